This is an optimization exercise on Yosys and OpenROAD, whose aim is small area and a short achievable clock period, not a production implementation. At most, simulation tests tie the RTL to the original design; equivalence was not proved. Order is by start time. A run may have started before the one above it ended, and the first run may already hold edits. The series may have gaps, and a smaller design here may also do less where the tests do not look. No functional check of the RTL was part of run 3.

[run.sh]
#!/bin/bash
# synth_recipe.tcl (not shown) runs the flow's synth.tcl, then flattens the netlist and writes it again
# the make line also repeats each setting of config.mk as NAME=value (left out here)
make -C /OpenROAD-flow-scripts/flow DESIGN_CONFIG=/design/flow/config.mk WORK_HOME=/design/flow/orfs CLKGATE_MAP_FILE= SYNTH_SCRIPT=/design/flow/synth_recipe.tcl finish
[config.mk]
export PLATFORM = sky130hd
export DESIGN_NAME = motorCtrlAvs
export DESIGN_NICKNAME = motorCtrlAvs
export VERILOG_FILES = /design/flow/design.v
export SDC_FILE = /design/flow/constraint.sdc
export NUM_CORES = 4
export LEC_CHECK = 0
export CAP_MARGIN = 20
export CORE_MARGIN = 2
export CORE_UTILIZATION = 40
export SLEW_MARGIN = 20
[constraint.sdc]
create_clock -name core_clock -period 5.0 [get_ports {clk}]
set_input_delay 1.0000 -clock core_clock [delete_from_list [all_inputs] [get_ports {clk}]]
set_output_delay 1.0000 -clock core_clock [all_outputs]
set_load 0.01 [all_outputs]
[design.v]
`default_nettype none
package motorCtrlPkg;
    localparam int motorCount  = 4;
    localparam int wordWidth   = 32;
    localparam int addrWidth   = 5;
    localparam int sensorWidth = 34;
    localparam int sampleWidth = 16;
    localparam int adcWidth    = 12;
    localparam int fifoDepth   = 8;
    localparam int addrPwmDuty    = 0;
    localparam int addrDriverDir  = 1;
    localparam int addrFbDir      = 2;
    localparam int addrControl    = 3;
    localparam int addrFifoStatus = 4;
    localparam int addrMotorBase  = 7;
    localparam int motorStride    = 5;
    localparam int offEncoder = 0;
    localparam int offSpeed   = 1;
    localparam int offVolt    = 2;
    localparam int offAmp     = 3;
    localparam int clearAllBit = 31;
    localparam logic [wordWidth-1:0] reservedPattern = 32'hDEADBEEF;
    typedef union packed {
        logic [sampleWidth-1:0] raw;
        struct packed {
            logic                zero;
            logic [2:0]          channel;
            logic [adcWidth-1:0] adc;
        } field;
    } adcSample_u;
endpackage
`default_nettype wire
`timescale 1ns/1ps
`default_nettype none
module sensorFifo #(
    parameter int dataWidth = motorCtrlPkg::wordWidth,
    parameter int depth     = motorCtrlPkg::fifoDepth
) (
    input  wire                  clk,
    input  wire                  reset_n,
    input  wire                  clear,
    input  wire                  push,
    input  wire  [dataWidth-1:0] pushData,
    input  wire                  pop,
    output logic [dataWidth-1:0] head,
    output logic                 notEmpty
);
    localparam int ptrWidth = (depth > 1) ? $clog2(depth) : 1;
    localparam int cntWidth = $clog2(depth + 1);
    localparam logic [ptrWidth-1:0] lastPtr   = ptrWidth'(depth - 1);
    localparam logic [cntWidth-1:0] fullCount = cntWidth'(depth);
    logic [dataWidth-1:0] mem [depth];
    logic [ptrWidth-1:0]  rdPtr;
    logic [ptrWidth-1:0]  wrPtr;
    logic [cntWidth-1:0]  count;
    logic                 doPush;
    logic                 doPop;
    function automatic logic [ptrWidth-1:0] nextPtr(input logic [ptrWidth-1:0] ptr);
        nextPtr = (ptr == lastPtr) ? {ptrWidth{1'b0}} : ptr + 1'b1;
    endfunction
    assign doPop  = pop && notEmpty && !clear;
    assign doPush = push && !clear && ((count != fullCount) || doPop);
    always_ff @(posedge clk or negedge reset_n) begin
        if (!reset_n) begin
            rdPtr <= '0;
            wrPtr <= '0;
            count <= '0;
        end else if (clear) begin
            rdPtr <= '0;
            wrPtr <= '0;
            count <= '0;
        end else begin
            if (doPush) begin
                wrPtr <= nextPtr(wrPtr);
            end
            if (doPop) begin
                rdPtr <= nextPtr(rdPtr);
            end
            case ({doPush, doPop})
                2'b10:   count <= count + 1'b1;
                2'b01:   count <= count - 1'b1;
                default: count <= count;
            endcase
        end
    end
    always_ff @(posedge clk) begin
        if (doPush) begin
            mem[wrPtr] <= pushData;
        end
    end
    assign head     = mem[rdPtr];
    assign notEmpty = (count != '0);
endmodule
`default_nettype wire
`timescale 1ns/1ps
`default_nettype none
module feedbackBank (
    input  wire                                   clk,
    input  wire                                   reset_n,
    input  wire                                   clearAll,
    input  wire  [motorCtrlPkg::motorCount*motorCtrlPkg::wordWidth-1:0]    speedIn,
    input  wire  [motorCtrlPkg::motorCount*motorCtrlPkg::sensorWidth-1:0]  sensorIn,
    input  wire  [motorCtrlPkg::motorCount-1:0]   popSpeed,
    input  wire  [motorCtrlPkg::motorCount-1:0]   popVolt,
    input  wire  [motorCtrlPkg::motorCount-1:0]   popAmp,
    output logic [motorCtrlPkg::motorCount*motorCtrlPkg::wordWidth-1:0]    speedHead,
    output logic [motorCtrlPkg::motorCount*motorCtrlPkg::sampleWidth-1:0]  voltHead,
    output logic [motorCtrlPkg::motorCount*motorCtrlPkg::sampleWidth-1:0]  ampHead,
    output logic [motorCtrlPkg::wordWidth-1:0]    fifoStatus
);
    logic [motorCtrlPkg::motorCount-1:0] speedNotEmpty;
    logic [motorCtrlPkg::motorCount-1:0] voltNotEmpty;
    logic [motorCtrlPkg::motorCount-1:0] ampNotEmpty;
    for (genvar m = 0; m < motorCtrlPkg::motorCount; m = m + 1) begin : gMotor
        logic                                 speedPush;
        logic [motorCtrlPkg::wordWidth-1:0]   speedData;
        logic                                 voltPush;
        logic                                 ampPush;
        logic [motorCtrlPkg::sampleWidth-1:0] voltData;
        logic [motorCtrlPkg::sampleWidth-1:0] ampData;
        assign speedPush = speedIn[m*motorCtrlPkg::wordWidth + motorCtrlPkg::wordWidth-1];
        assign speedData = {1'b0, speedIn[m*motorCtrlPkg::wordWidth +: motorCtrlPkg::wordWidth-1]};
        assign voltPush = sensorIn[m*motorCtrlPkg::sensorWidth + motorCtrlPkg::sensorWidth-1];
        assign ampPush  = sensorIn[m*motorCtrlPkg::sensorWidth + motorCtrlPkg::sensorWidth-2];
        assign voltData = sensorIn[m*motorCtrlPkg::sensorWidth + motorCtrlPkg::sampleWidth +: motorCtrlPkg::sampleWidth];
        assign ampData  = sensorIn[m*motorCtrlPkg::sensorWidth +: motorCtrlPkg::sampleWidth];
        sensorFifo #(
            .dataWidth (motorCtrlPkg::wordWidth),
            .depth     (motorCtrlPkg::fifoDepth)
        ) speedFifo (
            .clk      (clk),
            .reset_n  (reset_n),
            .clear    (clearAll),
            .push     (speedPush),
            .pushData (speedData),
            .pop      (popSpeed[m]),
            .head     (speedHead[m*motorCtrlPkg::wordWidth +: motorCtrlPkg::wordWidth]),
            .notEmpty (speedNotEmpty[m])
        );
        sensorFifo #(
            .dataWidth (motorCtrlPkg::sampleWidth),
            .depth     (motorCtrlPkg::fifoDepth)
        ) voltFifo (
            .clk      (clk),
            .reset_n  (reset_n),
            .clear    (clearAll),
            .push     (voltPush),
            .pushData (voltData),
            .pop      (popVolt[m]),
            .head     (voltHead[m*motorCtrlPkg::sampleWidth +: motorCtrlPkg::sampleWidth]),
            .notEmpty (voltNotEmpty[m])
        );
        sensorFifo #(
            .dataWidth (motorCtrlPkg::sampleWidth),
            .depth     (motorCtrlPkg::fifoDepth)
        ) ampFifo (
            .clk      (clk),
            .reset_n  (reset_n),
            .clear    (clearAll),
            .push     (ampPush),
            .pushData (ampData),
            .pop      (popAmp[m]),
            .head     (ampHead[m*motorCtrlPkg::sampleWidth +: motorCtrlPkg::sampleWidth]),
            .notEmpty (ampNotEmpty[m])
        );
    end
    always_comb begin
        fifoStatus = '0;
        for (int i = 0; i < motorCtrlPkg::motorCount; i++) begin
            fifoStatus[i] = speedNotEmpty[i];
            fifoStatus[8 + 2*i] = voltNotEmpty[i];
            fifoStatus[9 + 2*i] = ampNotEmpty[i];
        end
    end
endmodule
`default_nettype wire
`timescale 1ns/1ps
`default_nettype none
module motorRegFile (
    input  wire                                   clk,
    input  wire                                   reset_n,
    input  wire  [motorCtrlPkg::addrWidth-1:0]    address,
    input  wire                                   read,
    input  wire                                   write,
    input  wire  [motorCtrlPkg::wordWidth-1:0]    writedata,
    input  wire  [motorCtrlPkg::wordWidth-1:0]    fbDirection,
    input  wire  [motorCtrlPkg::motorCount*motorCtrlPkg::wordWidth-1:0]    encoder,
    input  wire  [motorCtrlPkg::wordWidth-1:0]    fifoStatus,
    input  wire  [motorCtrlPkg::motorCount*motorCtrlPkg::wordWidth-1:0]    speedHead,
    input  wire  [motorCtrlPkg::motorCount*motorCtrlPkg::sampleWidth-1:0]  voltHead,
    input  wire  [motorCtrlPkg::motorCount*motorCtrlPkg::sampleWidth-1:0]  ampHead,
    output logic [motorCtrlPkg::wordWidth-1:0]    readdata,
    output logic                                  waitrequest,
    output logic [motorCtrlPkg::wordWidth-1:0]    pwmDuty,
    output logic [motorCtrlPkg::wordWidth-1:0]    driverDir,
    output logic [motorCtrlPkg::wordWidth-1:0]    motorCtrl,
    output logic [motorCtrlPkg::motorCount-1:0]   popSpeed,
    output logic [motorCtrlPkg::motorCount-1:0]   popVolt,
    output logic [motorCtrlPkg::motorCount-1:0]   popAmp
);
    logic                               inMotor;
    logic [1:0]                         motorIdx;
    logic [2:0]                         motorOff;
    logic [motorCtrlPkg::wordWidth-1:0] readNext;
    motorCtrlPkg::adcSample_u           voltSample;
    motorCtrlPkg::adcSample_u           ampSample;
    assign waitrequest = 1'b0;
    always_comb begin
        inMotor  = 1'b0;
        motorIdx = '0;
        motorOff = '0;
        for (int m = 0; m < motorCtrlPkg::motorCount; m++) begin
            if (address >= motorCtrlPkg::addrMotorBase + m * motorCtrlPkg::motorStride &&
                address < motorCtrlPkg::addrMotorBase + (m + 1) * motorCtrlPkg::motorStride) begin
                inMotor  = 1'b1;
                motorIdx = 2'(m);
                motorOff = 3'(address - (motorCtrlPkg::addrMotorBase +
                                         m * motorCtrlPkg::motorStride));
            end
        end
    end
    always_comb begin
        popSpeed = '0;
        popVolt  = '0;
        popAmp   = '0;
        if (read && inMotor) begin
            case (motorOff)
                motorCtrlPkg::offSpeed: popSpeed[motorIdx] = 1'b1;
                motorCtrlPkg::offVolt:  popVolt[motorIdx]  = 1'b1;
                motorCtrlPkg::offAmp:   popAmp[motorIdx]   = 1'b1;
                default: ;
            endcase
        end
    end
    assign voltSample.raw = voltHead[motorIdx*motorCtrlPkg::sampleWidth +: motorCtrlPkg::sampleWidth];
    assign ampSample.raw  = ampHead[motorIdx*motorCtrlPkg::sampleWidth +: motorCtrlPkg::sampleWidth];
    always_comb begin
        readNext = motorCtrlPkg::reservedPattern;
        case (address)
            motorCtrlPkg::addrPwmDuty:    readNext = pwmDuty;
            motorCtrlPkg::addrDriverDir:  readNext = driverDir;
            motorCtrlPkg::addrFbDir:      readNext = fbDirection;
            motorCtrlPkg::addrControl:    readNext = motorCtrl;
            motorCtrlPkg::addrFifoStatus: readNext = fifoStatus;
            default: begin
                if (inMotor) begin
                    case (motorOff)
                        motorCtrlPkg::offEncoder: readNext = encoder[motorIdx*motorCtrlPkg::wordWidth +: motorCtrlPkg::wordWidth];
                        motorCtrlPkg::offSpeed:   readNext = speedHead[motorIdx*motorCtrlPkg::wordWidth +: motorCtrlPkg::wordWidth];
                        motorCtrlPkg::offVolt: begin
                            readNext = {{(motorCtrlPkg::wordWidth - motorCtrlPkg::adcWidth){1'b0}},
                                        voltSample.field.adc};
                        end
                        motorCtrlPkg::offAmp: begin
                            readNext = {{(motorCtrlPkg::wordWidth - motorCtrlPkg::adcWidth){1'b0}},
                                        ampSample.field.adc};
                        end
                        default: ;
                    endcase
                end
            end
        endcase
    end
    always_ff @(posedge clk or negedge reset_n) begin
        if (!reset_n) begin
            readdata  <= '0;
            pwmDuty   <= '0;
            driverDir <= '0;
            motorCtrl <= '0;
        end else begin
            if (read) begin
                readdata <= readNext;
            end
            if (write) begin
                case (address)
                    motorCtrlPkg::addrPwmDuty:   pwmDuty   <= writedata;
                    motorCtrlPkg::addrDriverDir: driverDir <= writedata;
                    motorCtrlPkg::addrControl:   motorCtrl <= writedata;
                    default: ;
                endcase
            end
        end
    end
endmodule
`default_nettype wire
`timescale 1ns/1ps
`default_nettype none
module motorCtrlAvs (
    input  wire                                   clk,
    input  wire                                   reset_n,
    input  wire  [motorCtrlPkg::addrWidth-1:0]    address,
    input  wire                                   read,
    input  wire                                   write,
    input  wire  [motorCtrlPkg::wordWidth-1:0]    writedata,
    output logic [motorCtrlPkg::wordWidth-1:0]    readdata,
    output logic                                  waitrequest,
    input  wire  [motorCtrlPkg::wordWidth-1:0]    fbDirection,
    input  wire  [motorCtrlPkg::motorCount*motorCtrlPkg::wordWidth-1:0]    encoder,
    input  wire  [motorCtrlPkg::motorCount*motorCtrlPkg::wordWidth-1:0]    speedIn,
    input  wire  [motorCtrlPkg::motorCount*motorCtrlPkg::sensorWidth-1:0]  sensorIn,
    output logic [motorCtrlPkg::wordWidth-1:0]    pwmDuty,
    output logic [motorCtrlPkg::wordWidth-1:0]    driverDir,
    output logic [motorCtrlPkg::wordWidth-1:0]    motorCtrl
);
    logic [motorCtrlPkg::wordWidth-1:0]   fifoStatus;
    logic [motorCtrlPkg::motorCount*motorCtrlPkg::wordWidth-1:0]   speedHead;
    logic [motorCtrlPkg::motorCount*motorCtrlPkg::sampleWidth-1:0] voltHead;
    logic [motorCtrlPkg::motorCount*motorCtrlPkg::sampleWidth-1:0] ampHead;
    logic [motorCtrlPkg::motorCount-1:0]  popSpeed;
    logic [motorCtrlPkg::motorCount-1:0]  popVolt;
    logic [motorCtrlPkg::motorCount-1:0]  popAmp;
    logic                                 clearAll;
    assign clearAll = motorCtrl[motorCtrlPkg::clearAllBit];
    motorRegFile regFile (
        .clk         (clk),
        .reset_n     (reset_n),
        .address     (address),
        .read        (read),
        .write       (write),
        .writedata   (writedata),
        .fbDirection (fbDirection),
        .encoder     (encoder),
        .fifoStatus  (fifoStatus),
        .speedHead   (speedHead),
        .voltHead    (voltHead),
        .ampHead     (ampHead),
        .readdata    (readdata),
        .waitrequest (waitrequest),
        .pwmDuty     (pwmDuty),
        .driverDir   (driverDir),
        .motorCtrl   (motorCtrl),
        .popSpeed    (popSpeed),
        .popVolt     (popVolt),
        .popAmp      (popAmp)
    );
    feedbackBank fbBank (
        .clk        (clk),
        .reset_n    (reset_n),
        .clearAll   (clearAll),
        .speedIn    (speedIn),
        .sensorIn   (sensorIn),
        .popSpeed   (popSpeed),
        .popVolt    (popVolt),
        .popAmp     (popAmp),
        .speedHead  (speedHead),
        .voltHead   (voltHead),
        .ampHead    (ampHead),
        .fifoStatus (fifoStatus)
    );
endmodule
`default_nettype wire
==> results of run 1 <==
[through the flow]
stage	std cells	setup WS (ns)	setup TNS, ns
2_1_floorplan	4580	-0.517	-124.17
3_3_place_gp	8137	-0.270	-32.01
3_5_place_dp	8137	-0.267	-52.94
4_1_cts	8524	0.627	0
5_1_grt	8542	0.346	0
6_report	8563	0.561	0
[cell type report]
class | instances | area, µm² | area share (%)
multi-input cells | 2243 | 23800 | 22.9
well taps | 2788 | 3490 | 3.35
diodes | 39 | 97.6 | 0.0939
clock inverters | 115 | 1240 | 1.19
flip-flops and latches | 2008 | 59100 | 56.8
inverters | 32 | 120 | 0.116
clock buffers | 272 | 5650 | 5.43
repair buffers | 1066 | 10500 | 10.1
[cell usage in the layout, fill, tap and decap left out, types with 37 or more instances in the layout]
| master | instances |
|---|---|
| a22oi_1 | 47 |
| clkbuf_1 | 46 |
| ha_1 | 79 |
| clkbuf_16 | 210 |
| o21ai_0 | 78 |
| nor3_1 | 69 |
| clkdlybuf4s50_1 | 558 |
| buf_4 | 418 |
| clkinv_2 | 40 |
| a31oi_1 | 37 |
| diode_2 | 39 |
| dfrtp_1 | 235 |
| nand2_1 | 161 |
| mux4_2 | 441 |
| edfxtp_1 | 1760 |
| nand3_1 | 71 |
| a21oi_1 | 120 |
| mux2i_1 | 246 |
| o211ai_1 | 82 |
| buf_12 | 88 |
| nor2_1 | 96 |
| nand4_1 | 85 |
| mux2_2 | 115 |
[critical path, cell delays in order]
cell	delay (ns)
clkdlybuf4s50_1	0.46
buf_4	0.17
inv_1	0.09
ha_1	0.18
a21o_1	0.22
a211o_4	0.39
mux2_4	0.33
a211o_4	0.29
buf_12	0.16
nor4_1	0.38
buf_4	0.20
o21bai_1	0.15
or2_2	0.43
nor3_4	0.21
buf_12	0.26
[kinds of logic after synthesis]
logic type | count (synthesis) | synth area share (%)
other cells | 1 | 0.00448
flops | 2008 | 70.6
buf+inv | 329 | 1.55
compound gates | 567 | 4.80
xor+xnor | 19 | 0.199
mux | 805 | 16.4
simple gates | 760 | 4.91
fa+ha+maj | 91 | 1.47
[metal layers]
| layer | GRT usage [%] | up-vias | routed length, µm |
|---|---|---|---|
| met5 | 0 | - | 463 |
| met4 | 12.3 | 76 | 14600 |
| met3 | 5.79 | 542 | 21900 |
| met2 | 39.5 | 2023 | 127000 |
| met1 | 31.9 | 25700 | 102000 |
| li1 | - | 20900 | - |
[sequential cells by signal, indices dropped and copies added, names as in the netlist, 16 cells and up]
register,count
fbBank.gMotor.ampFifo.count,16
fbBank.gMotor.ampFifo.mem,384
fbBank.gMotor.speedFifo.count,16
fbBank.gMotor.speedFifo.mem,992
fbBank.gMotor.voltFifo.count,16
fbBank.gMotor.voltFifo.mem,384
regFile.driverDir,32
regFile.motorCtrl,32
regFile.pwmDuty,32
regFile.readdata,32
[how the worst max path moves through the flow]
stage                           from  slack [ns]                                              end
after floorplan           address[2]       -0.52   fbBank.gMotor[3].speedFifo.mem[1][0]$_DFFE_PP_
after global placement    address[2]       -0.27  fbBank.gMotor[0].speedFifo.count[3]$_DFFE_PN0P_
after detailed placement  address[2]       -0.27  fbBank.gMotor[2].speedFifo.mem[1][28]$_DFFE_PP_
after CTS                 address[2]        0.63  fbBank.gMotor[2].speedFifo.mem[1][23]$_DFFE_PP_
after global routing      address[2]        0.35  fbBank.gMotor[2].speedFifo.mem[1][23]$_DFFE_PP_
final                     address[2]        0.56  fbBank.gMotor[2].speedFifo.mem[1][23]$_DFFE_PP_
==> results.cfg, run 1 <==
[route]
wirelength_um = 266000
vias = 49200
final_antenna_net_count = 0
post_drt_wl_per_cell_um = 31.0
drtIter0Drc = 5291
vias_per_cell = 5.75
drtPass1Iterations = 6
drc = 0

[synth]
ys_ff_latch = 2008
syn_nets = 5136
async_flop_share_pct = 12.4
synth_top_area_share_pct = 63.2
ys_warn_count = 4
avgSynthCellArea_um2 = 18.3
synth_ff_type = edfxtp_1
ys_top_cells_by_count = edfxtp_1 (1,760), mux4_2 (441), dfrtp_1 (248), mux2i_1 (246), clkbuf_1 (178)
synth.yosys.seq_area_share_pct = 70.6
synth_edf_count = 1760
yosysMostFrequentCell = edfxtp_1
ys_top_cells_by_area = edfxtp_1 (63%), mux4_2 (12%), dfrtp_1 (7.4%), mux2i_1 (2.9%), mux2_2 (1.5%)
syn_inst = 4580
syn_area_um2 = 83600
ys_types = 101
yosys.area.top_type = edfxtp_1

[timing]
whs_ns = 0.161
hold_viol = 0
final.setup_skew_ns = 0.0718
worst_slew_pin_slew_ns = 1.11
slew_headroom_pct = 25.9
setup_viol = 0
clock.fmax_mhz = 225
slew_violations = 0
period_minus_slack_ns = 4.44
finalCritPeriodShare_pct = 88.8
grt_setup_unrepaired = no

[floorplan]
fp.dieArea_um2 = 213000
start_util_pct = 40.3
die_h_um = 461
ios = 594
design.core.area_um2 = 207000
fp-row-count = 167
die_w_um = 461

[clock_tree]
cts_buffers = 205
h-tree-depth = 4
cts_buffer_depth = 3
post_cts_resized = 0
ctsHoldBuffers = 0
post_cts_buffers = 0
cts_root_buf = clkbuf_16
cts_tree = built
clock_sinks = 2008
clkLatencyLatePin_ns = 0.87
clk_pin_slew_ns = 0.07

[critical_path]
reg2reg_depth = 7
r2r_slack_ns = 1.60
endpoint_kind = flip-flop
crit_path_start_kind = primary input
reg2reg_to = regFile.readdata[7]$_DFFE_PN0P_
r2r-start = fbBank.gMotor[2].speedFifo.rdPtr[0]$_DFFE_PN0P_
cp_max_fo = 26
critical_path_required_ns = 5.54
cp.arrival_ns = 4.98
critPathKind = primary input to flip-flop

[placement]
io_buffers = 560
gp_congestion = 0.902
dp_hpwl_um = 191000
dpl_cell_area_um2 = 97000

[global_routing]
grt_overflow = 0
grt_pass1_wl_um = 371000
grt_pass1_vias = 49200
grt_antenna_before_repair = 92
grt_max_degree = 93
grtUsageTotal_pct = 24.8

[run]
drv_cap = 0

[finish]
finalNetCount = 6112
nFillCells = 17100
area_growth_pct = 24.4
layout.core_utilization_pct = 50.1
final_cell_area_um2 = 104000
layout-drive-gt1-share_pct = 26.3

[worst_hold_path]
hold_path_class = primary input to async pin

[run_status]
status = timing/DRC/antenna clean
Power of run 1 is not shown: the default activity estimate is doubtful for this run.
==> run 2, diff against run 1 <==
==> design.v (replaced) <==
`default_nettype none
package motorCtrlPkg;
    localparam int motorCount  = 4;
    localparam int wordWidth   = 32;
    localparam int addrWidth   = 5;
    localparam int sensorWidth = 34;
    localparam int sampleWidth = 16;
    localparam int adcWidth    = 12;
    localparam int fifoDepth   = 8;
    localparam int addrPwmDuty    = 0;
    localparam int addrDriverDir  = 1;
    localparam int addrFbDir      = 2;
    localparam int addrControl    = 3;
    localparam int addrFifoStatus = 4;
    localparam int addrMotorBase  = 7;
    localparam int motorStride    = 5;
    localparam int offEncoder = 0;
    localparam int offSpeed   = 1;
    localparam int offVolt    = 2;
    localparam int offAmp     = 3;
    localparam int clearAllBit = 31;
    localparam logic [wordWidth-1:0] reservedPattern = 32'hDEADBEEF;
    typedef union packed {
        logic [sampleWidth-1:0] raw;
        struct packed {
            logic                zero;
            logic [2:0]          channel;
            logic [adcWidth-1:0] adc;
        } field;
    } adcSample_u;
endpackage
`default_nettype wire
`timescale 1ns/1ps
`default_nettype none
module sensorFifo #(
    parameter int dataWidth = motorCtrlPkg::wordWidth,
    parameter int depth     = motorCtrlPkg::fifoDepth
) (
    input  wire                  clk,
    input  wire                  reset_n,
    input  wire                  clear,
    input  wire                  push,
    input  wire  [dataWidth-1:0] pushData,
    input  wire                  pop,
    output logic [dataWidth-1:0] head,
    output logic                 notEmpty
);
    localparam int idxWidth = (depth > 1) ? $clog2(depth) : 1;
    localparam logic [idxWidth-1:0] lastIdx = idxWidth'(depth - 1);
    logic [dataWidth-1:0] mem [depth];
    logic [idxWidth-1:0]  idx;
    logic                 empty;
    logic                 full;
    logic                 doPush;
    logic                 doPop;
    assign full     = !empty && (idx == lastIdx);
    assign notEmpty = !empty;
    assign doPop    = pop && !empty;
    assign doPush   = push && (!full || pop);
    always_ff @(posedge clk or negedge reset_n) begin
        if (!reset_n) begin
            idx   <= '0;
            empty <= 1'b1;
        end else if (clear) begin
            idx   <= '0;
            empty <= 1'b1;
        end else if (doPush && !doPop) begin
            if (empty) empty <= 1'b0;
            else       idx   <= idx + 1'b1;
        end else if (doPop && !doPush) begin
            if (idx == '0) empty <= 1'b1;
            else           idx   <= idx - 1'b1;
        end
    end
    always_ff @(posedge clk) begin
        if (push && (!full || pop)) begin
            mem[0] <= pushData;
            for (int i = 1; i < depth; i++) mem[i] <= mem[i-1];
        end
    end
    always_comb begin
        head = '0;
        for (int i = 0; i < depth; i++)
            head = head | ({dataWidth{idx == idxWidth'(i)}} & mem[i]);
    end
endmodule
`default_nettype wire
`timescale 1ns/1ps
`default_nettype none
module feedbackBank (
    input  wire                                   clk,
    input  wire                                   reset_n,
    input  wire                                   clearAll,
    input  wire  [motorCtrlPkg::motorCount*motorCtrlPkg::wordWidth-1:0]    speedIn,
    input  wire  [motorCtrlPkg::motorCount*motorCtrlPkg::sensorWidth-1:0]  sensorIn,
    input  wire  [motorCtrlPkg::motorCount-1:0]   popSpeed,
    input  wire  [motorCtrlPkg::motorCount-1:0]   popVolt,
    input  wire  [motorCtrlPkg::motorCount-1:0]   popAmp,
    output logic [motorCtrlPkg::motorCount*(motorCtrlPkg::wordWidth-1)-1:0] speedHead,
    output logic [motorCtrlPkg::motorCount*motorCtrlPkg::adcWidth-1:0]     voltHead,
    output logic [motorCtrlPkg::motorCount*motorCtrlPkg::adcWidth-1:0]     ampHead,
    output logic [motorCtrlPkg::wordWidth-1:0]    fifoStatus
);
    localparam int sw = motorCtrlPkg::wordWidth - 1;
    localparam int aw = motorCtrlPkg::adcWidth;
    localparam int ss = motorCtrlPkg::sensorWidth;
    localparam int sp = motorCtrlPkg::sampleWidth;
    logic [motorCtrlPkg::motorCount-1:0] speedNotEmpty;
    logic [motorCtrlPkg::motorCount-1:0] voltNotEmpty;
    logic [motorCtrlPkg::motorCount-1:0] ampNotEmpty;
    for (genvar m = 0; m < motorCtrlPkg::motorCount; m = m + 1) begin : gMotor
        sensorFifo #(.dataWidth(sw), .depth(motorCtrlPkg::fifoDepth)) speedFifo (
            .clk      (clk),
            .reset_n  (reset_n),
            .clear    (clearAll),
            .push     (speedIn[m*32 + 31]),
            .pushData (speedIn[m*32 +: sw]),
            .pop      (popSpeed[m]),
            .head     (speedHead[m*sw +: sw]),
            .notEmpty (speedNotEmpty[m])
        );
        sensorFifo #(.dataWidth(aw), .depth(motorCtrlPkg::fifoDepth)) voltFifo (
            .clk      (clk),
            .reset_n  (reset_n),
            .clear    (clearAll),
            .push     (sensorIn[m*ss + ss - 1]),
            .pushData (sensorIn[m*ss + sp +: aw]),
            .pop      (popVolt[m]),
            .head     (voltHead[m*aw +: aw]),
            .notEmpty (voltNotEmpty[m])
        );
        sensorFifo #(.dataWidth(aw), .depth(motorCtrlPkg::fifoDepth)) ampFifo (
            .clk      (clk),
            .reset_n  (reset_n),
            .clear    (clearAll),
            .push     (sensorIn[m*ss + ss - 2]),
            .pushData (sensorIn[m*ss +: aw]),
            .pop      (popAmp[m]),
            .head     (ampHead[m*aw +: aw]),
            .notEmpty (ampNotEmpty[m])
        );
    end
    always_comb begin
        fifoStatus = '0;
        for (int i = 0; i < motorCtrlPkg::motorCount; i++) begin
            fifoStatus[i]       = speedNotEmpty[i];
            fifoStatus[8 + 2*i] = voltNotEmpty[i];
            fifoStatus[9 + 2*i] = ampNotEmpty[i];
        end
    end
endmodule
`default_nettype wire
`timescale 1ns/1ps
`default_nettype none
module motorRegFile (
    input  wire                                   clk,
    input  wire                                   reset_n,
    input  wire  [motorCtrlPkg::addrWidth-1:0]    address,
    input  wire                                   read,
    input  wire                                   write,
    input  wire  [motorCtrlPkg::wordWidth-1:0]    writedata,
    input  wire  [motorCtrlPkg::wordWidth-1:0]    fbDirection,
    input  wire  [motorCtrlPkg::motorCount*motorCtrlPkg::wordWidth-1:0]    encoder,
    input  wire  [motorCtrlPkg::wordWidth-1:0]    fifoStatus,
    input  wire  [motorCtrlPkg::motorCount*(motorCtrlPkg::wordWidth-1)-1:0] speedHead,
    input  wire  [motorCtrlPkg::motorCount*motorCtrlPkg::adcWidth-1:0]     voltHead,
    input  wire  [motorCtrlPkg::motorCount*motorCtrlPkg::adcWidth-1:0]     ampHead,
    output logic [motorCtrlPkg::wordWidth-1:0]    readdata,
    output logic                                  waitrequest,
    output logic [motorCtrlPkg::wordWidth-1:0]    pwmDuty,
    output logic [motorCtrlPkg::wordWidth-1:0]    driverDir,
    output logic [motorCtrlPkg::wordWidth-1:0]    motorCtrl,
    output logic [motorCtrlPkg::motorCount-1:0]   popSpeed,
    output logic [motorCtrlPkg::motorCount-1:0]   popVolt,
    output logic [motorCtrlPkg::motorCount-1:0]   popAmp
);
    localparam int ww = motorCtrlPkg::wordWidth;
    localparam int sw = motorCtrlPkg::wordWidth - 1;
    localparam int aw = motorCtrlPkg::adcWidth;
    logic [31:0]   hit;
    logic [ww-1:0] readNext;
    assign waitrequest = 1'b0;
    always_comb begin
        for (int a = 0; a < 32; a++) hit[a] = (address == 5'(a));
    end
    always_comb begin
        for (int m = 0; m < motorCtrlPkg::motorCount; m++) begin
            popSpeed[m] = read && hit[motorCtrlPkg::addrMotorBase + m*motorCtrlPkg::motorStride + motorCtrlPkg::offSpeed];
            popVolt[m]  = read && hit[motorCtrlPkg::addrMotorBase + m*motorCtrlPkg::motorStride + motorCtrlPkg::offVolt];
            popAmp[m]   = read && hit[motorCtrlPkg::addrMotorBase + m*motorCtrlPkg::motorStride + motorCtrlPkg::offAmp];
        end
    end
    always_comb begin
        logic reserved;
        reserved = hit[5] | hit[6];
        for (int a = 27; a < 32; a++) reserved = reserved | hit[a];
        readNext = ({ww{hit[motorCtrlPkg::addrPwmDuty]}}    & pwmDuty)
                 | ({ww{hit[motorCtrlPkg::addrDriverDir]}}  & driverDir)
                 | ({ww{hit[motorCtrlPkg::addrFbDir]}}      & fbDirection)
                 | ({ww{hit[motorCtrlPkg::addrControl]}}    & motorCtrl)
                 | ({ww{hit[motorCtrlPkg::addrFifoStatus]}} & fifoStatus);
        for (int m = 0; m < motorCtrlPkg::motorCount; m++) begin
            reserved = reserved | hit[motorCtrlPkg::addrMotorBase + m*motorCtrlPkg::motorStride + 4];
            readNext = readNext
                | ({ww{hit[motorCtrlPkg::addrMotorBase + m*motorCtrlPkg::motorStride + motorCtrlPkg::offEncoder]}}
                   & encoder[m*ww +: ww])
                | ({ww{hit[motorCtrlPkg::addrMotorBase + m*motorCtrlPkg::motorStride + motorCtrlPkg::offSpeed]}}
                   & {1'b0, speedHead[m*sw +: sw]})
                | ({ww{hit[motorCtrlPkg::addrMotorBase + m*motorCtrlPkg::motorStride + motorCtrlPkg::offVolt]}}
                   & {{(ww-aw){1'b0}}, voltHead[m*aw +: aw]})
                | ({ww{hit[motorCtrlPkg::addrMotorBase + m*motorCtrlPkg::motorStride + motorCtrlPkg::offAmp]}}
                   & {{(ww-aw){1'b0}}, ampHead[m*aw +: aw]});
        end
        readNext = readNext | ({ww{reserved}} & motorCtrlPkg::reservedPattern);
    end
    always_ff @(posedge clk or negedge reset_n) begin
        if (!reset_n) begin
            readdata  <= '0;
            pwmDuty   <= '0;
            driverDir <= '0;
            motorCtrl <= '0;
        end else begin
            if (read) readdata <= readNext;
            if (write && hit[motorCtrlPkg::addrPwmDuty])   pwmDuty   <= writedata;
            if (write && hit[motorCtrlPkg::addrDriverDir]) driverDir <= writedata;
            if (write && hit[motorCtrlPkg::addrControl])   motorCtrl <= writedata;
        end
    end
endmodule
`default_nettype wire
`timescale 1ns/1ps
`default_nettype none
module motorCtrlAvs (
    input  wire                                   clk,
    input  wire                                   reset_n,
    input  wire  [motorCtrlPkg::addrWidth-1:0]    address,
    input  wire                                   read,
    input  wire                                   write,
    input  wire  [motorCtrlPkg::wordWidth-1:0]    writedata,
    output logic [motorCtrlPkg::wordWidth-1:0]    readdata,
    output logic                                  waitrequest,
    input  wire  [motorCtrlPkg::wordWidth-1:0]    fbDirection,
    input  wire  [motorCtrlPkg::motorCount*motorCtrlPkg::wordWidth-1:0]    encoder,
    input  wire  [motorCtrlPkg::motorCount*motorCtrlPkg::wordWidth-1:0]    speedIn,
    input  wire  [motorCtrlPkg::motorCount*motorCtrlPkg::sensorWidth-1:0]  sensorIn,
    output logic [motorCtrlPkg::wordWidth-1:0]    pwmDuty,
    output logic [motorCtrlPkg::wordWidth-1:0]    driverDir,
    output logic [motorCtrlPkg::wordWidth-1:0]    motorCtrl
);
    logic [motorCtrlPkg::wordWidth-1:0]   fifoStatus;
    logic [motorCtrlPkg::motorCount*(motorCtrlPkg::wordWidth-1)-1:0] speedHead;
    logic [motorCtrlPkg::motorCount*motorCtrlPkg::adcWidth-1:0]     voltHead;
    logic [motorCtrlPkg::motorCount*motorCtrlPkg::adcWidth-1:0]     ampHead;
    logic [motorCtrlPkg::motorCount-1:0]  popSpeed;
    logic [motorCtrlPkg::motorCount-1:0]  popVolt;
    logic [motorCtrlPkg::motorCount-1:0]  popAmp;
    logic                                 clearAll;
    assign clearAll = motorCtrl[motorCtrlPkg::clearAllBit];
    motorRegFile regFile (
        .clk         (clk),
        .reset_n     (reset_n),
        .address     (address),
        .read        (read),
        .write       (write),
        .writedata   (writedata),
        .fbDirection (fbDirection),
        .encoder     (encoder),
        .fifoStatus  (fifoStatus),
        .speedHead   (speedHead),
        .voltHead    (voltHead),
        .ampHead     (ampHead),
        .readdata    (readdata),
        .waitrequest (waitrequest),
        .pwmDuty     (pwmDuty),
        .driverDir   (driverDir),
        .motorCtrl   (motorCtrl),
        .popSpeed    (popSpeed),
        .popVolt     (popVolt),
        .popAmp      (popAmp)
    );
    feedbackBank fbBank (
        .clk        (clk),
        .reset_n    (reset_n),
        .clearAll   (clearAll),
        .speedIn    (speedIn),
        .sensorIn   (sensorIn),
        .popSpeed   (popSpeed),
        .popVolt    (popVolt),
        .popAmp     (popAmp),
        .speedHead  (speedHead),
        .voltHead   (voltHead),
        .ampHead    (ampHead),
        .fifoStatus (fifoStatus)
    );
endmodule
`default_nettype wire
==> run 2 against run 1 <==
  * Cell count fell by 8.8%
  * Via count decreased by 5.0%
  * First-iteration DRC count increased by 38%
  * Synthesized area is 9.8% lower
  * Global-route usage shrank 1.1 points
  * Critical path type is now flip-flop to flip-flop
  * Largest cell class unchanged
==> results.cfg, run 2 <==
[run_status]
status = timing/DRC/antenna clean

[clock_tree]
cts_tree = built
cts_root_buf = clkbuf_16
h-tree-depth = 4
post_cts_resized = 0
post_cts_buffers = 0
ctsHoldBuffers = 0
cts_buffers = 202
clk_pin_slew_ns = 0.06
clock_sinks = 1936
clkLatencyLatePin_ns = 0.86
cts_buffer_depth = 3

[global_routing]
grt_antenna_before_repair = 35
grt_overflow = 0
grtUsageTotal_pct = 23.7
grt_max_degree = 114
grt_pass1_wl_um = 331000
grt_pass1_vias = 45500

[timing]
finalCritPeriodShare_pct = 78.2
grt_setup_unrepaired = no
slew_violations = 0
hold_viol = 0
final.setup_skew_ns = 0.0714
worst_slew_pin_slew_ns = 1.14
clock.fmax_mhz = 256
period_minus_slack_ns = 3.91
slew_headroom_pct = 23.8
setup_viol = 0

[finish]
layout-drive-gt1-share_pct = 15.8
area_growth_pct = 21.8
register_area_um2 = 57300
multi_input_area_um2 = 16900
largest_reg_flops = 992
final_cell_mix = edfxtp_1 (1,760), clkdlybuf4s50_1 (557), a222oi_1 (285)
nFillCells = 15700
largest-register = fbBank.gMotor.speedFifo.mem
final_common_cell = edfxtp_1
fin_cells = 7812
finalNetCount = 5665
reg_top3 = fbBank.gMotor.speedFifo.mem: 992 flops, fbBank.gMotor.ampFifo.mem: 384 flops, fbBank.gMotor.voltFifo.mem: 384 flops

[route]
drc = 0
drtIter0Drc = 7311
drtPass1Iterations = 10
vias = 46800
vias_per_cell = 5.99
final_antenna_net_count = 0
wirelength_um = 235000
post_drt_wl_per_cell_um = 30.0

[floorplan]
fp.dieArea_um2 = 192000
ios = 594
design.core.area_um2 = 188000
start_util_pct = 40.2
die_w_um = 438
die_h_um = 438
fp-row-count = 159

[placement]
dp_hpwl_um = 160000
gp_congestion = 0.935
dp.cells = 7407
io_buffers = 560

[synth]
ys_types = 82
syn_area_um2 = 75400
synth_top_area_share_pct = 70.1
yosysMostFrequentCell = edfxtp_1
ys_ff_latch = 1936
synth_edf_count = 1760
avgSynthCellArea_um2 = 16.9
synth.yosys.seq_area_share_pct = 76.0
syn_inst = 4454
ys_top_cells_by_area = edfxtp_1 (70%), dfrtp_1 (5.4%), mux2_2 (4.1%), a222oi_1 (3.8%), a22oi_1 (2.3%)
ys_top_cells_by_count = edfxtp_1 (1,760), a222oi_1 (285), mux2_2 (272), a22oi_1 (229), nand2_1 (227)
synth_ff_type = edfxtp_1
syn_nets = 5003
ys_warn_count = 6
yosys.area.top_type = edfxtp_1
async_flop_share_pct = 9.09

[critical_path]
cp_max_fo = 12
crit_path_start_kind = flip-flop
cp.arrival_ns = 4.58
crit_path_cell_trace = inv_2 > ha_1 > a222oi_1 > o21ai_0 > a2111o_1 > nor4_1 > a41oi_1
crit_slowest_cell = nor4_1
slowest_delay_ns = 0.80
endpoint_kind = flip-flop
critical_path_required_ns = 5.67
critPathKind = flip-flop to flip-flop

[run]
drv_cap = 0

[worst_hold_path]
hold_path_class = primary input to async pin
[run 2: cell count changes after synthesis, moves of 67 or more]
cell,change
mux2i_1,-214
a22oi_1,+182
o211ai_1,-77
dfrtp_1,-84
a221oi_1,+78
mux2_2,+157
nor3_1,-69
mux4_2,-440
a22o_1,+67
a222oi_1,+283
nand4_1,-75
[run 2: metrics by stage]
| step | worst slack, ns | setup TNS (ns) | utilization, % | hold WS [ns] | instance area, µm² |
|---|---|---|---|---|---|
| after global placement | 0.502 | 0 | 45.3 | 0.422 | 85000 |
| after floorplan | -1.43 | -932.63 | - | 0.419 | 75500 |
| after CTS | 1.12 | 0 | 48.9 | 0.211 | 91800 |
| after global routing | 1.05 | 0 | 48.9 | 0.247 | 91800 |
| final | 1.09 | 0 | 48.9 | 0.205 | 91800 |
| after detailed placement | 0.437 | 0 | 45.3 | 0.427 | 85000 |
[run 2: logic make-up (layout without fill, tap and decap cells)]
group           Yosys count  count (layout)  share of synthesized area, %
compound gates         1229            1229                          12.7
xor+xnor                 25              25                         0.290
fa+ha+maj                84              84                          1.39
buf+inv                 359            1199                          1.97
flops                  1936            1936                          76.0
mux                     309             309                          4.59
other cells               1              24                       0.00497
simple gates            511             511                          3.09
[run 2: worst max-delay path: cells and delay by family (launching register included)]
family,cells,cell delay (ns)
AO/OA/AOI/OAI,4,1.60
buffers and inverters,1,0.22
flip-flops,1,0.63
adder cells (fa/ha/maj),1,0.48
AND/OR/NAND/NOR,1,0.80
[run 2: cell type report]
cell class	instances	area share, %
clock inverter	105	1.37
clock buffer	277	5.98
inverter	62	0.253
antenna	23	0.0627
tap	2495	3.40
timing repair buffer	755	8.20
multi-input combinational	2159	18.4
sequential	1936	62.4
[run 2: path summary, 6_finish.rpt]
kind | from | to | slack [ns] | cells past startpoint
worst max register to register | fbBank.gMotor[1].ampFifo.idx[2]$_DFFE_PN0P_ | regFile.readdata[1]$_DFFE_PN0P_ | 1.09 | 7
min in group core_clock | fbBank.gMotor[0].speedFifo.mem[6][14]$_DFFE_PP_ | fbBank.gMotor[0].speedFifo.mem[7][14]$_DFFE_PP_ | 0.40 | 0
worst min register to register | fbBank.gMotor[0].speedFifo.mem[6][14]$_DFFE_PP_ | fbBank.gMotor[0].speedFifo.mem[7][14]$_DFFE_PP_ | 0.40 | 0
worst max-delay path | fbBank.gMotor[1].ampFifo.idx[2]$_DFFE_PN0P_ | regFile.readdata[1]$_DFFE_PN0P_ | 1.09 | 7
worst min-delay path | reset_n | regFile.driverDir[4]$_DFFE_PN0P_ | 0.20 | 1
max in group asynchronous | reset_n | fbBank.gMotor[0].voltFifo.empty$_DFFE_PN1P_ | 3.68 | 2
[run 2: per-layer routing]
metal,global-route usage (%),up-vias,share of wire (%)
li1,-,19900,-
met4,11.8,10,5.1
met3,4.75,418,7.7
met2,36.9,2236,47
met5,0,-,0.029
met1,31.9,24200,40
Power of run 2 is not shown: the default activity estimate is doubtful for this run.
==> run 3, diff against run 2 <==
--- a/design.v
+++ b/design.v
@@ -46,5 +46,5 @@
     output logic                 notEmpty
 );
-    localparam int idxWidth = (depth > 1) ? $clog2(depth) : 1;
+    localparam int idxWidth = 3;   
     localparam logic [idxWidth-1:0] lastIdx = idxWidth'(depth - 1);
     logic [dataWidth-1:0] mem [depth];
@@ -58,4 +58,12 @@
     assign doPop    = pop && !empty;
     assign doPush   = push && (!full || pop);
+    logic [2:0] idxInc;
+    logic [2:0] idxDec;
+    logic       grow;
+    logic       shrink;
+    assign idxInc = {idx[2] ^ (idx[1] & idx[0]), idx[1] ^ idx[0], !idx[0]};
+    assign idxDec = {idx[2] ^ !(idx[1] | idx[0]), !(idx[1] ^ idx[0]), !idx[0]};
+    assign grow   = doPush && !doPop;
+    assign shrink = doPop && !doPush;
     always_ff @(posedge clk or negedge reset_n) begin
         if (!reset_n) begin
@@ -65,10 +73,9 @@
             idx   <= '0;
             empty <= 1'b1;
-        end else if (doPush && !doPop) begin
-            if (empty) empty <= 1'b0;
-            else       idx   <= idx + 1'b1;
-        end else if (doPop && !doPush) begin
-            if (idx == '0) empty <= 1'b1;
-            else           idx   <= idx - 1'b1;
+        end else begin
+            if (grow && !empty)              idx <= idxInc;
+            if (shrink && (idx != '0))       idx <= idxDec;
+            if (grow)                        empty <= 1'b0;
+            if (shrink && (idx == '0))       empty <= 1'b1;
         end
     end
--- a/config.mk
+++ b/config.mk
@@ -6,6 +6,8 @@
 export NUM_CORES = 4
 export LEC_CHECK = 0
+export ABC_CLOCK_PERIOD_IN_PS = 2500
 export CAP_MARGIN = 20
 export CORE_MARGIN = 2
 export CORE_UTILIZATION = 40
+export SETUP_SLACK_MARGIN = 2.5
 export SLEW_MARGIN = 20
==> run 3 against run 2 <==
  * Sequential share of layout area decreased by 2.9 points
  * Synthesized cell count increased by 2.7%
  * Still clean
  * Global-route usage increased by 0.62 points
==> results.cfg, run 3 <==
[run_status]
status = timing/DRC/antenna clean

[finish]
largest_reg_flops = 992
layout-drive-gt1-share_pct = 27.0
largest-register = fbBank.gMotor.speedFifo.mem
finalNetCount = 6018
area_growth_pct = 27.7
reg_top3 = fbBank.gMotor.speedFifo.mem: 992 flops, fbBank.gMotor.ampFifo.mem: 384 flops, fbBank.gMotor.voltFifo.mem: 384 flops
fin_cells = 8180
final_cell_mix = edfxtp_1 (1,760), a22oi_1 (534), clkdlybuf4s50_1 (425)
final_common_cell = edfxtp_1

[timing]
clock.fmax_mhz = 350
worst_slew_pin_slew_ns = 1.02
final.setup_skew_ns = 0.0288
finalCritPeriodShare_pct = 57.2
whs_ns = 0.186
hold_viol = 0
period_minus_slack_ns = 2.86
slew_violations = 0
slew_headroom_pct = 31.7
setup_viol = 0
grt_setup_unrepaired = yes

[route]
m1WireLength_um = 96100
vias = 48400
highest_layer = met5
wl_met2_um = 116000
drtIter0Drc = 6470
vias_per_cell = 5.92
wirelength_um = 243000
post_drt_wl_per_cell_um = 29.7
drc = 0
met3_length_um = 16900
final_antenna_net_count = 0
drtPass1Iterations = 9

[run]
drv_cap = 0

[synth]
ys_ff_latch = 1936
synth_edf_count = 1760
synth_simple_gate_area_share_pct = 3.27
synth_adder_area_share_pct = 0.796
synth_mux_area_share_pct = 4.03
synth_comb_area_leader = compound AO/OA/AOI/OAI gates
async_flop_share_pct = 9.09
avgSynthCellArea_um2 = 16.5
synth_xor_xnor_area_share_pct = 0.0929
syn_inst = 4576
synth_ff_type = edfxtp_1
synth_compound_area_share_pct = 13.8
yosysMostFrequentCell = edfxtp_1
syn_area_um2 = 75400
yosys.area.top_type = edfxtp_1
synth.yosys.seq_area_share_pct = 75.9
ys_warn_count = 6
ys_top_cells_by_count = edfxtp_1 (1,760), a22oi_1 (554), a21oi_1 (264), mux2_2 (239), nand2_1 (184)
ys_top_cells_by_area = edfxtp_1 (70%), a22oi_1 (5.5%), dfrtp_1 (5.4%), mux2_2 (3.6%), a221oi_1 (1.9%)
ys_types = 88
syn_nets = 5089
synth_top_area_share_pct = 70.1

[floorplan]
die_w_um = 438
die_h_um = 438
design.core.area_um2 = 188000
fp-row-count = 159
start_util_pct = 40.2
ios = 594
fp.dieArea_um2 = 192000

[global_routing]
grtUsageTotal_pct = 24.4
grt_antenna_before_repair = 23
grt_pass1_wl_um = 341000
grt_max_degree = 143
grt_pass1_vias = 46600
grt_overflow = 0

[clock_tree]
cts_buffers = 199
h-tree-depth = 4
cts_tree = built
cts_buffer_depth = 3
ctsHoldBuffers = 0
clkLatencyLatePin_ns = 0.84
cts_root_buf = clkbuf_16
clk_pin_slew_ns = 0.06
clock_sinks = 1936

[placement]
dp.cells = 7489
gp_congestion = 0.931
io_buffers = 560
dp_hpwl_um = 155000

[critical_path]
cp.arrival_ns = 3.58
cp_max_fo = 21
endpoint_kind = flip-flop
critPathKind = flip-flop to flip-flop
critical_path_required_ns = 5.72
crit_path_start_kind = flip-flop

[worst_hold_path]
hold_path_class = primary input to async pin
==> run 3: changes by cell type after synthesis, moves of 26 or more <==
cell | before | now
a21oi_1 | 158 | 264
nand2_1 | 227 | 184
nand3_1 | 52 | 93
o21ai_0 | 111 | 85
mux2_2 | 272 | 239
a31oi_1 | 101 | 58
buf_2 | 50 | 77
a222oi_1 | 285 | 64
nor2_1 | 114 | 81
a22o_1 | 69 | 30
a221o_1 | 32 | 3
a221oi_1 | 100 | 166
ha_1 | 84 | 48
a22oi_1 | 229 | 554
==> run 3: layer usage <==
metal | global-route usage, % | up-vias
met1 | 32.6 | 24900
met4 | 12.6 | 6
met2 | 38.6 | 2314
met5 | 0 | -
met3 | 3.84 | 446
li1 | - | 20700
==> run 3: logic make-up after synthesis <==
group / after synthesis
flip-flops: 1936
AO/OA/AOI/OAI: 1443
AND/OR/NAND/NOR: 505
buffers and inverters: 363
multiplexers: 272
adder cells (fa/ha/maj): 48
XOR/XNOR: 8
other: 1
==> run 3: final cells by class <==
type	count	area [µm²]
Sequential cell	1936	57300
Clock buffer	280	5500
Fill cell	15500	91300
Tap cell	2495	3120
Antenna cell	13	32.5
Multi-Input combinational cell	2278	19100
Clock inverter	88	922
Timing Repair Buffer	1048	10200
Inverter	42	176
==> run 3: final timing paths <==
kind / start / endpoint / slack, ns / cells past startpoint
max in group asynchronous: reset_n / regFile.motorCtrl[5]$_DFFE_PN0P_ / 3.64 / 2
min reg2reg: fbBank.gMotor[1].speedFifo.mem[3][15]$_DFFE_PP_ / fbBank.gMotor[1].speedFifo.mem[4][15]$_DFFE_PP_ / 0.42 / 0
min in group core_clock: fbBank.gMotor[1].speedFifo.mem[3][15]$_DFFE_PP_ / fbBank.gMotor[1].speedFifo.mem[4][15]$_DFFE_PP_ / 0.42 / 0
min: reset_n / fbBank.gMotor[0].voltFifo.idx[2]$_DFFE_PN0P_ / 0.19 / 1
max: fbBank.gMotor[2].voltFifo.idx[1]$_DFFE_PN0P_ / regFile.readdata[7]$_DFFE_PN0P_ / 2.14 / 8
max reg2reg: fbBank.gMotor[2].voltFifo.idx[1]$_DFFE_PN0P_ / regFile.readdata[7]$_DFFE_PN0P_ / 2.14 / 8
==> run 3: worst max-delay path, stage by stage (launching register included) <==
cell,delay (ns)
dfrtp_2,0.43
buf_4,0.16
ha_4,0.20
buf_12,0.17
a22oi_2,0.14
nand2_1,0.08
o211ai_1,0.68
o2111ai_2,0.44
o32a_1,0.44
==> run 3: metrics by stage <==
| stage | setup slack, ns | setup TNS (ns) | util (%) | area, µm² |
|---|---|---|---|---|
| after global routing | 2.11 | 0 | 51.3 | 96300 |
| after detailed placement | 0.400 | 0 | 45.2 | 84800 |
| after CTS | 2.09 | 0 | 50.3 | 94400 |
| after floorplan | -1.37 | -1371.97 | - | 75600 |
| final | 2.14 | 0 | 51.4 | 96300 |
| after global placement | 0.438 | 0 | 45.2 | 84800 |
==> run 3: timing repair <==
item	4_1_cts	5_1_grt
setup endpoints to repair	2022	710
pin swaps	74	106
setup buffers	206	91
resized for setup	935	224
cloned	9	4
Power of run 3 is not shown: the default activity estimate is doubtful for this run.
==> run 4, diff against run 3 <==
--- a/design.v
+++ b/design.v
@@ -46,48 +46,40 @@
     output logic                 notEmpty
 );
-    localparam int idxWidth = 3;   
-    localparam logic [idxWidth-1:0] lastIdx = idxWidth'(depth - 1);
     logic [dataWidth-1:0] mem [depth];
-    logic [idxWidth-1:0]  idx;
-    logic                 empty;
+    logic [depth-1:0]     occ;
+    logic [depth-1:0]     headSel;
     logic                 full;
     logic                 doPush;
     logic                 doPop;
-    assign full     = !empty && (idx == lastIdx);
-    assign notEmpty = !empty;
-    assign doPop    = pop && !empty;
+    logic                 grow;
+    logic                 shrink;
+    assign full     = occ[depth-1];
+    assign notEmpty = occ[0];
+    assign doPop    = pop && occ[0];
     assign doPush   = push && (!full || pop);
-    logic [2:0] idxInc;
-    logic [2:0] idxDec;
-    logic       grow;
-    logic       shrink;
-    assign idxInc = {idx[2] ^ (idx[1] & idx[0]), idx[1] ^ idx[0], !idx[0]};
-    assign idxDec = {idx[2] ^ !(idx[1] | idx[0]), !(idx[1] ^ idx[0]), !idx[0]};
-    assign grow   = doPush && !doPop;
-    assign shrink = doPop && !doPush;
+    assign grow     = doPush && !doPop;
+    assign shrink   = doPop && !doPush;
     always_ff @(posedge clk or negedge reset_n) begin
         if (!reset_n) begin
-            idx   <= '0;
-            empty <= 1'b1;
+            occ <= '0;
         end else if (clear) begin
-            idx   <= '0;
-            empty <= 1'b1;
-        end else begin
-            if (grow && !empty)              idx <= idxInc;
-            if (shrink && (idx != '0))       idx <= idxDec;
-            if (grow)                        empty <= 1'b0;
-            if (shrink && (idx == '0))       empty <= 1'b1;
+            occ <= '0;
+        end else if (grow) begin
+            occ <= {occ[depth-2:0], 1'b1};
+        end else if (shrink) begin
+            occ <= {1'b0, occ[depth-1:1]};
         end
     end
     always_ff @(posedge clk) begin
-        if (push && (!full || pop)) begin
+        if (doPush) begin
             mem[0] <= pushData;
             for (int i = 1; i < depth; i++) mem[i] <= mem[i-1];
         end
     end
+    assign headSel = occ & ~{1'b0, occ[depth-1:1]};
     always_comb begin
         head = '0;
         for (int i = 0; i < depth; i++)
-            head = head | ({dataWidth{idx == idxWidth'(i)}} & mem[i]);
+            head = head | ({dataWidth{headSel[i]}} & mem[i]);
     end
 endmodule
@@ -178,4 +170,5 @@
     output logic [motorCtrlPkg::wordWidth-1:0]    driverDir,
     output logic [motorCtrlPkg::wordWidth-1:0]    motorCtrl,
+    output logic                                  clearAll,
     output logic [motorCtrlPkg::motorCount-1:0]   popSpeed,
     output logic [motorCtrlPkg::motorCount-1:0]   popVolt,
@@ -221,4 +214,13 @@
         readNext = readNext | ({ww{reserved}} & motorCtrlPkg::reservedPattern);
     end
+    logic clearN;
+    assign clearAll = !clearN;
+    always_ff @(posedge clk or negedge reset_n) begin
+        if (!reset_n) begin
+            clearN <= 1'b1;
+        end else if (write && hit[motorCtrlPkg::addrControl]) begin
+            clearN <= !writedata[motorCtrlPkg::clearAllBit];
+        end
+    end
     always_ff @(posedge clk or negedge reset_n) begin
         if (!reset_n) begin
@@ -263,5 +265,4 @@
     logic [motorCtrlPkg::motorCount-1:0]  popAmp;
     logic                                 clearAll;
-    assign clearAll = motorCtrl[motorCtrlPkg::clearAllBit];
     motorRegFile regFile (
         .clk         (clk),
@@ -282,4 +283,5 @@
         .driverDir   (driverDir),
         .motorCtrl   (motorCtrl),
+        .clearAll    (clearAll),
         .popSpeed    (popSpeed),
         .popVolt     (popVolt),
==> flow/run.sh (new file) <==
#!/bin/bash
# Standard ORFS layout through standard.sh (synthesis unchanged), with
# one change: buffer_ports gives every port a plain buf_1 buffer instead of
# the default delay-buffer cell. Each step's full output goes to its own log
# in the work folder; ORFS's per-stage logs stay under orfs/logs.
set -euo pipefail
export BUFFER_PORTS_ARGS="-buffer_cell sky130_fd_sc_hd__buf_1"
bash standard.sh synth > synth.log 2>&1
bash standard.sh finish > layout.log 2>&1
==> standard.sh (new file) <==
#!/bin/bash
# synth_recipe.tcl (not shown) runs the flow's synth.tcl, then flattens the netlist and writes it again
# the make line also repeats each setting of config.mk as NAME=value (left out here)
make -C /OpenROAD-flow-scripts/flow DESIGN_CONFIG=/design/flow/config.mk WORK_HOME=/design/flow/orfs CLKGATE_MAP_FILE= SYNTH_SCRIPT=/design/flow/synth_recipe.tcl "${@:-finish}"
==> config.mk (replaced) <==
export PLATFORM = sky130hd
export DESIGN_NAME = motorCtrlAvs
export DESIGN_NICKNAME = motorCtrlAvs
export VERILOG_FILES = /design/flow/design.v
export SDC_FILE = /design/flow/constraint.sdc
export NUM_CORES = 4
export LEC_CHECK = 0
export CAP_MARGIN = 10
export CORE_MARGIN = 2
export CORE_UTILIZATION = 55
export CTS_CLUSTER_DIAMETER = 80
export CTS_CLUSTER_SIZE = 30
export SETUP_SLACK_MARGIN = 2.8
export SLEW_MARGIN = 10
export TNS_END_PERCENT = 10
removed: run.sh
==> run 4 against run 3 <==
  * Die area fell by 28%
  * Synthesized area fell by 1.2%
  * Flip-flop and latch count rose by 49
  * Clock skew rose by 0.00073 ns
  * Critical path depth did not move
  * Cell area fell by 8.3%
  * Register-to-register slack improved by 0.47 ns
  * Hold slack improved by 0.16 ns
  * Core utilization rose by 14 points
  * Wire length fell by 5.9%
  * Critical endpoint is now regFile.readdata[5]$_DFFE_PN0P_
  * Largest cell class unchanged
  * Highest routed layer unchanged
==> results.cfg, run 4 <==
[synth]
synth_top_area_share_pct = 70.9
syn_nets = 4753
ys_ff_latch = 1985
ys_types = 66
yosys.area.top_type = edfxtp_1
avgSynthCellArea_um2 = 17.4
syn_inst = 4288
ys_warn_count = 6
syn_area_um2 = 74500
async_flop_share_pct = 11.3
ys_top_cells_by_count = edfxtp_1 (1,760), a22oi_1 (897), dfrtp_1 (224), clkbuf_1 (177), a41oi_1 (157)
ys_top_cells_by_area = edfxtp_1 (71%), a22oi_1 (9.0%), dfrtp_1 (7.5%), a41oi_1 (1.8%), mux2_2 (1.5%)
synth_edf_count = 1760
yosysMostFrequentCell = edfxtp_1
synth_ff_type = edfxtp_1
synth.yosys.seq_area_share_pct = 78.5

[critical_path]
critPathKind = primary input to flip-flop
slowest_delay_ns = 0.60
cp-endpoint = regFile.readdata[5]$_DFFE_PN0P_
crit_cells = 8
worstSetupStartpoint = address[1]
crit_slowest_cell = nand4_1
crit_path_cell_trace = buf_8 > or2_4 > nor2_4 > buf_12 > a22oi_2 > nand4_1 > nor4_4 > a31oi_1
r2r-start = fbBank.gMotor[2].speedFifo.occ[7]$_DFFE_PN0P_
cp_top_family = simple AND/OR/NAND/NOR gates
endpoint_kind = flip-flop
reg2reg_depth = 7
critPathBufInv = 2
r2r_slack_ns = 2.61
cp_max_fo = 13
crit_path_start_kind = primary input
cp.arrival_ns = 3.12
reg2reg_to = regFile.readdata[3]$_DFFE_PN0P_
critical_path_required_ns = 5.60

[finish]
reg_top3 = fbBank.gMotor.speedFifo.mem: 992 flops, fbBank.gMotor.ampFifo.mem: 384 flops, fbBank.gMotor.voltFifo.mem: 384 flops
finalNetCount = 5667
final_common_cell = edfxtp_1
final_cell_mix = edfxtp_1 (1,760), a22oi_1 (819), buf_1 (540)
area_growth_pct = 18.6
largest_reg_flops = 992
largest-register = fbBank.gMotor.speedFifo.mem
layout-drive-gt1-share_pct = 21.2
layout.core_utilization_pct = 65.5

[global_routing]
grt_overflow = 0
grtUsageTotal_pct = 31.9
grt_pass1_vias = 43700
grt_max_degree = 97
grt_pass1_wl_um = 316000
grt_antenna_before_repair = 31

[route]
post_drt_wl_per_cell_um = 32.4
drc = 0
final_antenna_net_count = 0
vias_per_cell = 6.63
wirelength_um = 228000
drtPass1Iterations = 7
drtIter0Drc = 6142
vias = 46800

[run]
drv_cap = 0

[run_status]
status = timing/DRC/antenna clean

[placement]
io_buffers = 560
gp_congestion = 0.863
place_ws_ns = 0.583
dp_hpwl_um = 148000

[timing]
slew_headroom_pct = 30.5
hold_viol = 0
final.setup_skew_ns = 0.0295
grt_setup_unrepaired = yes
setup_ws_ns = 2.47
setup_viol = 0
period_minus_slack_ns = 2.53
finalCritPeriodShare_pct = 50.5
slew_violations = 0
worst_slew_pin_slew_ns = 1.04
clock.fmax_mhz = 396

[clock_tree]
cts_buffers = 87
cts_root_buf = clkbuf_16
clkLatencyLatePin_ns = 0.73
h-tree-depth = 3
cts_buffer_depth = 3
clock_sinks = 1985
ctsHoldBuffers = 0
clk_pin_slew_ns = 0.12
cts_tree = built

[floorplan]
fp.dieArea_um2 = 138000
design.core.area_um2 = 135000
die_w_um = 372
die_h_um = 372
start_util_pct = 55.2
fp-row-count = 135
ios = 594

[worst_hold_path]
hold_path_class = primary input to async pin
==> run 4: final cells by class <==
class                   count  area, µm²
inverters                  17       67.6
diodes                     11       27.5
clock buffers             114       2340
clock inverters            43        485
fillers                  9619      46600
well taps                1781       2230
repair buffers           1075       7600
multi-input cells        2036      17100
flip-flops and latches   1985      58600
==> run 4: kinds of logic (layout without fill, tap and decap cells) <==
kind of cell | Yosys count | count (layout) | synth area share (%)
DFF | 1985 | 1985 | 78.5
AOI/OAI and AO/OA | 1389 | 1390 | 14.1
and+or+nand+nor | 457 | 461 | 3.28
buffers and inverters | 272 | 1249 | 1.49
muxes | 172 | 172 | 2.47
xor gates and xnor gates | 12 | 12 | 0.141
other | 1 | 12 | 0.00503
==> run 4: worst reg2reg max path: cells and delay by family (launching register included) <==
family / cells / cell delay (ns)
flops: 1 / 0.46
compound gates: 3 / 0.85
simple gates: 2 / 0.71
buf+inv: 2 / 0.28
==> run 4: through the flow <==
step / instance area, µm² / instances / hold slack, ns / setup TNS (ns)
2_1_floorplan: 74600 / 4288 / 0.426 / -1205.40
3_3_place_gp: 80000 / 6586 / 0.428 / 0
3_5_place_dp: 80000 / 6586 / 0.433 / 0
4_1_cts: 86400 / 6930 / 0.314 / 0
5_1_grt: 88400 / 7055 / 0.369 / 0
6_report: 88400 / 7062 / 0.343 / 0
==> run 4: repair_timing <==
| item | in CTS | in global routing |
|---|---|---|
| cloned | 13 | 17 |
| endpoints found under the setup margin | 2112 | 1809 |
| pin swaps | 81 | 59 |
| setup buffers | 174 | 104 |
| resized for setup | 389 | 179 |
==> run 4: how the worst min path moves through the flow <==
stage	startpoint	end	slack (ns)	cells after the start
global placement	fbBank.gMotor[3].speedFifo.mem[1][4]$_DFFE_PP_	fbBank.gMotor[3].speedFifo.mem[2][4]$_DFFE_PP_	0.43	0
finish	reset_n	fbBank.gMotor[0].ampFifo.occ[1]$_DFFE_PN0P_	0.34	1
CTS	reset_n	fbBank.gMotor[0].ampFifo.occ[7]$_DFFE_PN0P_	0.31	1
detailed placement	fbBank.gMotor[0].voltFifo.mem[3][1]$_DFFE_PP_	fbBank.gMotor[0].voltFifo.mem[4][1]$_DFFE_PP_	0.43	0
global route	reset_n	fbBank.gMotor[0].ampFifo.occ[6]$_DFFE_PN0P_	0.37	1
floorplan	fbBank.gMotor[0].ampFifo.mem[4][8]$_DFFE_PP_	fbBank.gMotor[0].ampFifo.mem[5][8]$_DFFE_PP_	0.43	0
==> run 4: metal layers <==
layer | global-route usage [%] | share of wire, % | vias up
li1 | - | - | 19700
met1 | 46.4 | 40 | 24200
met4 | 10.6 | 3.8 | 16
met5 | 0 | 0.040 | -
met3 | 5.48 | 9.9 | 341
met2 | 49.5 | 46 | 2533
Power of run 4 is not shown: the default activity estimate is doubtful for this run.
==> run 5, diff against run 4 <==
==> run.sh (new file) <==
#!/bin/bash
# synth_recipe.tcl (not shown) runs the flow's synth.tcl, then flattens the netlist and writes it again
# the make line also repeats each setting of config.mk as NAME=value (left out here)
make -C /OpenROAD-flow-scripts/flow DESIGN_CONFIG=/design/flow/config.mk WORK_HOME=/design/flow/orfs CLKGATE_MAP_FILE= SYNTH_SCRIPT=/design/flow/synth_recipe.tcl finish
--- a/config.mk
+++ b/config.mk
@@ -8,5 +8,5 @@
 export CAP_MARGIN = 10
 export CORE_MARGIN = 2
-export CORE_UTILIZATION = 55
+export CORE_UTILIZATION = 50
 export CTS_CLUSTER_DIAMETER = 80
 export CTS_CLUSTER_SIZE = 30
removed: flow/run.sh
removed: standard.sh
==> run 5 against run 4 <==
  * Critical path depth shrank 2
  * Count of clock-buffer cells in the layout grew 8
  * Core utilization shrank 2.6 points
  * Worst setup slack gained 0.081 ns
  * Cell area grew 5.2%
  * Die area grew 9.9%
  * Fmax grew 3.3%
  * Via count grew 1.1%
==> results.cfg, run 5 <==
[global_routing]
grt_pass1_vias = 45400
grt_pass1_wl_um = 331000
grtUsageTotal_pct = 30.3
grt_overflow = 0
grt_antenna_before_repair = 23
grt_max_degree = 108

[placement]
dp_hpwl_um = 153000
io_buffers = 560
place_ws_ns = 0.219
gp_congestion = 0.855

[critical_path]
cp_top_family = simple AND/OR/NAND/NOR gates
reg2reg_depth = 6
crit_path_cell_trace = nor2b_4 > a22oi_1 > a41oi_4 > or4_4 > nor4_4 > a31oi_1
crit_slowest_cell = or4_4
cp_max_fo = 4
r2r-start = fbBank.gMotor[2].speedFifo.occ[1]$_DFFE_PN0P_
reg2reg_to = regFile.readdata[5]$_DFFE_PN0P_
critPathBufInv = 0
cp.arrival_ns = 3.04
slowest_delay_ns = 0.60
crit_path_start_kind = flip-flop
critPathKind = flip-flop to flip-flop
endpoint_kind = flip-flop
r2r_slack_ns = 2.55
critical_path_required_ns = 5.60

[synth]
synth_ff_type = edfxtp_1
synth_top_area_share_pct = 70.9
ys_top_cells_by_count = edfxtp_1 (1,760), a22oi_1 (897), dfrtp_1 (224), clkbuf_1 (177), a41oi_1 (157)
synth.yosys.seq_area_share_pct = 78.5
syn_nets = 4753
syn_area_um2 = 74500
synth_edf_count = 1760
syn_inst = 4288
yosys.area.top_type = edfxtp_1
avgSynthCellArea_um2 = 17.4
ys_types = 66
async_flop_share_pct = 11.3
ys_warn_count = 6
yosysMostFrequentCell = edfxtp_1
ys_top_cells_by_area = edfxtp_1 (71%), a22oi_1 (9.0%), dfrtp_1 (7.5%), a41oi_1 (1.8%), mux2_2 (1.5%)
ys_ff_latch = 1985

[finish]
layout.core_utilization_pct = 62.9
reg_top3 = fbBank.gMotor.speedFifo.mem: 992 flops, fbBank.gMotor.ampFifo.mem: 384 flops, fbBank.gMotor.voltFifo.mem: 384 flops
final_cell_mix = edfxtp_1 (1,760), a22oi_1 (816), buf_4 (470)
area_growth_pct = 24.8
finalNetCount = 5794
largest_reg_flops = 992
largest-register = fbBank.gMotor.speedFifo.mem
layout-drive-gt1-share_pct = 25.7
final_common_cell = edfxtp_1

[timing]
setup_viol = 0
slew_violations = 0
slew_headroom_pct = 16.3
tns_ns = 0
hold_viol = 0
clock.fmax_mhz = 409
whs_ns = 0.193
period_minus_slack_ns = 2.45
worst_slew_pin_slew_ns = 1.25
setup_ws_ns = 2.55
finalCritPeriodShare_pct = 48.9
final.setup_skew_ns = 0.0479
grt_setup_unrepaired = yes

[clock_tree]
cts_root_buf = clkbuf_16
clkLatencyLatePin_ns = 0.75
h-tree-depth = 3
cts_tree = built
cts_buffer_depth = 3
clock_sinks = 1985
cts_buffers = 90
clk_pin_slew_ns = 0.12

[floorplan]
fp.dieArea_um2 = 152000
ios = 594
design.core.area_um2 = 148000
fp-row-count = 141
die_h_um = 390
die_w_um = 390
start_util_pct = 50.4

[route]
final_antenna_net_count = 0
post_drt_wl_per_cell_um = 32.1
vias_per_cell = 6.45
drtPass1Iterations = 6
drtIter0Drc = 6064
drc = 0
vias = 47400
wirelength_um = 236000

[run]
drv_cap = 0

[run_status]
status = timing/DRC/antenna clean

[worst_hold_path]
hold_path_class = primary input to async pin
-- run 5: changes by cell type in the layout (fill, tap and decap cells not counted), moves of 9 or more --
cell | previous run | this run
buf_1 | 540 | 0
buf_12 | 54 | 70
buf_4 | 362 | 470
buf_6 | 60 | 107
bufbuf_16 | 8 | 17
clkbuf_2 | 2 | 77
clkdlybuf4s50_1 | 0 | 423
-- run 5: repair_timing --
item                                    in CTS  in global routing
endpoints found under the setup margin    2113               1537
setup buffers                              326                 63
hold buffers                                 0                  0
gates resized for setup                    740                329
pin swaps                                   92                 42
cloned                                      19                  3
-- run 5: area by class of cell --
| class | instances | area (µm²) |
|---|---|---|
| Antenna cell | 6 | 15.0 |
| Clock buffer | 122 | 2440 |
| Inverter | 17 | 67.6 |
| Fill cell | 10800 | 54800 |
| Sequential cell | 1985 | 58600 |
| Timing Repair Buffer | 1204 | 11800 |
| Clock inverter | 48 | 629 |
| Tap cell | 1930 | 2410 |
| Multi-Input combinational cell | 2031 | 17000 |
-- run 5: logic make-up (layout without fill, tap and decap cells) --
logic type,count (synthesis),after routing,synth area share [%]
AOI/OAI and AO/OA,1389,1389,14.1
other,1,7,0.00503
DFF,1985,1985,78.5
buffers and inverters,272,1391,1.49
muxes,172,172,2.47
and+or+nand+nor,457,457,3.28
xor gates and xnor gates,12,12,0.141
-- run 5: stage by stage --
| stage | std cells | area [µm²] |
|---|---|---|
| after floorplan | 4288 | 74600 |
| after global placement | 6755 | 83800 |
| after detailed placement | 6756 | 83900 |
| after CTS | 7271 | 92200 |
| after global routing | 7339 | 93000 |
| final | 7343 | 93000 |
-- run 5: worst max-delay path by stage --
stage                                                  start                                             to  slack (ns)  cells past startpoint
4_1_cts                    regFile.motorCtrl[26]$_DFFE_PN0P_                                  motorCtrl[26]        2.51                      1
3_3_place_gp                                      address[4]                regFile.readdata[7]$_DFFE_PN0P_        0.24                      7
2_1_floorplan                                     address[2]  fbBank.gMotor[2].speedFifo.occ[0]$_DFFE_PN0P_       -1.95                      7
5_1_grt                    regFile.motorCtrl[26]$_DFFE_PN0P_                                  motorCtrl[26]        2.50                      1
3_5_place_dp                                      address[4]                regFile.readdata[7]$_DFFE_PN0P_        0.22                      7
6_report       fbBank.gMotor[2].speedFifo.occ[1]$_DFFE_PN0P_                regFile.readdata[5]$_DFFE_PN0P_        2.55                      6
-- run 5: worst register-to-register path, stage by stage (launching register included) --
cell	delay (ns)
dfrtp_1	0.43
nor2b_4	0.17
a22oi_1	0.41
a41oi_4	0.29
or4_4	0.61
nor4_4	0.24
a31oi_1	0.14
-- run 5: routing by layer --
layer	GRT usage, %	vias up	wire length (µm)
met2	46.9	2462	109000
met4	10.6	6	9680
li1	-	20000	-
met5	0	-	34
met3	5.52	334	22000
met1	43.4	24600	94900
Power of run 5 is not shown: the default activity estimate is doubtful for this run.
==> run 6, diff against run 5 <==
==> flow/run.sh (new file) <==
#!/bin/bash
# Standard ORFS layout through standard.sh (synthesis unchanged), with
# one change: buffer_ports gives every port a plain buf_1 buffer instead of
# the default delay-buffer cell. Each step's full output goes to its own log
# in the work folder; ORFS's per-stage logs stay under orfs/logs.
set -euo pipefail
export BUFFER_PORTS_ARGS="-buffer_cell sky130_fd_sc_hd__buf_1"
bash standard.sh synth > synth.log 2>&1
bash standard.sh finish > layout.log 2>&1
==> standard.sh (new file) <==
#!/bin/bash
# synth_recipe.tcl (not shown) runs the flow's synth.tcl, then flattens the netlist and writes it again
# the make line also repeats each setting of config.mk as NAME=value (left out here)
make -C /OpenROAD-flow-scripts/flow DESIGN_CONFIG=/design/flow/config.mk WORK_HOME=/design/flow/orfs CLKGATE_MAP_FILE= SYNTH_SCRIPT=/design/flow/synth_recipe.tcl "${@:-finish}"
--- a/config.mk
+++ b/config.mk
@@ -9,6 +9,6 @@
 export CORE_MARGIN = 2
 export CORE_UTILIZATION = 50
-export CTS_CLUSTER_DIAMETER = 80
-export CTS_CLUSTER_SIZE = 30
+export CTS_CLUSTER_DIAMETER = 70
+export CTS_CLUSTER_SIZE = 24
 export SETUP_SLACK_MARGIN = 2.8
 export SLEW_MARGIN = 10
removed: run.sh
==> run 6 against run 5 <==
  * Core utilization down 2.5 points
  * Register-to-register slack about the same
  * Die area unchanged
  * Largest cell class unchanged
  * Sequential share of layout area up 2.6 points
  * Clock skew down 0.015 ns
  * Cell area down 4.0%
  * Non-clock buffer count down 197
  * Global-route usage down 0.42 points
  * Synthesized area unchanged
  * First-iteration DRC count down 3.6%
  * Hold slack better by 0.017 ns
  * Highest routed layer unchanged
==> results.cfg, run 6 <==
[route]
post_drt_wl_per_cell_um = 32.2
drtIter0Drc = 5843
drc = 0
wirelength_um = 232000
drtPass1Iterations = 6
vias = 46800
final_antenna_net_count = 0
vias_per_cell = 6.49

[critical_path]
reg2reg_to = regFile.readdata[3]$_DFFE_PN0P_
slowest_delay_ns = 0.75
cp_max_fo = 8
r2r-start = fbBank.gMotor[1].voltFifo.occ[1]$_DFFE_PN0P_
critPathBufInv = 5
crit_cells = 10
crit_path_cell_trace = buf_12 > buf_8 > or3_4 > buf_6 > nor2_4 > buf_12 > buf_8 > a222oi_1 > nor4b_4 > a31oi_1
crit_slowest_cell = a222oi_1
reg2reg_depth = 6
critPathKind = primary input to flip-flop
crit_path_start_kind = primary input
cp.arrival_ns = 3.13
r2r_slack_ns = 2.54
cp-endpoint = regFile.readdata[9]$_DFFE_PN0P_
critical_path_required_ns = 5.64
endpoint_kind = flip-flop
worstSetupStartpoint = address[2]
cp_top_family = compound AO/OA/AOI/OAI gates

[timing]
period_minus_slack_ns = 2.49
whs_ns = 0.211
final.setup_skew_ns = 0.0330
worst_slew_pin_slew_ns = 0.880
hold_viol = 0
grt_setup_unrepaired = yes
slew_violations = 0
setup_viol = 0
slew_headroom_pct = 41.3
setup_ws_ns = 2.51
finalCritPeriodShare_pct = 49.9
clock.fmax_mhz = 401

[placement]
place_ws_ns = 0.509
dp_hpwl_um = 151000
io_buffers = 560
gp_congestion = 0.937
dp.cells = 6731

[finish]
largest-register = fbBank.gMotor.speedFifo.mem
register_area_um2 = 58500
final_cell_mix = edfxtp_1 (1,760), a22oi_1 (827), buf_1 (542)
largest_reg_flops = 992
final_common_cell = edfxtp_1
reg_top3 = fbBank.gMotor.speedFifo.mem: 992 flops, fbBank.gMotor.ampFifo.mem: 384 flops, fbBank.gMotor.voltFifo.mem: 384 flops
layout-drive-gt1-share_pct = 21.5
area_growth_pct = 19.8
multi_input_area_um2 = 17100
nFillCells = 11100
finalNetCount = 5629
fin_cells = 7202

[clock_tree]
clock_sinks = 1985
cts_tree = built
cts_buffer_depth = 3
clkLatencyLatePin_ns = 0.78
h-tree-depth = 3
cts_buffers = 118
cts_root_buf = clkbuf_16
clk_pin_slew_ns = 0.09

[floorplan]
fp.dieArea_um2 = 152000
design.core.area_um2 = 148000
start_util_pct = 50.4
die_w_um = 390
ios = 594
fp-row-count = 141
die_h_um = 390

[synth]
ys_ff_latch = 1985
synth_top_area_share_pct = 70.9
synth_edf_count = 1760
avgSynthCellArea_um2 = 17.4
syn_nets = 4753
syn_inst = 4288
async_flop_share_pct = 11.3
yosysMostFrequentCell = edfxtp_1
synth.yosys.seq_area_share_pct = 78.5
synth_ff_type = edfxtp_1
syn_area_um2 = 74500
ys_top_cells_by_area = edfxtp_1 (71%), a22oi_1 (9.0%), dfrtp_1 (7.5%), a41oi_1 (1.8%), mux2_2 (1.5%)
ys_top_cells_by_count = edfxtp_1 (1,760), a22oi_1 (897), dfrtp_1 (224), clkbuf_1 (177), a41oi_1 (157)
ys_warn_count = 6
ys_types = 66
yosys.area.top_type = edfxtp_1

[run]
drv_cap = 0

[global_routing]
grtUsageTotal_pct = 29.9
grt_antenna_before_repair = 22
grt_max_degree = 106
grt_overflow = 0
grt_pass1_wl_um = 326000
grt_pass1_vias = 44900

[worst_hold_path]
hold_path_class = primary input to async pin

[run_status]
status = timing/DRC/antenna clean
==> run 6: cell counts after synthesis <==
Identical to the previous run, type by type.
==> run 6: cell type report <==
class	instances	area share [%]
sequential	1985	65.6
multi-input combinational	2035	19.1
timing repair buffer	1007	7.88
clock buffer	130	3.42
tap	1930	2.71
clock inverter	91	1.19
inverter	17	0.0729
antenna	7	0.0196
==> run 6: metal layers <==
metal	global-route usage (%)	vias up	wire length, µm
li1	-	19700	-
met1	42.7	24200	93800
met2	46.6	2528	108000
met3	5.82	336	21800
met4	9.46	6	8190
met5	0	-	46
==> run 6: metrics by stage <==
stage | setup TNS (ns) | cell area [µm²] | utilization, %
2_1_floorplan | -1205.40 | 74600 | -
3_3_place_gp | 0 | 80200 | 54.2
3_5_place_dp | 0 | 80200 | 54.2
4_1_cts | 0 | 88700 | 60.0
5_1_grt | 0 | 89200 | 60.4
6_report | 0 | 89300 | 60.4
==> run 6: what timing repair did <==
action,4_1_cts,5_1_grt
gates cloned,13,3
pin swaps,109,34
setup endpoints to repair,2113,1953
setup buffers,210,17
hold endpoints to repair,0,0
gates resized for setup,491,90
hold buffers,0,0
==> run 6: cell families after synthesis <==
kind of cell           count (synthesis)  share of synthesized area (%)
AO/OA/AOI/OAI                       1389                           14.1
multiplexers                         172                           2.47
XOR/XNOR                              12                          0.141
flip-flops                          1985                           78.5
other                                  1                        0.00503
AND/OR/NAND/NOR                      457                           3.28
buffers and inverters                272                           1.49
==> run 6: how the worst min path moves through the flow <==
stage	to	depth (start not counted)	slack (ns)	start
floorplan	fbBank.gMotor[0].ampFifo.mem[5][8]$_DFFE_PP_	0	0.43	fbBank.gMotor[0].ampFifo.mem[4][8]$_DFFE_PP_
global placement	fbBank.gMotor[0].speedFifo.mem[2][16]$_DFFE_PP_	0	0.43	fbBank.gMotor[0].speedFifo.mem[1][16]$_DFFE_PP_
detailed placement	fbBank.gMotor[2].speedFifo.mem[6][27]$_DFFE_PP_	0	0.43	fbBank.gMotor[2].speedFifo.mem[5][27]$_DFFE_PP_
CTS	regFile.pwmDuty[8]$_DFFE_PN0P_	1	0.17	reset_n
global route	regFile.readdata[8]$_DFFE_PN0P_	1	0.19	reset_n
finish	regFile.readdata[8]$_DFFE_PN0P_	1	0.21	reset_n
Power of run 6 is not shown: the default activity estimate is doubtful for this run.
==> run 7, diff against run 6 <==
--- a/config.mk
+++ b/config.mk
@@ -8,5 +8,5 @@
 export CAP_MARGIN = 10
 export CORE_MARGIN = 2
-export CORE_UTILIZATION = 50
+export CORE_UTILIZATION = 45
 export CTS_CLUSTER_DIAMETER = 70
 export CTS_CLUSTER_SIZE = 24
==> run 7 against run 6 <==
  * Still clean
  * Worst setup slack got worse by 0.061 ns
  * Wire length fell by 1.8%
  * Hold slack worse by 0.035 ns
  * Cell area down 1.2%
  * Sequential share of layout area rose by 0.76 points
  * Highest routed layer unchanged
==> results.cfg, run 7 <==
[run_status]
status = timing/DRC/antenna clean

[synth]
synth_mux_area_share_pct = 2.47
synth.yosys.seq_area_share_pct = 78.5
syn_inst = 4288
synth_top_area_share_pct = 70.9
ys_warn_count = 6
async_flop_share_pct = 11.3
ys_top_cells_by_count = edfxtp_1 (1,760), a22oi_1 (897), dfrtp_1 (224), clkbuf_1 (177), a41oi_1 (157)
synth_adder_area_share_pct = 0
synth_compound_area_share_pct = 14.1
syn_area_um2 = 74500
synth_xor_xnor_area_share_pct = 0.141
avgSynthCellArea_um2 = 17.4
ys_top_cells_by_area = edfxtp_1 (71%), a22oi_1 (9.0%), dfrtp_1 (7.5%), a41oi_1 (1.8%), mux2_2 (1.5%)
ys_ff_latch = 1985
yosys.area.top_type = edfxtp_1
synth_edf_count = 1760
synth_simple_gate_area_share_pct = 3.28
synth_ff_type = edfxtp_1
yosysMostFrequentCell = edfxtp_1
synth_comb_area_leader = compound AO/OA/AOI/OAI gates
ys_types = 66
syn_nets = 4753

[timing]
slew_headroom_pct = 28.4
period_minus_slack_ns = 2.55
grt_setup_unrepaired = yes
worst_slew_pin_slew_ns = 1.07
hold_viol = 0
finalCritPeriodShare_pct = 51.1
final.setup_skew_ns = 0.0470
whs_ns = 0.176
setup_ws_ns = 2.45
slew_violations = 0
clock.fmax_mhz = 392
setup_viol = 0

[finish]
final_cell_mix = edfxtp_1 (1,760), a22oi_1 (863), buf_1 (550)
largest-register = fbBank.gMotor.speedFifo.mem
multi_input_area_um2 = 16300
reg_top3 = fbBank.gMotor.speedFifo.mem: 992 flops, fbBank.gMotor.ampFifo.mem: 384 flops, fbBank.gMotor.voltFifo.mem: 384 flops
finalNetCount = 5570
register_area_um2 = 58500
layout.core_utilization_pct = 53.5
final_common_cell = edfxtp_1
layout-drive-gt1-share_pct = 18.2
fin_cells = 7414
area_growth_pct = 18.4
largest_reg_flops = 992
nFillCells = 13400

[route]
drtPass1Iterations = 6
vias = 46300
vias_per_cell = 6.24
drtIter0Drc = 6026
final_antenna_net_count = 0
post_drt_wl_per_cell_um = 30.7
drc = 0
wirelength_um = 227000

[floorplan]
fp.dieArea_um2 = 169000
die_w_um = 411
ios = 594
start_util_pct = 45.2
fp-row-count = 149
design.core.area_um2 = 165000
die_h_um = 411

[critical_path]
critical_path_required_ns = 5.68
cp-endpoint = regFile.readdata[3]$_DFFE_PN0P_
reg2reg_depth = 7
r2r_slack_ns = 2.59
cp_max_fo = 6
crit_path_start_kind = primary input
cp.arrival_ns = 3.23
worstSetupStartpoint = address[2]
r2r-start = fbBank.gMotor[3].ampFifo.occ[1]$_DFFE_PN0P_
endpoint_kind = flip-flop
reg2reg_to = regFile.readdata[6]$_DFFE_PN0P_
critPathKind = primary input to flip-flop

[global_routing]
grt_max_degree = 98
grt_antenna_before_repair = 15
grtUsageTotal_pct = 26.1
grt_overflow = 0
grt_pass1_vias = 44200
grt_pass1_wl_um = 320000

[placement]
dp_hpwl_um = 149000
dp.cells = 6993
place_ws_ns = 0.561
io_buffers = 560
gp_congestion = 0.957

[clock_tree]
cts_root_buf = clkbuf_16
cts_tree = built
cts_buffers = 118
clock_sinks = 1985
ctsHoldBuffers = 0
cts_buffer_depth = 3
clk_pin_slew_ns = 0.10
clkLatencyLatePin_ns = 0.80
h-tree-depth = 3

[worst_hold_path]
hold_path_class = primary input to async pin

[run]
drv_cap = 0
run 7: cell counts after synthesis:
No cell type changed its count.
run 7: timing repair:
item / 4_1_cts / 5_1_grt
endpoints found under the setup margin: 2102 / 1736
setup buffers: 151 / 11
pin swaps: 67 / 10
gates resized for setup: 331 / 43
gates cloned: 14 / 5
run 7: through the flow:
stage	setup TNS, ns	cell area [µm²]
3_5_place_dp	0	80400
2_1_floorplan	-1205.40	74600
6_report	0	88200
4_1_cts	0	87800
5_1_grt	0	88200
3_3_place_gp	0	80400
run 7: cells by family (layout without fill, tap and decap cells):
kind of cell / count (synthesis) / in the layout
AOI/OAI and AO/OA: 1389 / 1389
xor gates and xnor gates: 12 / 12
buffers and inverters: 272 / 1193
DFF: 1985 / 1985
muxes: 172 / 172
other: 1 / 17
and+or+nand+nor: 457 / 457
run 7: worst min-delay path by stage:
| stage | from | endpoint | cells after the start |
|---|---|---|---|
| 2_1_floorplan | fbBank.gMotor[0].ampFifo.mem[4][8]$_DFFE_PP_ | fbBank.gMotor[0].ampFifo.mem[5][8]$_DFFE_PP_ | 0 |
| 3_3_place_gp | fbBank.gMotor[2].voltFifo.mem[6][10]$_DFFE_PP_ | fbBank.gMotor[2].voltFifo.mem[7][10]$_DFFE_PP_ | 0 |
| 3_5_place_dp | fbBank.gMotor[0].ampFifo.mem[0][1]$_DFFE_PP_ | fbBank.gMotor[0].ampFifo.mem[1][1]$_DFFE_PP_ | 0 |
| 4_1_cts | reset_n | fbBank.gMotor[0].ampFifo.occ[2]$_DFFE_PN0P_ | 1 |
| 5_1_grt | reset_n | fbBank.gMotor[1].ampFifo.occ[1]$_DFFE_PN0P_ | 1 |
| 6_report | reset_n | fbBank.gMotor[0].ampFifo.occ[2]$_DFFE_PN0P_ | 1 |
run 7: area by class of cell:
class	count	area share (%)
multi-input cells	2031	18.5
clock inverters	82	1.21
flip-flops and latches	1985	66.3
diodes	16	0.0454
repair buffers	952	7.13
well taps	2189	3.10
inverters	17	0.0766
clock buffers	142	3.57
run 7: critical path, stage by stage:
cell      delay (ns)
buf_4           0.15
buf_6           0.14
nor3b_1         0.16
and2_1          0.23
a22o_1          0.36
a221oi_1        0.28
nand4_1         0.42
o32a_1          0.47
run 7: per-layer routing:
layer	vias up	GRT usage, %	wire length [µm]
met4	6	9.33	8790
met5	-	0	36
met3	325	4.97	20900
met1	23900	36.8	91800
met2	2413	40.7	106000
li1	19600	-	-
Power of run 7 is not shown: the default activity estimate is doubtful for this run.
==> run 8, diff against run 7 <==
==> run.sh (new file) <==
#!/bin/bash
# synth_recipe.tcl (not shown) runs the flow's synth.tcl, then flattens the netlist and writes it again
# the make line also repeats each setting of config.mk as NAME=value (left out here)
make -C /OpenROAD-flow-scripts/flow DESIGN_CONFIG=/design/flow/config.mk WORK_HOME=/design/flow/orfs CLKGATE_MAP_FILE= SYNTH_SCRIPT=/design/flow/synth_recipe.tcl finish
--- a/config.mk
+++ b/config.mk
@@ -8,5 +8,5 @@
 export CAP_MARGIN = 10
 export CORE_MARGIN = 2
-export CORE_UTILIZATION = 45
+export CORE_UTILIZATION = 50
 export CTS_CLUSTER_DIAMETER = 70
 export CTS_CLUSTER_SIZE = 24
removed: flow/run.sh
removed: standard.sh
==> run 8 against run 7 <==
  * First-iteration DRC count rose by 3.9%
  * Clock skew fell by 0.013 ns
  * Wire length rose by 4.1%
  * Cell count fell by 0.94%
  * Hold slack improved by 0.035 ns
  * Count of clock-buffer cells in the layout fell by 2
  * Synthesized area did not move
  * Core utilization rose by 9.3 points
  * Sequential share of layout area fell by 3.3 points
  * Non-clock buffer count rose by 192
  * Via count rose by 2.4%
  * Cell area rose by 5.3%
  * Critical path type is now flip-flop to output pin
  * Highest routed layer unchanged
==> results.cfg, run 8 <==
[synth]
avgSynthCellArea_um2 = 17.4
yosys.area.top_type = edfxtp_1
ys_top_cells_by_count = edfxtp_1 (1,760), a22oi_1 (897), dfrtp_1 (224), clkbuf_1 (177), a41oi_1 (157)
synth_comb_area_leader = compound AO/OA/AOI/OAI gates
synth.yosys.seq_area_share_pct = 78.5
syn_inst = 4288
synth_edf_count = 1760
synth_ff_type = edfxtp_1
ys_top_cells_by_area = edfxtp_1 (71%), a22oi_1 (9.0%), dfrtp_1 (7.5%), a41oi_1 (1.8%), mux2_2 (1.5%)
async_flop_share_pct = 11.3
synth_mux_area_share_pct = 2.47
syn_nets = 4753
ys_types = 66
synth_xor_xnor_area_share_pct = 0.141
synth_top_area_share_pct = 70.9
syn_area_um2 = 74500
ys_warn_count = 6
synth_adder_area_share_pct = 0
synth_simple_gate_area_share_pct = 3.28
ys_ff_latch = 1985
synth_compound_area_share_pct = 14.1
yosysMostFrequentCell = edfxtp_1

[route]
drc = 0
wirelength_um = 237000
drtIter0Drc = 6260
vias = 47400
final_antenna_net_count = 0
vias_per_cell = 6.45
post_drt_wl_per_cell_um = 32.2
drtPass1Iterations = 7

[global_routing]
grt_antenna_before_repair = 34
grt_max_degree = 108
grt_pass1_wl_um = 327000
grt_pass1_vias = 45000
grt_overflow = 0
grtUsageTotal_pct = 29.9

[critical_path]
critPathBufInv = 1
crit_slowest_cell = dfrtp_4
cp_max_fo = 2
critPathKind = flip-flop to output pin
cp_top_family = flip-flops
endpoint_kind = output pin
crit_path_cell_trace = buf_6
slowest_delay_ns = 0.54
crit_path_start_kind = flip-flop
critical_path_required_ns = 4.00
cp.arrival_ns = 1.45

[clock_tree]
clkLatencyLatePin_ns = 0.78
ctsHoldBuffers = 0
cts_tree = built
cts_buffer_depth = 3
h-tree-depth = 3
cts_buffers = 118
clk_pin_slew_ns = 0.09
cts_root_buf = clkbuf_16
clock_sinks = 1985

[placement]
dp.cells = 6756
io_buffers = 560
dp_hpwl_um = 153000
place_ws_ns = 0.219
gp_congestion = 0.855

[finish]
final_common_cell = edfxtp_1
finalNetCount = 5763
largest_reg_flops = 992
layout-drive-gt1-share_pct = 24.5
area_growth_pct = 24.7
fin_cells = 7344
final_cell_mix = edfxtp_1 (1,760), a22oi_1 (841), buf_4 (446)
largest-register = fbBank.gMotor.speedFifo.mem
reg_top3 = fbBank.gMotor.speedFifo.mem: 992 flops, fbBank.gMotor.ampFifo.mem: 384 flops, fbBank.gMotor.voltFifo.mem: 384 flops

[timing]
hold_viol = 0
setup_viol = 0
setup_ws_ns = 2.55
slew_headroom_pct = 16.5
whs_ns = 0.211
slew_violations = 0
worst_slew_pin_slew_ns = 1.25
period_minus_slack_ns = 2.45
final.setup_skew_ns = 0.0341
grt_setup_unrepaired = yes
tns_ns = 0
clock.fmax_mhz = 408
finalCritPeriodShare_pct = 49.0

[floorplan]
ios = 594
start_util_pct = 50.4
design.core.area_um2 = 148000
die_h_um = 390
die_w_um = 390
fp.dieArea_um2 = 152000
fp-row-count = 141

[worst_hold_path]
hold_path_class = primary input to async pin

[run]
drv_cap = 0

[run_status]
status = timing/DRC/antenna clean
[run 8: routing by layer]
layer	share of wire, %	up-vias	GRT usage [%]
met2	46	2516	46.7
met3	9.3	348	5.52
met1	40	24500	42.6
met4	3.9	8	10.1
li1	-	20000	-
met5	0.024	-	0
[run 8: path summary, 6_finish.rpt]
kind	slack (ns)	end	from	cells after the start
worst max-delay path	2.55	motorCtrl[26]	regFile.motorCtrl[26]$_DFFE_PN0P_	1
worst min-delay path	0.21	regFile.driverDir[5]$_DFFE_PN0P_	reset_n	1
worst max register to register	2.58	regFile.readdata[21]$_DFFE_PN0P_	fbBank.gMotor[2].speedFifo.occ[2]$_DFFE_PN0P_	8
worst min register to register	0.43	fbBank.gMotor[1].ampFifo.mem[6][10]$_DFFE_PP_	fbBank.gMotor[1].ampFifo.mem[5][10]$_DFFE_PP_	0
max in group asynchronous	3.56	fbBank.gMotor[1].ampFifo.occ[7]$_DFFE_PN0P_	reset_n	2
min in group core_clock	0.43	fbBank.gMotor[1].ampFifo.mem[6][10]$_DFFE_PP_	fbBank.gMotor[1].ampFifo.mem[5][10]$_DFFE_PP_	0
[run 8: area by class of cell]
| type | instances | area, µm² |
|---|---|---|
| Clock buffer | 140 | 3140 |
| Inverter | 17 | 67.6 |
| Tap cell | 1930 | 2410 |
| Fill cell | 10800 | 54900 |
| Multi-Input combinational cell | 2032 | 16600 |
| Timing Repair Buffer | 1144 | 11100 |
| Clock inverter | 84 | 1020 |
| Sequential cell | 1985 | 58600 |
| Antenna cell | 12 | 30.0 |
[run 8: repair_timing]
item,4_1_cts,5_1_grt
gates cloned,9,11
pin swaps,68,41
setup endpoints to repair,2113,1770
gates resized for setup,632,307
setup buffers,199,133
[run 8: logic make-up (layout without fill, tap and decap cells)]
group	after synthesis	in the layout
other	1	13
xor gates and xnor gates	12	12
buffers and inverters	272	1385
muxes	172	172
AOI/OAI and AO/OA	1389	1389
and+or+nand+nor	457	458
DFF	1985	1985
[run 8: through the flow]
| stage | cell area [µm²] | util [%] |
|---|---|---|
| 2_1_floorplan | 74600 | - |
| 6_report | 92900 | 62.9 |
| 4_1_cts | 91300 | 61.8 |
| 5_1_grt | 92900 | 62.9 |
| 3_3_place_gp | 83800 | 56.7 |
| 3_5_place_dp | 83900 | 56.7 |
Power of run 8 is not shown: the default activity estimate is doubtful for this run.
==> run 9, diff against run 8 <==
==> flow/run.sh (new file) <==
#!/bin/bash
# Standard ORFS layout through standard.sh (synthesis unchanged), with
# one change: buffer_ports gives every port a plain buf_1 buffer instead of
# the default delay-buffer cell. Each step's full output goes to its own log
# in the work folder; ORFS's per-stage logs stay under orfs/logs.
set -euo pipefail
export BUFFER_PORTS_ARGS="-buffer_cell sky130_fd_sc_hd__buf_1"
bash standard.sh synth > synth.log 2>&1
bash standard.sh finish > layout.log 2>&1
==> standard.sh (new file) <==
#!/bin/bash
# synth_recipe.tcl (not shown) runs the flow's synth.tcl, then flattens the netlist and writes it again
# the make line also repeats each setting of config.mk as NAME=value (left out here)
make -C /OpenROAD-flow-scripts/flow DESIGN_CONFIG=/design/flow/config.mk WORK_HOME=/design/flow/orfs CLKGATE_MAP_FILE= SYNTH_SCRIPT=/design/flow/synth_recipe.tcl "${@:-finish}"
--- a/config.mk
+++ b/config.mk
@@ -6,5 +6,5 @@
 export NUM_CORES = 4
 export LEC_CHECK = 0
-export CAP_MARGIN = 10
+export CAP_MARGIN = 0
 export CORE_MARGIN = 2
 export CORE_UTILIZATION = 50
@@ -12,4 +12,4 @@
 export CTS_CLUSTER_SIZE = 24
 export SETUP_SLACK_MARGIN = 2.8
-export SLEW_MARGIN = 10
+export SLEW_MARGIN = 0
 export TNS_END_PERCENT = 10
removed: run.sh
==> run 9 against run 8 <==
  * Still clean on timing, DRC and antenna
  * Hold slack hardly changed
  * Core utilization fell by 2.5 points
  * Wire length fell by 2.2%
  * Cell area is 4.0% lower
  * Synthesized cell count did not move
  * Count of clock-buffer cells in the layout fell by 10
  * Non-clock buffer count decreased by 137
  * Via count down 1.3%
  * Global-route usage about the same
  * Cell count is 1.9% lower
  * Highest routed layer unchanged
==> results.cfg, run 9 <==
[placement]
io_buffers = 560
gp_congestion = 0.937
place_ws_ns = 0.509
dp_hpwl_um = 151000
dpl_cell_area_um2 = 80200

[synth]
yosys.area.top_type = edfxtp_1
yosysMostFrequentCell = edfxtp_1
synth_edf_count = 1760
synth.yosys.seq_area_share_pct = 78.5
synth_ff_type = edfxtp_1
syn_nets = 4753
ys_top_cells_by_count = edfxtp_1 (1,760), a22oi_1 (897), dfrtp_1 (224), clkbuf_1 (177), a41oi_1 (157)
syn_area_um2 = 74500
async_flop_share_pct = 11.3
ys_types = 66
ys_top_cells_by_area = edfxtp_1 (71%), a22oi_1 (9.0%), dfrtp_1 (7.5%), a41oi_1 (1.8%), mux2_2 (1.5%)
avgSynthCellArea_um2 = 17.4
syn_inst = 4288
synth_top_area_share_pct = 70.9
ys_ff_latch = 1985
ys_warn_count = 6

[floorplan]
fp.dieArea_um2 = 152000
fp-row-count = 141
ios = 594
design.core.area_um2 = 148000
start_util_pct = 50.4
die_h_um = 390
die_w_um = 390

[run_status]
status = timing/DRC/antenna clean

[clock_tree]
clk_pin_slew_ns = 0.09
clkLatencyLatePin_ns = 0.78
cts_tree = built
cts_buffers = 118
cts_buffer_depth = 3
h-tree-depth = 3
clock_sinks = 1985
ctsHoldBuffers = 0
cts_root_buf = clkbuf_16

[finish]
area_growth_pct = 19.8
final_cell_area_um2 = 89300
nFillCells = 11100
largest_reg_flops = 992
layout-drive-gt1-share_pct = 21.5
largest-register = fbBank.gMotor.speedFifo.mem
finalNetCount = 5629
reg_top3 = fbBank.gMotor.speedFifo.mem: 992 flops, fbBank.gMotor.ampFifo.mem: 384 flops, fbBank.gMotor.voltFifo.mem: 384 flops
final_common_cell = edfxtp_1
final_cell_mix = edfxtp_1 (1,760), a22oi_1 (827), buf_1 (542)

[critical_path]
cp.arrival_ns = 3.13
endpoint_kind = flip-flop
crit_slowest_cell = a222oi_1
crit_path_start_kind = primary input
r2r-start = fbBank.gMotor[1].voltFifo.occ[1]$_DFFE_PN0P_
cp_max_fo = 8
reg2reg_depth = 6
crit_cells = 10
worstSetupStartpoint = address[2]
crit_path_cell_trace = buf_12 > buf_8 > or3_4 > buf_6 > nor2_4 > buf_12 > buf_8 > a222oi_1 > nor4b_4 > a31oi_1
r2r_slack_ns = 2.54
critPathBufInv = 5
cp_top_family = compound AO/OA/AOI/OAI gates
reg2reg_to = regFile.readdata[3]$_DFFE_PN0P_
critPathKind = primary input to flip-flop
cp-endpoint = regFile.readdata[9]$_DFFE_PN0P_
slowest_delay_ns = 0.75
critical_path_required_ns = 5.64

[timing]
slew_headroom_pct = 41.3
final.setup_skew_ns = 0.0330
clock.fmax_mhz = 401
period_minus_slack_ns = 2.49
finalCritPeriodShare_pct = 49.9
setup_viol = 0
setup_ws_ns = 2.51
slew_violations = 0
worst_slew_pin_slew_ns = 0.880
hold_viol = 0
grt_setup_unrepaired = yes

[global_routing]
grtUsageMet1_pct = 42.7
grt_pass1_vias = 44900
grt_max_degree = 106
grt_pass1_wl_um = 326000
grt_overflow = 0
grtUsageTotal_pct = 29.9
met3_usage_pct = 5.82
met2_usage_pct = 46.6
grt_antenna_before_repair = 22
grt.busiest_layer = met2

[worst_hold_path]
hold_path_class = primary input to async pin

[route]
post_drt_wl_per_cell_um = 32.2
drc = 0
drtPass1Iterations = 6
final_antenna_net_count = 0
wirelength_um = 232000
vias = 46800
drtIter0Drc = 5843
vias_per_cell = 6.49

[run]
drv_cap = 0
==> run 9: cell counts after synthesis <==
No cell type changed its count.
==> run 9: layer usage <==
metal / part of all wire, % / wire [µm]
met5: 0.020 / 46
met4: 3.5 / 8190
met3: 9.4 / 21800
met2: 47 / 108000
met1: 40 / 93800
==> run 9: worst min-delay path by stage <==
stage                                               startpoint                                              end  slack [ns]  depth (start not counted)
2_1_floorplan     fbBank.gMotor[0].ampFifo.mem[4][8]$_DFFE_PP_     fbBank.gMotor[0].ampFifo.mem[5][8]$_DFFE_PP_        0.43                          0
3_3_place_gp   fbBank.gMotor[0].speedFifo.mem[1][16]$_DFFE_PP_  fbBank.gMotor[0].speedFifo.mem[2][16]$_DFFE_PP_        0.43                          0
3_5_place_dp   fbBank.gMotor[2].speedFifo.mem[5][27]$_DFFE_PP_  fbBank.gMotor[2].speedFifo.mem[6][27]$_DFFE_PP_        0.43                          0
4_1_cts                                                reset_n                   regFile.pwmDuty[8]$_DFFE_PN0P_        0.17                          1
5_1_grt                                                reset_n                  regFile.readdata[8]$_DFFE_PN0P_        0.19                          1
6_report                                               reset_n                  regFile.readdata[8]$_DFFE_PN0P_        0.21                          1
==> run 9: timing repair <==
item,in CTS,in global routing
gates resized for setup,491,90
setup endpoints to repair,2113,1953
cloned,13,3
pin swaps,109,34
setup buffers,210,17
==> run 9: through the flow <==
stage	setup TNS, ns	hold WS (ns)	instances	utilization, %
after floorplan	-1205.40	0.426	4288	-
after global placement	0	0.428	6731	54.2
after detailed placement	0	0.432	6731	54.2
after CTS	0	0.172	7175	60.0
after global routing	0	0.193	7195	60.4
final	0	0.211	7202	60.4
==> run 9: worst reg2reg max path: cells and delay by family, from the launching register on <==
kind | cells | cell delay (ns)
buffers and inverters | 1 | 0.21
AOI/OAI and AO/OA | 3 | 1.09
and+or+nand+nor | 2 | 0.62
DFF | 1 | 0.41
==> run 9: cell type report <==
type / instances / area, µm² / share of cell area (%)
sequential: 1985 / 58500 / 65.6
multi-input combinational: 2035 / 17100 / 19.1
antenna: 7 / 17.5 / 0.0196
clock buffer: 130 / 3050 / 3.42
clock inverter: 91 / 1060 / 1.19
timing repair buffer: 1007 / 7030 / 7.88
tap: 1930 / 2410 / 2.71
inverter: 17 / 65.1 / 0.0729
==> run 9: cells by family (layout without fill, tap and decap cells) <==
kind of cell | count (synthesis) | count (layout) | synth area share [%]
flip-flops | 1985 | 1985 | 78.5
buffers and inverters | 272 | 1245 | 1.49
AO/OA/AOI/OAI | 1389 | 1389 | 14.1
other | 1 | 8 | 0.00503
XOR/XNOR | 12 | 12 | 0.141
AND/OR/NAND/NOR | 457 | 461 | 3.28
multiplexers | 172 | 172 | 2.47
Power of run 9 is not shown: the default activity estimate is doubtful for this run.
==> run 10, diff against run 9 <==
==> flow/run.sh (replaced) <==
#!/bin/bash
# Standard ORFS layout through standard.sh (synthesis unchanged), with
# two changes: buffer_ports gives every port a plain buf_1 buffer instead of
# the default delay-buffer cell, and the setup repair aims at a 2.8 ns slack
# margin up to clock tree synthesis and at 2.5 ns in the post-global-route
# repair. Each step's full output goes to its own log in the work folder;
# ORFS's per-stage logs stay under orfs/logs.
set -euo pipefail
export BUFFER_PORTS_ARGS="-buffer_cell sky130_fd_sc_hd__buf_1"
bash standard.sh synth > synth.log 2>&1
SETUP_SLACK_MARGIN=2.8 bash standard.sh cts > place_cts.log 2>&1
SETUP_SLACK_MARGIN=2.5 bash standard.sh finish > route_finish.log 2>&1
--- a/config.mk
+++ b/config.mk
@@ -6,10 +6,9 @@
 export NUM_CORES = 4
 export LEC_CHECK = 0
-export CAP_MARGIN = 0
+export CAP_MARGIN = 10
 export CORE_MARGIN = 2
 export CORE_UTILIZATION = 50
 export CTS_CLUSTER_DIAMETER = 70
 export CTS_CLUSTER_SIZE = 24
-export SETUP_SLACK_MARGIN = 2.8
-export SLEW_MARGIN = 0
+export SLEW_MARGIN = 10
 export TNS_END_PERCENT = 10
==> run 10 against run 9 <==
  * Wire length is 0.28% lower
  * Still clean
  * Cell area decreased by 0.56%
  * Critical endpoint is now fbBank.gMotor[2].voltFifo.mem[2][7]$_DFFE_PP_
  * Count of clock-buffer cells in the layout is the same
  * Non-clock buffer count fell by 18
  * First-iteration DRC count fell by 0.79%
==> results.cfg, run 10 <==
[synth]
ys_types = 66
avgSynthCellArea_um2 = 17.4
async_flop_share_pct = 11.3
syn_inst = 4288
ys_ff_latch = 1985
ys_top_cells_by_area = edfxtp_1 (71%), a22oi_1 (9.0%), dfrtp_1 (7.5%), a41oi_1 (1.8%), mux2_2 (1.5%)
synth.yosys.seq_area_share_pct = 78.5
synth_ff_type = edfxtp_1
yosys.area.top_type = edfxtp_1
synth_edf_count = 1760
yosysMostFrequentCell = edfxtp_1
ys_warn_count = 6
ys_top_cells_by_count = edfxtp_1 (1,760), a22oi_1 (897), dfrtp_1 (224), clkbuf_1 (177), a41oi_1 (157)
synth_top_area_share_pct = 70.9
syn_area_um2 = 74500
syn_nets = 4753

[critical_path]
crit_path_start_kind = primary input
critical_path_required_ns = 5.41
reg2reg_depth = 6
cp.arrival_ns = 2.95
r2r_slack_ns = 2.53
r2r-start = fbBank.gMotor[1].voltFifo.occ[6]$_DFFE_PN0P_
crit_path_cell_trace = clkbuf_4 > buf_4 > nand3_1 > a21boi_4 > buf_12
crit_slowest_cell = buf_12
cp_max_fo = 96
endpoint_kind = flip-flop
slowest_delay_ns = 0.43
reg2reg_to = regFile.readdata[3]$_DFFE_PN0P_
critPathKind = primary input to flip-flop

[route]
drc = 0
wirelength_um = 231000
vias = 46500
post_drt_wl_per_cell_um = 32.2
drtPass1Iterations = 6
drtIter0Drc = 5797
vias_per_cell = 6.48
final_antenna_net_count = 0

[clock_tree]
clk_pin_slew_ns = 0.10
cts_buffer_depth = 3
ctsHoldBuffers = 0
clock_sinks = 1985
clkLatencyLatePin_ns = 0.78
cts_buffers = 118
cts_tree = built
h-tree-depth = 3
cts_root_buf = clkbuf_16

[floorplan]
design.core.area_um2 = 148000
start_util_pct = 50.4
ios = 594
fp.dieArea_um2 = 152000
die_h_um = 390
die_w_um = 390
fp-row-count = 141

[timing]
clock.fmax_mhz = 394
hold_viol = 0
setup_viol = 0
final.setup_skew_ns = 0.0294
setup_ws_ns = 2.46
slew_headroom_pct = 37.0
slew_violations = 0
worst_slew_pin_slew_ns = 0.945
finalCritPeriodShare_pct = 50.8
whs_ns = 0.201
grt_setup_unrepaired = yes
period_minus_slack_ns = 2.54

[worst_hold_path]
hold_path_class = primary input to async pin

[global_routing]
grt_pass1_vias = 44900
grt_antenna_before_repair = 22
grtUsageTotal_pct = 29.9
grt_max_degree = 106
grt_overflow = 0
grt_pass1_wl_um = 326000

[finish]
layout.core_utilization_pct = 60.0
nFillCells = 11200
finalNetCount = 5609
largest_reg_flops = 992
largest-register = fbBank.gMotor.speedFifo.mem
layout-drive-gt1-share_pct = 20.4
final_cell_mix = edfxtp_1 (1,760), a22oi_1 (841), buf_1 (549)
register_area_um2 = 58500
reg_top3 = fbBank.gMotor.speedFifo.mem: 992 flops, fbBank.gMotor.ampFifo.mem: 384 flops, fbBank.gMotor.voltFifo.mem: 384 flops
final_common_cell = edfxtp_1
area_growth_pct = 19.1
multi_input_area_um2 = 16900

[placement]
io_buffers = 560
dp_hpwl_um = 151000
place_ws_ns = 0.509
gp_congestion = 0.937

[run_status]
status = timing/DRC/antenna clean

[run]
drv_cap = 0
-- run 10: stage by stage --
stage                     setup TNS [ns]  cells  area, µm²
after floorplan                 -1205.40   4288      74600
after global placement                 0   6731      80200
after detailed placement               0   6731      80200
after CTS                              0   7175      88700
after global routing                   0   7175      88700
final                                  0   7182      88800
-- run 10: worst max-delay path: cells and delay by family --
family	cells	cell delay (ns)
buffers and inverters	3	1.15
and+or+nand+nor	1	0.39
AOI/OAI and AO/OA	1	0.31
-- run 10: layout make-up --
cell class | count | share of cell area [%]
sequential | 1985 | 66.0
multi-input combinational | 2033 | 19.0
timing repair buffer | 989 | 7.61
clock buffer | 130 | 3.44
tap | 1930 | 2.72
clock inverter | 91 | 1.20
inverter | 17 | 0.0733
antenna | 7 | 0.0197
-- run 10: worst max-delay path by stage --
stage                                 startpoint                                       endpoint  depth (start not counted)
6_report                                    read  fbBank.gMotor[2].voltFifo.mem[2][7]$_DFFE_PP_                          5
4_1_cts        regFile.motorCtrl[26]$_DFFE_PN0P_                                  motorCtrl[26]                          1
3_5_place_dp                          address[1]               regFile.readdata[14]$_DFFE_PN0P_                          9
5_1_grt         regFile.readdata[18]$_DFFE_PN0P_                                   readdata[18]                          1
2_1_floorplan                         address[2]  fbBank.gMotor[2].speedFifo.occ[0]$_DFFE_PN0P_                          7
3_3_place_gp                          address[1]                regFile.readdata[3]$_DFFE_PN0P_                          6
-- run 10: per-layer routing --
metal | track usage, % | share of wire, % | vias up
li1 | - | - | 19700
met5 | 0 | 0.020 | -
met1 | 42.7 | 41 | 24100
met2 | 46.6 | 46 | 2439
met4 | 9.46 | 3.7 | 6
met3 | 5.82 | 9.4 | 332
-- run 10: kinds of logic after synthesis --
logic type,after synthesis,share of synthesized area (%)
AO/OA/AOI/OAI,1389,14.1
XOR/XNOR,12,0.141
buffers and inverters,272,1.49
other,1,0.00503
flip-flops,1985,78.5
multiplexers,172,2.47
AND/OR/NAND/NOR,457,3.28
-- run 10: what timing repair did --
action / in CTS / in global routing
cloned: 13 / 0
resized for setup: 491 / 1
endpoints found under the setup margin: 2113 / 188
setup buffers: 210 / 0
pin swaps: 109 / 0
Power of run 10 is not shown: the default activity estimate is doubtful for this run.
==> run 11, diff against run 10 <==
==> flow/run.sh (replaced) <==
#!/bin/bash
# Standard ORFS layout through standard.sh (synthesis unchanged), with
# one change: buffer_ports gives every port a plain buf_1 buffer instead of
# the default delay-buffer cell. Each step's full output goes to its own log
# in the work folder; ORFS's per-stage logs stay under orfs/logs.
set -euo pipefail
export BUFFER_PORTS_ARGS="-buffer_cell sky130_fd_sc_hd__buf_1"
bash standard.sh synth > synth.log 2>&1
bash standard.sh finish > layout.log 2>&1
--- a/config.mk
+++ b/config.mk
@@ -8,7 +8,8 @@
 export CAP_MARGIN = 10
 export CORE_MARGIN = 2
-export CORE_UTILIZATION = 50
+export CORE_UTILIZATION = 60
 export CTS_CLUSTER_DIAMETER = 70
 export CTS_CLUSTER_SIZE = 24
+export SETUP_SLACK_MARGIN = 2.8
 export SLEW_MARGIN = 10
 export TNS_END_PERCENT = 10
==> run 11 against run 10 <==
  * Via count is 0.96% higher
  * Critical path depth is 3 higher
  * Non-clock buffer count is 57 higher
  * Wire length is 0.76% lower
  * Largest cell class unchanged
==> results.cfg, run 11 <==
[route]
wirelength_um = 229000
drtPass1Iterations = 10
m1WireLength_um = 88200
vias = 47000
vias_per_cell = 6.77
met3_length_um = 24400
post_drt_wl_per_cell_um = 33.0
highest_layer = met5
wl_met2_um = 105000
drtIter0Drc = 6488
drc = 0
final_antenna_net_count = 0

[finish]
largest_reg_flops = 992
area_growth_pct = 20.0
reg_top3 = fbBank.gMotor.speedFifo.mem: 992 flops, fbBank.gMotor.ampFifo.mem: 384 flops, fbBank.gMotor.voltFifo.mem: 384 flops
finalNetCount = 5661
fin_cells = 6939
final_cell_mix = edfxtp_1 (1,760), a22oi_1 (802), buf_1 (535)
layout-drive-gt1-share_pct = 22.3
largest-register = fbBank.gMotor.speedFifo.mem
final_common_cell = edfxtp_1

[global_routing]
grt_antenna_before_repair = 31
grtUsageTotal_pct = 35.5
grt_pass1_vias = 44900
grt_overflow = 0
grt_pass1_wl_um = 321000
grt_max_degree = 97

[synth]
synth_ff_type = edfxtp_1
ys_warn_count = 6
async_flop_share_pct = 11.3
ys_ff_latch = 1985
avgSynthCellArea_um2 = 17.4
synth_top_area_share_pct = 70.9
syn_nets = 4753
synth_edf_count = 1760
yosys.area.top_type = edfxtp_1
ys_types = 66
syn_inst = 4288
ys_top_cells_by_area = edfxtp_1 (71%), a22oi_1 (9.0%), dfrtp_1 (7.5%), a41oi_1 (1.8%), mux2_2 (1.5%)
syn_area_um2 = 74500
ys_top_cells_by_count = edfxtp_1 (1,760), a22oi_1 (897), dfrtp_1 (224), clkbuf_1 (177), a41oi_1 (157)
synth.yosys.seq_area_share_pct = 78.5
yosysMostFrequentCell = edfxtp_1

[floorplan]
die_w_um = 356
design.core.area_um2 = 123000
ios = 594
fp.dieArea_um2 = 127000
die_h_um = 356
fp-row-count = 129
start_util_pct = 60.4

[critical_path]
critPathKind = primary input to flip-flop
crit_path_start_kind = primary input
critPathBufInv = 3
crit_path_cell_trace = buf_12 > and2_4 > buf_6 > and2_4 > buf_12 > a222oi_1 > and3_1 > a31oi_1
cp.arrival_ns = 3.08
reg2reg_depth = 9
crit_slowest_cell = a222oi_1
cp_top_family = compound AO/OA/AOI/OAI gates
slowest_delay_ns = 0.84
cp_max_fo = 8
critical_path_required_ns = 5.63
endpoint_kind = flip-flop
crit_cells = 8

[placement]
dp.cells = 6447
dp_hpwl_um = 148000
io_buffers = 560
gp_congestion = 0.896

[clock_tree]
cts_root_buf = clkbuf_16
cts_buffers = 113
h-tree-depth = 3
clock_sinks = 1985
cts_buffer_depth = 3
clkLatencyLatePin_ns = 0.77
cts_tree = built
clk_pin_slew_ns = 0.09
ctsHoldBuffers = 0

[timing]
clock.fmax_mhz = 407
worst_slew_pin_slew_ns = 1.20
period_minus_slack_ns = 2.46
final.setup_skew_ns = 0.0282
hold_viol = 0
finalCritPeriodShare_pct = 49.1
tns_ns = 0
slew_headroom_pct = 20.2
slew_violations = 0
setup_viol = 0
grt_setup_unrepaired = yes

[worst_hold_path]
hold_path_class = primary input to async pin

[run]
drv_cap = 0

[run_status]
status = timing/DRC/antenna clean
==> run 11: cell counts after synthesis <==
No cell type changed its count.
==> run 11: logic make-up (layout without fill, tap and decap cells) <==
kind of cell / after synthesis / after routing / share of synthesized area, %
xor gates and xnor gates: 12 / 12 / 0.141
AOI/OAI and AO/OA: 1389 / 1389 / 14.1
DFF: 1985 / 1985 / 78.5
buffers and inverters: 272 / 1276 / 1.49
other: 1 / 9 / 0.00503
muxes: 172 / 172 / 2.47
and+or+nand+nor: 457 / 459 / 3.28
==> run 11: metal layers <==
metal / global-route usage (%) / vias to the layer above
met5: 0 / -
met4: 15.8 / 20
met3: 8.43 / 412
met2: 53.5 / 2688
met1: 49.8 / 24100
li1: - / 19800
==> run 11: layout make-up <==
cell class	count	area, µm²
Sequential cell	1985	58600
Fill cell	7849	34000
Multi-Input combinational cell	2033	17200
Timing Repair Buffer	1046	7570
Clock buffer	147	3120
Tap cell	1637	2050
Clock inverter	66	886
Inverter	17	63.8
Antenna cell	8	20.0
==> run 11: repair_timing <==
item | 4_1_cts | 5_1_grt
gates cloned | 19 | 4
setup buffers | 176 | 72
endpoints found under the setup margin | 2112 | 1789
pin swaps | 108 | 51
gates resized for setup | 434 | 202
endpoints found under the hold margin | 0 | 0
==> run 11: worst reg2reg max path: stages (launching register included) <==
cell and delay (ns):
dfrtp_1 0.41, buf_4 0.16, nor2b_4 0.16, buf_4 0.18, bufbuf_16 0.32, a22o_1 0.16, a221oi_1 0.05, a31oi_1 0.64
nor3_1 0.11, a31oi_1 0.18
==> run 11: through the flow <==
stage | area [µm²] | setup slack, ns | hold slack [ns] | util, %
2_1_floorplan | 74600 | -1.95 | 0.426 | -
3_3_place_gp | 79900 | 0.569 | 0.427 | 64.7
3_5_place_dp | 79900 | 0.636 | 0.433 | 64.7
4_1_cts | 88000 | 2.31 | 0.293 | 71.3
5_1_grt | 89400 | 2.52 | 0.322 | 72.4
6_report | 89500 | 2.54 | 0.311 | 72.5
==> run 11: final timing paths <==
path	start	end	slack [ns]
hold / removal	reset_n	regFile.pwmDuty[11]$_DFFE_PN0P_	0.31
setup / recovery	address[0]	regFile.readdata[7]$_DFFE_PN0P_	2.54
setup reg to reg	fbBank.gMotor[2].speedFifo.occ[3]$_DFFE_PN0P_	regFile.readdata[18]$_DFFE_PN0P_	2.56
max in group asynchronous	reset_n	regFile.motorCtrl[5]$_DFFE_PN0P_	3.70
min in group core_clock	speedIn[28]	fbBank.gMotor[0].speedFifo.mem[0][28]$_DFFE_PP_	0.40
hold reg to reg	fbBank.gMotor[3].speedFifo.mem[6][27]$_DFFE_PP_	fbBank.gMotor[3].speedFifo.mem[7][27]$_DFFE_PP_	0.44
Power of run 11 is not shown: the default activity estimate is doubtful for this run.
==> run 12, diff against run 11 <==
--- a/config.mk
+++ b/config.mk
@@ -8,5 +8,5 @@
 export CAP_MARGIN = 10
 export CORE_MARGIN = 2
-export CORE_UTILIZATION = 60
+export CORE_UTILIZATION = 65
 export CTS_CLUSTER_DIAMETER = 70
 export CTS_CLUSTER_SIZE = 24
==> run 12 against run 11 <==
  * Still clean on timing, DRC and antenna
  * First-iteration DRC count rose by 13%
  * Cell count down 2.1%
  * Hold slack worse by 0.020 ns
  * Count of clock-buffer cells in the layout up 3
  * Non-clock buffer count fell by 12
  * Via count is 0.98% higher
  * Fmax fell by 2.0%
  * Worst setup slack lost 0.050 ns
  * Critical path depth increased by 2
  * Core utilization up 5.1 points
  * Flip-flop and latch count stayed put
  * Global-route usage rose by 2.1 points
  * Critical path type unchanged
==> results.cfg, run 12 <==
[clock_tree]
cts_buffers = 104
clock_sinks = 1985
cts_tree = built
cts_buffer_depth = 3
h-tree-depth = 3
clk_pin_slew_ns = 0.10
clkLatencyLatePin_ns = 0.73
cts_root_buf = clkbuf_16

[synth]
ys_warn_count = 6
syn_nets = 4753
syn_area_um2 = 74500
yosysMostFrequentCell = edfxtp_1
synth.yosys.seq_area_share_pct = 78.5
yosys.area.top_type = edfxtp_1
synth_edf_count = 1760
synth_ff_type = edfxtp_1
syn_inst = 4288
avgSynthCellArea_um2 = 17.4
ys_top_cells_by_count = edfxtp_1 (1,760), a22oi_1 (897), dfrtp_1 (224), clkbuf_1 (177), a41oi_1 (157)
ys_top_cells_by_area = edfxtp_1 (71%), a22oi_1 (9.0%), dfrtp_1 (7.5%), a41oi_1 (1.8%), mux2_2 (1.5%)
synth_top_area_share_pct = 70.9
ys_ff_latch = 1985
ys_types = 66
async_flop_share_pct = 11.3

[floorplan]
die_w_um = 343
ios = 594
fp.dieArea_um2 = 117000
design.core.area_um2 = 114000
start_util_pct = 65.4
fp-row-count = 124
die_h_um = 343

[timing]
final.setup_skew_ns = 0.0209
worst_slew_pin_slew_ns = 1.22
whs_ns = 0.291
hold_viol = 0
grt_setup_unrepaired = yes
clock.fmax_mhz = 399
setup_ws_ns = 2.49
period_minus_slack_ns = 2.51
slew_headroom_pct = 18.9
finalCritPeriodShare_pct = 50.1
slew_violations = 0
setup_viol = 0

[critical_path]
cp_max_fo = 6
crit_path_start_kind = primary input
critPathBufInv = 5
crit_path_cell_trace = buf_12 > buf_8 > and2_4 > and2_4 > buf_12 > buf_8 > a222oi_1 > nor3b_4 > buf_6 > a21oi_2
r2r-start = fbBank.gMotor[2].speedFifo.occ[1]$_DFFE_PN0P_
critical_path_required_ns = 5.62
slowest_delay_ns = 0.59
endpoint_kind = flip-flop
worstSetupStartpoint = address[1]
cp_top_family = simple AND/OR/NAND/NOR gates
critPathKind = primary input to flip-flop
cp.arrival_ns = 3.13
crit_slowest_cell = a222oi_1

[finish]
largest_reg_flops = 992
fin_cells = 6791
final_common_cell = edfxtp_1
layout-drive-gt1-share_pct = 21.7
finalNetCount = 5640
final_cell_mix = edfxtp_1 (1,760), a22oi_1 (824), buf_1 (535)
final_cell_area_um2 = 88400
reg_top3 = fbBank.gMotor.speedFifo.mem: 992 flops, fbBank.gMotor.ampFifo.mem: 384 flops, fbBank.gMotor.voltFifo.mem: 384 flops
largest-register = fbBank.gMotor.speedFifo.mem
area_growth_pct = 18.6

[global_routing]
grtUsageTotal_pct = 37.6
grt_pass1_wl_um = 315000
grt_antenna_before_repair = 27
grt_max_degree = 97
grt_overflow = 0
grt_pass1_vias = 44800

[route]
final_antenna_net_count = 0
vias_per_cell = 6.99
drtPass1Iterations = 6
drtIter0Drc = 7303
wirelength_um = 227000
drc = 0
vias = 47400
post_drt_wl_per_cell_um = 33.4

[run_status]
status = timing/DRC/antenna clean

[worst_hold_path]
hold_path_class = primary input to async pin

[placement]
dp.cells = 6301
io_buffers = 560
place_ws_ns = 0.454
gp_congestion = 0.908
dp_hpwl_um = 147000
dpl_cell_area_um2 = 79500

[run]
drv_cap = 0
==> run 12: cell counts after synthesis <==
No cell type changed its count.
==> run 12: per-stage QoR <==
| step | TNS, ns | utilization (%) |
|---|---|---|
| after floorplan | -1205.40 | - |
| after global placement | 0 | 69.7 |
| after detailed placement | 0 | 69.7 |
| after CTS | 0 | 76.3 |
| after global routing | 0 | 77.5 |
| final | 0 | 77.5 |
==> run 12: layout make-up <==
cell class	instances	area (µm²)
flip-flops and latches	1985	58600
fillers	6591	25600
multi-input cells	2033	17300
repair buffers	1034	7140
clock buffers	150	2980
well taps	1512	1890
clock inverters	45	452
inverters	17	65.1
diodes	15	37.5
==> run 12: repair_timing <==
| action | in CTS | in global routing |
|---|---|---|
| hold buffers | 0 | 0 |
| endpoints found under the setup margin | 2113 | 1884 |
| hold endpoints to repair | 0 | 0 |
| gates cloned | 10 | 10 |
| gates resized for setup | 465 | 178 |
| pin swaps | 81 | 52 |
| setup buffers | 199 | 61 |
==> run 12: path summary, 6_finish.rpt <==
| kind | to | slack [ns] | depth (start not counted) |
|---|---|---|---|
| worst max register to register | regFile.readdata[29]$_DFFE_PN0P_ | 2.66 | 9 |
| worst min-delay path | regFile.readdata[10]$_DFFE_PN0P_ | 0.29 | 1 |
| max in group asynchronous | fbBank.gMotor[2].voltFifo.occ[7]$_DFFE_PN0P_ | 3.59 | 2 |
| worst max-delay path | regFile.readdata[13]$_DFFE_PN0P_ | 2.49 | 10 |
| min in group core_clock | fbBank.gMotor[3].speedFifo.mem[0][14]$_DFFE_PP_ | 0.43 | 1 |
| worst min register to register | fbBank.gMotor[1].speedFifo.mem[6][27]$_DFFE_PP_ | 0.45 | 0 |
==> run 12: kinds of logic after synthesis <==
family          Yosys count  synth area share, %
buf+inv                 272                 1.49
simple gates            457                 3.28
mux                     172                 2.47
other cells               1              0.00503
xor+xnor                 12                0.141
compound gates         1389                 14.1
flops                  1985                 78.5
==> run 12: layer usage <==
| layer | track usage [%] | wire length [µm] |
|---|---|---|
| met5 | 0 | 82 |
| met4 | 17.1 | 12600 |
| met3 | 9.91 | 29500 |
| met2 | 57.0 | 104000 |
| met1 | 51.9 | 80800 |
==> run 12: worst register-to-register path: cells and delay by family (launching register included) <==
family | cells | cell delay [ns]
buf+inv | 3 | 0.52
simple gates | 2 | 0.46
compound gates | 4 | 0.88
flops | 1 | 0.41
Power of run 12 is not shown: the default activity estimate is doubtful for this run.
==> run 13, diff against run 12 <==
--- a/config.mk
+++ b/config.mk
@@ -8,8 +8,8 @@
 export CAP_MARGIN = 10
 export CORE_MARGIN = 2
-export CORE_UTILIZATION = 65
+export CORE_UTILIZATION = 60
 export CTS_CLUSTER_DIAMETER = 70
 export CTS_CLUSTER_SIZE = 24
 export SETUP_SLACK_MARGIN = 2.8
 export SLEW_MARGIN = 10
-export TNS_END_PERCENT = 10
+export TNS_END_PERCENT = 5
==> run 13 against run 12 <==
  * Still clean on timing, DRC and antenna
  * Synthesized area stayed put
  * Synthesized cell count did not move
  * Register-to-register slack lost 0.10 ns
  * First-iteration DRC count shrank 13%
  * Critical endpoint is now regFile.readdata[7]$_DFFE_PN0P_
  * Highest routed layer unchanged
==> results.cfg, run 13 <==
[clock_tree]
cts_buffers = 113
clk_pin_slew_ns = 0.10
clock_sinks = 1985
cts_tree = built
cts_root_buf = clkbuf_16
h-tree-depth = 3
clkLatencyLatePin_ns = 0.77
cts_buffer_depth = 3

[critical_path]
cp.arrival_ns = 3.12
cp_top_family = compound AO/OA/AOI/OAI gates
critical_path_required_ns = 5.63
reg2reg_to = regFile.readdata[18]$_DFFE_PN0P_
crit_path_cell_trace = buf_12 > and2_4 > buf_6 > and2_4 > buf_12 > a222oi_1 > and3_1 > a31oi_1
r2r-start = fbBank.gMotor[2].speedFifo.occ[3]$_DFFE_PN0P_
worstSetupStartpoint = address[0]
slowest_delay_ns = 0.87
crit_slowest_cell = a222oi_1
critPathKind = primary input to flip-flop
cp_max_fo = 8
crit_cells = 8
endpoint_kind = flip-flop
cp-endpoint = regFile.readdata[7]$_DFFE_PN0P_
reg2reg_depth = 9
r2r_slack_ns = 2.56
crit_path_start_kind = primary input
critPathBufInv = 3

[placement]
gp_congestion = 0.896
dpl_cell_area_um2 = 79900
dp_hpwl_um = 148000
io_buffers = 560

[synth]
async_flop_share_pct = 11.3
ys_top_cells_by_count = edfxtp_1 (1,760), a22oi_1 (897), dfrtp_1 (224), clkbuf_1 (177), a41oi_1 (157)
ys_warn_count = 6
ys_top_cells_by_area = edfxtp_1 (71%), a22oi_1 (9.0%), dfrtp_1 (7.5%), a41oi_1 (1.8%), mux2_2 (1.5%)
syn_area_um2 = 74500
synth.yosys.seq_area_share_pct = 78.5
yosysMostFrequentCell = edfxtp_1
syn_inst = 4288
yosys.area.top_type = edfxtp_1
ys_ff_latch = 1985
synth_ff_type = edfxtp_1
synth_edf_count = 1760
synth_top_area_share_pct = 70.9
ys_types = 66
syn_nets = 4753
avgSynthCellArea_um2 = 17.4

[timing]
grt_setup_unrepaired = yes
slew_headroom_pct = 21.7
clock.fmax_mhz = 401
period_minus_slack_ns = 2.49
setup_viol = 0
worst_slew_pin_slew_ns = 1.17
finalCritPeriodShare_pct = 49.9
hold_viol = 0
final.setup_skew_ns = 0.0312
slew_violations = 0

[global_routing]
grt_overflow = 0
grtUsageTotal_pct = 35.3
grt_max_degree = 97
grt.busiest_layer = met2
grt_antenna_before_repair = 35
grt_pass1_vias = 44600
met2_usage_pct = 53.3
met3_usage_pct = 8.27
grt_pass1_wl_um = 319000
grtUsageMet1_pct = 49.7

[route]
final_antenna_net_count = 0
wirelength_um = 228000
post_drt_wl_per_cell_um = 33.1
drtPass1Iterations = 8
drc = 0
vias = 47000
drtIter0Drc = 6388
vias_per_cell = 6.81

[finish]
finalNetCount = 5623
final_cell_area_um2 = 88700
final_cell_mix = edfxtp_1 (1,760), a22oi_1 (814), buf_1 (537)
area_growth_pct = 19.0
reg_top3 = fbBank.gMotor.speedFifo.mem: 992 flops, fbBank.gMotor.ampFifo.mem: 384 flops, fbBank.gMotor.voltFifo.mem: 384 flops
largest_reg_flops = 992
final_common_cell = edfxtp_1
largest-register = fbBank.gMotor.speedFifo.mem
layout-drive-gt1-share_pct = 20.8
layout.core_utilization_pct = 71.8

[run]
drv_cap = 0

[floorplan]
fp.dieArea_um2 = 127000
die_h_um = 356
fp-row-count = 129
die_w_um = 356
ios = 594
design.core.area_um2 = 123000
start_util_pct = 60.4

[worst_hold_path]
hold_path_class = primary input to async pin

[run_status]
status = timing/DRC/antenna clean
run 13: cell counts after synthesis:
Identical to the previous run, type by type.
run 13: cells by family (layout without fill, tap and decap cells):
kind of cell,after synthesis,in the layout,synth area share [%]
other,1,13,0.00503
buffers and inverters,272,1238,1.49
muxes,172,172,2.47
DFF,1985,1985,78.5
AOI/OAI and AO/OA,1389,1389,14.1
and+or+nand+nor,457,459,3.28
xor gates and xnor gates,12,12,0.141
run 13: worst min path at each step:
stage          depth (start not counted)                                         endpoint  slack (ns)
2_1_floorplan                          0     fbBank.gMotor[0].ampFifo.mem[5][8]$_DFFE_PP_        0.43
3_3_place_gp                           0    fbBank.gMotor[0].voltFifo.mem[6][4]$_DFFE_PP_        0.43
3_5_place_dp                           0  fbBank.gMotor[3].speedFifo.mem[6][29]$_DFFE_PP_        0.43
4_1_cts                                1                  regFile.pwmDuty[11]$_DFFE_PN0P_        0.29
5_1_grt                                1                  regFile.pwmDuty[11]$_DFFE_PN0P_        0.32
6_report                               1                  regFile.pwmDuty[11]$_DFFE_PN0P_        0.31
run 13: repair_timing:
item	4_1_cts	5_1_grt
cloned	17	5
endpoints found under the setup margin	2112	1784
resized for setup	394	139
setup buffers	154	57
hold buffers	0	0
endpoints found under the hold margin	0	0
pin swaps	95	25
run 13: through the flow:
step / cells / worst slack, ns / setup TNS [ns] / hold slack, ns
floorplan: 4288 / -1.95 / -1205.40 / 0.426
global placement: 6447 / 0.569 / 0 / 0.427
detailed placement: 6447 / 0.636 / 0 / 0.433
CTS: 6831 / 2.31 / 0 / 0.293
global route: 6896 / 2.52 / 0 / 0.322
finish: 6905 / 2.51 / 0 / 0.309
run 13: area by class of cell:
type / instances / area, µm²
clock inverters: 66 / 886
well taps: 1637 / 2050
multi-input cells: 2033 / 16900
flip-flops and latches: 1985 / 58500
diodes: 12 / 30.0
clock buffers: 147 / 3120
repair buffers: 1008 / 7080
inverters: 17 / 63.8
fillers: 7979 / 34800
run 13: worst register-to-register path: stages, from the launching register on:
cell,delay [ns]
dfrtp_1,0.40
buf_4,0.15
nor2b_4,0.19
buf_4,0.18
bufbuf_16,0.31
a22o_1,0.15
a221oi_1,0.05
a31oi_1,0.63
nor3_1,0.11
a31oi_1,0.19
run 13: layer usage:
layer | wire (µm) | share of wire [%]
met5 | 165 | 0.072
met4 | 12400 | 5.4
met3 | 24700 | 11
met2 | 104000 | 45
met1 | 87500 | 38
Power of run 13 is not shown: the default activity estimate is doubtful for this run.

==> separate check: timing with driven ports <==
The results above use ideal ports. As a check the final layouts listed here were re-extracted and re-timed, cells and wires unchanged.
Step 1 (the two cells are an assumption about what drives the block):
set clk [get_ports {clk}]
set_driving_cell -lib_cell sky130_fd_sc_hd__clkbuf_16 $clk
set_driving_cell -lib_cell sky130_fd_sc_hd__buf_2 [delete_from_list [all_inputs] $clk]
Step 2 moves the port delays by t, midway between the first and last clock arrival at a register: inputs arrive t later, outputs are due t later. That takes back most of the time a late clock gives input paths.
Three values: ideal ports, drivers, drivers and shift; two values: the first two.
| run | t, ns | slack for setup (ns) | worst setup path after step 2 |
|---|---|---|---|
| run 1 | 0.935 | 0.561 / 0.605 / -0.330 | input to register |
| run 2 | 0.925 | 1.092 / 1.092 / 0.323 | input to register |
| run 3 | 0.909 | 2.142 / 2.142 / 1.398 | input to register |
| run 4 | 0.803 | 2.473 / 2.381 / 1.578 | input to register |
| run 5 | 0.818 | 2.554 / 2.479 / 1.705 | input to register |
| run 6 | 0.851 | 2.507 / 2.440 / 1.648 | input to register |
| run 7 | 0.861 | 2.446 / 2.452 / 1.595 | input to register |
| run 8 | 0.849 | 2.548 / 2.458 / 1.775 | input to register |
| run 9 | 0.851 | 2.507 / 2.440 / 1.648 | input to register |
| run 10 | 0.853 | 2.461 / 2.411 / 1.623 | input to register |
| run 11 | 0.841 | 2.543 / 2.472 / 1.631 | input to register |
| run 12 | 0.809 | 2.494 / 2.516 / 1.717 | input to register |
| run 13 | 0.840 | 2.505 / 2.473 / 1.633 | input to register |
Met with ideal ports but missed after step 2: setup timing in run 1. The setup slack of run 11, which loses most, moves by -0.071 ns with the drivers and by -0.912 ns with both steps.
